Source: an optimization exercise on an open RTL-to-GDS flow (aim: small area). Production flows keep margins and buffers that such runs may drop. The RTL was checked by simulation tests, not by an equivalence proof against the original design. The runs stand in the order in which they began. Some may have run side by side, so a run need not build on the results above it, and the first need not be the original design. Some runs may be left out. An edit can pass the tests and still lose a function that they never use. Power figures rest on the tool's default switching activity, not on a simulated workload.

[flow/config.mk]
export PLATFORM = sky130hd
export DESIGN_NAME = dma_copy_ctrl
export DESIGN_NICKNAME = dma_copy_ctrl
export VERILOG_FILES = /design/flow/design.v
export SDC_FILE = /design/flow/constraint.sdc
export NUM_CORES = 4
export LEC_CHECK = 0
export CAP_MARGIN = 20
export CORE_MARGIN = 2
export CORE_UTILIZATION = 30
export SLEW_MARGIN = 20
[flow/constraint.sdc]
create_clock -name core_clock -period 10.0 [get_ports {clk}]
set_input_delay 2.0000 -clock core_clock [delete_from_list [all_inputs] [get_ports {clk}]]
set_output_delay 2.0000 -clock core_clock [all_outputs]
set_load 0.01 [all_outputs]
[flow/design.v]
module dma_copy_ctrl #(
  parameter int N_SLOT = 8,
  parameter int ADDR_W = 40,
  parameter int LEN_W  = 16
) (
  input  logic              clk,
  input  logic              rstn,
  input  logic              cmd_valid,
  input  logic [ADDR_W-1:0] cmd_src,
  input  logic [ADDR_W-1:0] cmd_dst,
  input  logic [LEN_W-1:0]  cmd_beats,
  output logic              cmd_ready,
  output logic              busy,
  output logic              done,
  output logic              err,
  output logic              req_valid,
  output logic [119:0]      req_o,
  input  logic              req_ready,
  input  logic              rsp_valid,
  input  logic [71:0]       rsp_i,
  output logic              rsp_ready
);
  localparam int DMA_ADDR_W = 40;
  typedef enum logic {REQ_READ = 1'b0, REQ_WRITE = 1'b1} req_type_e;
  typedef struct packed {
    req_type_e             req_type;
    logic [6:0]            tid;
    logic [DMA_ADDR_W-1:0] addr;
    logic [63:0]           wdata;
    logic [7:0]            mask;
  } dma_req_t;
  typedef struct packed {
    logic [6:0]  tid;
    logic [63:0] rdata;
    logic        is_wr_rsp;
  } dma_rsp_t;
  dma_req_t          req;
  dma_rsp_t          rsp;
  assign req_o = req;
  assign rsp   = rsp_i;
  localparam int SW = $clog2(N_SLOT);
  typedef enum logic [1:0] {IDLE, RUN, DONE} state_e;
  typedef enum logic [1:0] {FREE, RD_PEND, DATA} slot_e;
  state_e            state_q, state_d;
  logic [ADDR_W-1:0] src_q, src_d, dst_q, dst_d;
  logic [LEN_W-1:0]  beats_q, beats_d, rd_iss_q, rd_iss_d, wr_iss_q, wr_iss_d, wr_ack_q, wr_ack_d;
  logic              err_q, err_d, hold_q, hold_d;
  dma_req_t          hreq_q, hreq_d, arb_req;
  slot_e             st_q [N_SLOT];
  slot_e             st_d [N_SLOT];
  logic [LEN_W-1:0]  idx_q [N_SLOT];
  logic [LEN_W-1:0]  idx_d [N_SLOT];
  logic [63:0]       data_q [N_SLOT];
  logic [63:0]       data_d [N_SLOT];
  logic              any_free, any_data, all_free, rd_ok, wr_ok, acc, in_rng;
  logic [SW-1:0]     free_s, data_s, acc_s, rsp_s;
  assign cmd_ready = state_q == IDLE;
  assign busy      = state_q != IDLE;
  assign done      = state_q == DONE;
  assign err       = err_q;
  assign rsp_ready = 1'b1;
  assign req_valid = hold_q | wr_ok | rd_ok;
  assign req       = hold_q ? hreq_q : (wr_ok | rd_ok) ? arb_req : '0;
  always_comb begin
    any_free = 1'b0;
    any_data = 1'b0;
    all_free = 1'b1;
    free_s   = '0;
    data_s   = '0;
    for (int i = N_SLOT - 1; i >= 0; i--) begin
      if (st_q[i] == FREE) begin
        any_free = 1'b1;
        free_s   = SW'(i);
      end
      if (st_q[i] == DATA) begin
        any_data = 1'b1;
        data_s   = SW'(i);
      end
      if (st_q[i] != FREE) all_free = 1'b0;
    end
    wr_ok            = state_q == RUN && any_data;
    rd_ok            = state_q == RUN && any_free && rd_iss_q < beats_q;
    arb_req.req_type = wr_ok ? REQ_WRITE : REQ_READ;
    arb_req.tid      = wr_ok ? {1'b1, 6'(data_s)} : {1'b0, 6'(free_s)};
    arb_req.addr     = wr_ok ? dst_q + (ADDR_W'(idx_q[data_s]) << 3) : src_q + (ADDR_W'(rd_iss_q) << 3);
    arb_req.wdata    = wr_ok ? data_q[data_s] : 64'd0;
    arb_req.mask     = wr_ok ? 8'hFF : 8'h00;
  end
  always_comb begin
    state_d  = state_q;
    src_d    = src_q;
    dst_d    = dst_q;
    beats_d  = beats_q;
    rd_iss_d = rd_iss_q;
    wr_iss_d = wr_iss_q;
    wr_ack_d = wr_ack_q;
    err_d    = err_q;
    for (int i = 0; i < N_SLOT; i++) begin
      st_d[i]   = st_q[i];
      idx_d[i]  = idx_q[i];
      data_d[i] = data_q[i];
    end
    acc      = req_valid & req_ready;
    hold_d   = req_valid & ~req_ready;
    hreq_d   = req;
    acc_s    = req.tid[SW-1:0];
    rsp_s    = rsp.tid[SW-1:0];
    in_rng   = {1'b0, rsp.tid[5:0]} < 7'(N_SLOT);
    if (acc && req.req_type == REQ_WRITE) begin
      st_d[acc_s] = FREE;
      wr_iss_d    = wr_iss_q + LEN_W'(1);
    end
    if (acc && req.req_type == REQ_READ) begin
      st_d[acc_s]  = RD_PEND;
      idx_d[acc_s] = rd_iss_q;
      rd_iss_d     = rd_iss_q + LEN_W'(1);
    end
    if (rsp_valid) begin
      if (!rsp.is_wr_rsp && !rsp.tid[6] && in_rng && st_q[rsp_s] == RD_PEND) begin
        st_d[rsp_s]   = DATA;
        data_d[rsp_s] = rsp.rdata;
      end else if (rsp.is_wr_rsp && rsp.tid[6] && in_rng && state_q == RUN && wr_ack_q < wr_iss_q) begin
        wr_ack_d = wr_ack_q + LEN_W'(1);
      end else begin
        err_d = 1'b1;
      end
    end
    if (state_q == IDLE && cmd_valid) begin
      src_d    = cmd_src;
      dst_d    = cmd_dst;
      beats_d  = cmd_beats;
      rd_iss_d = '0;
      wr_iss_d = '0;
      wr_ack_d = '0;
      err_d    = 1'b0;
      state_d  = cmd_beats == '0 ? DONE : RUN;
    end
    if (state_q == RUN && rd_iss_q == beats_q && wr_iss_q == beats_q && wr_ack_q == beats_q && all_free)
      state_d = DONE;
    if (state_q == DONE) state_d = IDLE;
  end
  always_ff @(posedge clk or negedge rstn) begin
    if (!rstn) begin
      state_q  <= IDLE;
      src_q    <= '0;
      dst_q    <= '0;
      beats_q  <= '0;
      rd_iss_q <= '0;
      wr_iss_q <= '0;
      wr_ack_q <= '0;
      err_q    <= 1'b0;
      hold_q   <= 1'b0;
      hreq_q   <= '0;
      for (int i = 0; i < N_SLOT; i++) begin
        st_q[i]   <= FREE;
        idx_q[i]  <= '0;
        data_q[i] <= '0;
      end
    end else begin
      state_q  <= state_d;
      src_q    <= src_d;
      dst_q    <= dst_d;
      beats_q  <= beats_d;
      rd_iss_q <= rd_iss_d;
      wr_iss_q <= wr_iss_d;
      wr_ack_q <= wr_ack_d;
      err_q    <= err_d;
      hold_q   <= hold_d;
      hreq_q   <= hreq_d;
      for (int i = 0; i < N_SLOT; i++) begin
        st_q[i]   <= st_d[i];
        idx_q[i]  <= idx_d[i];
        data_q[i] <= data_d[i];
      end
    end
  end
endmodule
[flow/run.sh]
#!/bin/bash
# synth_recipe.tcl (not shown) runs the flow's synth.tcl, then flattens the netlist and writes it again
# the make line also repeats each setting of config.mk as NAME=value (left out here)
make -C /OpenROAD-flow-scripts/flow DESIGN_CONFIG=/design/flow/config.mk WORK_HOME=/design/flow/orfs CLKGATE_MAP_FILE= SYNTH_SCRIPT=/design/flow/synth_recipe.tcl finish
==> metrics.log, run 1 <==
[metrics] Initial DRC Count: 3282
[metrics] number of buffers inserted during clock tree synthesis: 97
[metrics] initial antenna violation count: 23
[metrics] number of levels in the clock H-tree: 3
[metrics] final-layout setup total negative slack: 0 ns
[metrics] Resized Gates After CTS: 0
[metrics] clock latency (worst-skew pair): 0.74 ns
[metrics] crit path setup slack, layout: 1.302 ns
[metrics] part of the cycle the worst path needs: 86.98%
[metrics] WL per Instance: 21.28 um
[metrics] maximum vdd ir drop: 228.9 uV
[metrics] number of nets with antenna violations after routing: 0
[metrics] placer congestion estimate: 0.8703
[metrics] non-filler instance count after layout: 6833
[metrics] growth of design area from synthesis to finish: 18.07%
[metrics] hold endpoint: data_q[7][25]
[metrics] data arrival at the endpoint of the critical path: 6.70 ns
[metrics] most frequent cell on the critical path: a21oi_1
[metrics] placed inst area: 48130 um2
[metrics] run status: complete, no violations
[metrics] number of warnings printed during yosys synthesis: 7
[metrics] Via-to-Cell Ratio: 5.156
[metrics] most instantiated flip-flop cell in the synthesis netlist: dfrtp_1
[metrics] startpoint of the worst setup timing path: st_q[7][0]
[metrics] Avg Synthesized Cell Area: 9.182 um2
[metrics] Syn Std Cell Area: 43600 um2
[metrics] Tot GR Track Use: 19.23%
[metrics] post-cts hold buffer count: 0
[metrics] HPWL after DPL: 89750 um
[metrics] RSZ-0062 raised after global routing: false
[metrics] standard-cell rows: 139
[metrics] Routed Wire Length: 145400 um
[metrics] clock root buffer master: clkbuf_16
[metrics] # setup viols final: 0
[metrics] pwr dens: 249.4 nW/um2
[metrics] minimum setup slack among reg-to-reg paths: 4.36 ns
[metrics] cell total after placement: 6654
[metrics] clk slew on worst S/H paths: 0.07 ns
[metrics] Post-synth EDFFs: 0
[metrics] leakage power: 24.95 nW
[metrics] via count of the first global-routing pass: 34270
[metrics] NumNets Final: 5097
[metrics] number of top-level pins: 299
[metrics] core box area: 144000 um2
[metrics] worst slew margin relative to its limit: 23.33%
[metrics] highest-count cells in the layout ignoring fill and taps: 1839 x nand2_1, 923 x dfrtp_1, 296 x clkdlybuf4s50_1
[metrics] post-synthesis adder-cell area fraction: 2.072%
[metrics] setup skew after layout: 0.06499 ns
[metrics] async set-reset flop share out of synthesis: 100.0%
[metrics] Critical Path Source Type: flop
[metrics] proportion of layout cells with a drive suffix above 1: 10.09%
[metrics] number of unique standard cell types used by synthesis: 85
[metrics] Worst Setup End Kind: primary output
[metrics] die area: 148400 um2
[metrics] CTS max path bufs: 3
[metrics] worst setup slack before clock tree synthesis: 2.110 ns
[metrics] Hold WS: 0.4615 ns
[metrics] worst r2r src: st_q[7][0]
[metrics] number of max-slew violations in the final report: 0
[metrics] most common cell after layout, fill and taps aside: nand2_1
[metrics] global-route wire length before repair: 219900 um
[metrics] number of flip-flops and latches in the synthesized netlist: 924
[metrics] count of buffers from port buffering: 297
[metrics] compound-cell area share of the yosys netlist: 11.46%
[metrics] number of standard cells after synthesis: 4748
[metrics] R2R Path End: hreq_q[103]
[metrics] classification of the worst setup path: flop to primary output
[metrics] number of violations of the max-capacitance limit: 0
[metrics] class of the worst hold path: flop to flop
[metrics] GRT overflow: 0
[metrics] clock sink count: 924
[metrics] detailed-router iteration count before antenna repair: 7
[metrics] # Post-CTS Setup Buffers: 0
[metrics] final hold viol count: 0
[metrics] combinational family with the most area after synthesis: simple AND/OR/NAND/NOR gates
[metrics] Chip Width: 385.2 um
[metrics] largest stage delay on the critical path: 0.81 ns
[metrics] worst-path cell with the longest stage delay: o21ai_4
[metrics] shortest clock period the worst path allows after layout: 8.698 ns
[metrics] starting utilization of the core area: 30.27%
[metrics] TritonCTS clock tree: built
[metrics] Worst Tran Pin Value: 1.146 ns
[metrics] Non-Filler Cell Area, Final: 51470 um2
[metrics] share of synthesized area spent on multiplexers: 6.621%
[metrics] WP data required: 8.00 ns
[metrics] Hold Crit Depth: 2
[metrics] cell depth of the worst flop-to-flop path: 17
[metrics] share of the synthesized netlist area taken by xor and xnor gates: 1.828%
[metrics] Max Clk Rate: 115.0 MHz
[metrics] CP Max Fanout: 28
[metrics] DRC violations left: 0
[metrics] total number of vias: 35230
[metrics] critical path cell sequence: nand2b_1 -> o21ai_0 -> a21oi_1 -> o21ai_4 -> nand2_1 -> a21oi_1 -> nor2_1 -> a21oi_1 -> ha_1 -> a21o_1 -> or3_1 -> a311oi_1 -> nor2_1 -> a21oi_1 -> nor3b_1 -> xnor2_1 -> o221ai_1 -> clkdlybuf4s50_1
[metrics] startpoint of the worst hold path: data_q[7][25]
[metrics] die outline height: 385.2 um
[metrics] sequential cell area fraction in the yosys report: 53.04%
[metrics] simple-gate share of the synthesized area: 21.00%
[metrics] largest net degree at the start of global routing: 179
==> layout make-up <==
class | count | area (um2)
Antenna cell | 4 | 10.01
Tap cell | 1903 | 2381
Clock inverter | 37 | 470.5
Clock buffer | 135 | 2801
Sequential cell | 924 | 23130
Timing Repair Buffer | 358 | 3495
Inverter | 70 | 262.8
Fill cell | 14540 | 92530
Multi-Input combinational cell | 3402 | 18930
==> sequential cells by signal, indices dropped and copies added, names as in the netlist <==
| register | count |
|---|---|
| beats_q | 16 |
| data_q | 512 |
| dst_q | 40 |
| err_q | 1 |
| hold_q | 1 |
| hreq_q | 120 |
| idx_q | 128 |
| rd_iss_q | 16 |
| src_q | 40 |
| st_q | 16 |
| state_q | 2 |
| wr_ack_q | 16 |
| wr_iss_q | 16 |
==> worst max-delay path by stage <==
stage                     slack (ns)         end  cells past startpoint
after floorplan                 3.25   req_o[98]                     18
after global placement          1.99   req_o[98]                     17
after detailed placement        2.11  req_o[107]                     18
after CTS                       1.33  req_o[107]                     18
after global routing            0.94  req_o[109]                     18
final                           1.30  req_o[107]                     18
==> cells in the mapped netlist, drive strengths merged (12+ instances only) <==
cell / number / area (um2)
a222oi: 69 / 690.7
a21o: 26 / 195.2
nand3: 48 / 250.2
a211oi: 19 / 142.6
nor2b: 14 / 87.58
o221ai: 17 / 148.9
a21oi: 163 / 827.1
and2: 12 / 75.08
a22oi: 56 / 420.4
a221oi: 49 / 446.7
xnor2: 56 / 490.5
or3: 21 / 131.4
o22ai: 13 / 81.33
clkbuf: 264 / 991.0
mux2: 225 / 2534
inv: 69 / 259.0
nand2b: 18 / 112.6
nor3: 62 / 337.8
buf: 88 / 478.0
mux2i: 33 / 330.3
nor2: 126 / 488.0
dfrtp: 924 / 23120
ha: 69 / 863.3
o211ai: 28 / 210.2
a31oi: 16 / 121.4
and3: 30 / 187.7
o21ai: 179 / 895.9
a22o: 29 / 254.0
nor4: 22 / 167.7
xor2: 35 / 306.5
nand4: 34 / 212.7
nand2: 1842 / 6917
==> per-stage QoR <==
stage	total power, mW	util, %
after global placement	9.044	33.42
after CTS	12.87	35.70
final	12.83	35.74
after floorplan	6.942	-
after detailed placement	9.089	33.43
after global routing	13.39	35.74
==> worst max-delay path, delay by kind of cell, from the launching register on <==
kind,cells,cell delay [ns]
AO/OA/AOI/OAI,9,3.42
XOR/XNOR,1,0.17
adder cells (fa/ha/maj),1,0.33
buffers and inverters,1,0.60
flip-flops,1,0.43
AND/OR/NAND/NOR,6,1.04
==> metal layers <==
layer / up-vias / routed length, um / global-route usage (%)
met1: 17520 / 64320 / 26.72
li1: 16210 / - / -
met4: 20 / 3377 / 5.037
met2: 1247 / 66360 / 30.42
met5: - / 127 / 0
met3: 228 / 11210 / 3.975
==> logic make-up after synthesis <==
family,after synthesis
flops,924
other cells,1
fa+ha+maj,71
xor+xnor,91
compound gates,726
buf+inv,422
simple gates,2254
mux,259
==> report_power, final <==
group	total, mW	internal (mW)	switching, mW
registers	4.38	4.09	0.289
clock network	3.74	2.14	1.60
logic	4.71	1.48	3.22
total	12.8	7.72	5.11
==> run 2, diff against run 1 <==
==> flow/design.v (replaced) <==
module dma_copy_ctrl #(
  parameter int N_SLOT = 8,
  parameter int ADDR_W = 40,
  parameter int LEN_W  = 16
) (
  input  logic              clk,
  input  logic              rstn,
  input  logic              cmd_valid,
  input  logic [ADDR_W-1:0] cmd_src,
  input  logic [ADDR_W-1:0] cmd_dst,
  input  logic [LEN_W-1:0]  cmd_beats,
  output logic              cmd_ready,
  output logic              busy,
  output logic              done,
  output logic              err,
  output logic              req_valid,
  output logic [119:0]      req_o,
  input  logic              req_ready,
  input  logic              rsp_valid,
  input  logic [71:0]       rsp_i,
  output logic              rsp_ready
);
  localparam int SW = $clog2(N_SLOT);
  logic              busy_q, done_q, err_q, hold_q;
  logic              h_wr_q;
  logic [SW-1:0]     h_slot_q;
  logic [N_SLOT-1:0] pend_q, data_q;        
  logic [ADDR_W-1:0] src_q, dst_q;
  logic [LEN_W-1:0]  beats_q, rd_iss_q, owr_q;
  logic [LEN_W-1:0]  idx_q [N_SLOT];
  logic [63:0]       dat_q [N_SLOT];
  logic              run, any_free, any_data, all_free, rd_left, wr_ok, rd_ok;
  logic [SW-1:0]     free_s, data_s, sel_s, rsp_s;
  logic              sel_wr, acc, acc_wr, acc_rd, rsp_rd_ok, rsp_ack_ok, start;
  logic [LEN_W-1:0]  idx_sel, off;
  logic [ADDR_W-1:0] base, addr;
  logic [63:0]       wdata;
  assign run       = busy_q & ~done_q;
  assign cmd_ready = ~busy_q;
  assign busy      = busy_q;
  assign done      = done_q;
  assign err       = err_q;
  assign rsp_ready = 1'b1;
  logic [N_SLOT-1:0] free_v, free_oh, data_oh, hold_oh, sel_oh, wsel;
  assign free_v   = ~(pend_q | data_q);
  assign free_oh  = free_v & (~free_v + N_SLOT'(1));
  assign data_oh  = data_q & (~data_q + N_SLOT'(1));
  assign any_free = |free_v;
  assign any_data = |data_q;
  always_comb begin
    free_s = '0;
    data_s = '0;
    for (int i = 0; i < N_SLOT; i++) begin
      if (free_oh[i]) free_s = free_s | SW'(i);
      if (data_oh[i]) data_s = data_s | SW'(i);
    end
  end
  assign hold_oh   = N_SLOT'(1) << h_slot_q;
  assign all_free  = ~|(pend_q | data_q);
  assign rd_left   = rd_iss_q != beats_q;
  assign wr_ok     = run & any_data;
  assign rd_ok     = run & any_free & rd_left;
  assign req_valid = hold_q | wr_ok | rd_ok;
  assign sel_wr    = hold_q ? h_wr_q : wr_ok;
  assign sel_s     = hold_q ? h_slot_q : (wr_ok ? data_s : free_s);
  assign sel_oh    = hold_q ? hold_oh : (wr_ok ? data_oh : free_oh);
  assign wsel      = sel_wr ? sel_oh : '0;
  always_comb begin
    idx_sel = '0;
    wdata   = '0;
    for (int i = 0; i < N_SLOT; i++) begin
      idx_sel = idx_sel | (idx_q[i] & {LEN_W{sel_oh[i]}});
      wdata   = wdata | (dat_q[i] & {64{wsel[i]}});
    end
  end
  assign base  = sel_wr ? dst_q : src_q;
  assign off   = sel_wr ? idx_sel : rd_iss_q;
  assign addr  = base + (ADDR_W'(off) << 3);
  assign req_o = {sel_wr, sel_wr, 3'b000, sel_s, addr, wdata, {8{sel_wr}}};
  assign acc        = req_valid & req_ready;
  assign acc_wr     = acc & sel_wr;
  assign acc_rd     = acc & ~sel_wr;
  assign rsp_s      = rsp_i[65+:SW];
  assign rsp_rd_ok  = rsp_valid & ~rsp_i[0] & ~rsp_i[71] & (rsp_i[70:68] == 3'b000) & pend_q[rsp_s];
  assign rsp_ack_ok = rsp_valid &  rsp_i[0] &  rsp_i[71] & (rsp_i[70:68] == 3'b000) & run & (owr_q != '0);
  assign start      = ~busy_q & cmd_valid;
  always_ff @(posedge clk or negedge rstn) begin
    if (!rstn) begin
      busy_q <= 1'b0;
      done_q <= 1'b0;
      err_q  <= 1'b0;
      hold_q <= 1'b0;
      pend_q <= '0;
      data_q <= '0;
    end else begin
      if (start) begin
        busy_q <= 1'b1;
        done_q <= cmd_beats == '0;
      end else if (done_q) begin
        busy_q <= 1'b0;
        done_q <= 1'b0;
      end else if (run && !rd_left && owr_q == '0 && all_free) begin
        done_q <= 1'b1;
      end
      if (start)
        err_q <= 1'b0;
      else if (rsp_valid && !rsp_rd_ok && !rsp_ack_ok)
        err_q <= 1'b1;
      hold_q <= req_valid & ~req_ready;
      for (int i = 0; i < N_SLOT; i++) begin
        if (acc && sel_s == SW'(i)) begin
          pend_q[i] <= ~sel_wr;
          data_q[i] <= 1'b0;
        end
        if (rsp_rd_ok && rsp_s == SW'(i)) begin
          pend_q[i] <= 1'b0;
          data_q[i] <= 1'b1;
        end
      end
    end
  end
  always_ff @(posedge clk) begin
    h_wr_q   <= sel_wr;
    h_slot_q <= sel_s;
    if (start) begin
      src_q   <= cmd_src;
      dst_q   <= cmd_dst;
      beats_q <= cmd_beats;
    end
    if (start)
      rd_iss_q <= '0;
    else if (acc_rd)
      rd_iss_q <= rd_iss_q + LEN_W'(1);
    if (start)
      owr_q <= '0;
    else if (acc_wr && !rsp_ack_ok)
      owr_q <= owr_q + LEN_W'(1);
    else if (!acc_wr && rsp_ack_ok)
      owr_q <= owr_q - LEN_W'(1);
    for (int i = 0; i < N_SLOT; i++) begin
      if (acc_rd && sel_s == SW'(i)) idx_q[i] <= rd_iss_q;
      if (rsp_rd_ok && rsp_s == SW'(i)) dat_q[i] <= rsp_i[64:1];
    end
  end
endmodule
==> metrics.log, run 2 <==
[metrics] most frequent cell on the critical path: nand3_1
[metrics] Biggest register: dat_q
[metrics] clock root buffer master: clkbuf_16
[metrics] class of the worst hold path: flop to flop
[metrics] critical path cell sequence: or4_1 -> o21ai_4 -> nand3_1 -> nand3_1 -> a22o_1 -> a221oi_1 -> a21oi_1 -> ha_1 -> inv_1 -> fa_1 -> nor2b_1 -> o31a_1 -> o221ai_1 -> a211o_1 -> a2111oi_2 -> o21ai_0 -> xor2_1 -> clkdlybuf4s50_1
[metrics] Critical Path Source Type: flop
[metrics] Resized Gates After CTS: 0
[metrics] Syn Std Cell Area: 31730 um2
[metrics] switching power: 2.853 mW
[metrics] number of nets with antenna violations after routing: 0
[metrics] largest cells by area after synthesis: edfxtp_1 70%, nand2_1 3.0%, dfxtp_1 2.3%
[metrics] leakage power: 12.86 nW
[metrics] growth of design area from synthesis to finish: 23.66%
[metrics] most common cell after layout, fill and taps aside: edfxtp_1
[metrics] number of unique standard cell types used by synthesis: 84
[metrics] Initial DRC Count: 1920
[metrics] fillcell total: 10040
[metrics] number of levels in the clock H-tree: 3
[metrics] post-layout utilization of the core: 37.32%
[metrics] Chip Width: 329.2 um
[metrics] Sequential cell area: 23320 um2
[metrics] classification of the worst setup path: flop to primary output
[metrics] Via-to-Cell Ratio: 5.139
[metrics] shortest clock period the worst path allows after layout: 9.149 ns
[metrics] Bufs and invs on worst path: 2
[metrics] number of flip-flops and latches in the synthesized netlist: 792
[metrics] clock latency (worst-skew pair): 0.67 ns
[metrics] Avg Synthesized Cell Area: 14.99 um2
[metrics] total number of vias: 20000
[metrics] cell type with the largest total area after synthesis: edfxtp_1
[metrics] NumNets Final: 2634
[metrics] core box area: 105100 um2
[metrics] global-route wire length before repair: 126500 um
[metrics] final-layout setup total negative slack: 0 ns
[metrics] initial antenna violation count: 10
[metrics] WL per Instance: 22.19 um
[metrics] die outline height: 329.2 um
[metrics] Post-synth EDFFs: 736
[metrics] run status: complete, no violations
[metrics] cell-internal power: 6.767 mW
[metrics] crit path setup slack, layout: 0.8513 ns
[metrics] startpoint of the worst hold path: owr_q[8]
[metrics] WP data required: 8.00 ns
[metrics] share of total power in sequential cells: 41.0%
[metrics] DRC violations left: 0
[metrics] worst-path cell with the longest stage delay: a2111oi_2
[metrics] placed inst area: 36340 um2
[metrics] Worst Tran Pin Value: 1.163 ns
[metrics] combinational fraction of design power: 25.6%
[metrics] sequential cell area fraction in the yosys report: 73.51%
[metrics] worst setup slack before clock tree synthesis: 1.538 ns
[metrics] startpoint of the worst setup timing path: data_q[0]
[metrics] largest registers in the final layout: dat_q x512, idx_q x128
[metrics] worst r2r src: hold_q
[metrics] number of top-level pins: 299
[metrics] placer congestion estimate: 0.8483
[metrics] TritonCTS clock tree: built
[metrics] Routed Wire Length: 86360 um
[metrics] highest-count cells in the layout ignoring fill and taps: 736 x edfxtp_1, 293 x clkdlybuf4s50_1, 255 x nand2_1
[metrics] overall power after layout: 9.620 mW
[metrics] pwr dens: 245.2 nW/um2
[metrics] via count of the first global-routing pass: 19570
[metrics] starting utilization of the core area: 30.18%
[metrics] detailed-router iteration count before antenna repair: 7
[metrics] standard-cell rows: 119
[metrics] number of standard cells after synthesis: 2117
[metrics] data arrival at the endpoint of the critical path: 7.15 ns
[metrics] final hold viol count: 0
[metrics] number of warnings printed during yosys synthesis: 3
[metrics] maximum vdd ir drop: 191.5 uV
[metrics] area of combinational cells with multiple inputs: 7880 um2
[metrics] clock network fraction of design power: 33.3%
[metrics] CP Max Fanout: 16
[metrics] largest stage delay on the critical path: 0.77 ns
[metrics] setup skew after layout: 0.04385 ns
[metrics] most frequent cell after synthesis: edfxtp_1
[metrics] die area: 108400 um2
[metrics] top-area cell type share of the netlist area: 69.66%
[metrics] Worst Setup End Kind: primary output
[metrics] clock sink count: 792
[metrics] part of the cycle the worst path needs: 91.49%
[metrics] async set-reset flop share out of synthesis: 2.525%
[metrics] worst slew margin relative to its limit: 21.82%
[metrics] number of violations of the max-capacitance limit: 0
[metrics] number of max-slew violations in the final report: 0
[metrics] Non-Filler Cell Area, Final: 39230 um2
[metrics] switching part of the total: 29.65%
[metrics] count of buffers from port buffering: 294
[metrics] CTS max path bufs: 3
[metrics] most instantiated flip-flop cell in the synthesis netlist: edfxtp_1
[metrics] number of buffers inserted during clock tree synthesis: 86
[metrics] max FFs per register: 512
[metrics] proportion of layout cells with a drive suffix above 1: 8.520%
[metrics] HPWL after DPL: 51040 um
[metrics] # setup viols final: 0
[metrics] CP top delay family: compound AO/OA/AOI/OAI gates
[metrics] most frequent cells after synthesis: 736 x edfxtp_1, 255 x nand2_1, 92 x nand4_1
[metrics] clk slew on worst S/H paths: 0.05 ns
[metrics] largest net degree at the start of global routing: 67
[metrics] RSZ-0062 raised after global routing: false
[metrics] Tot GR Track Use: 15.54%
[metrics] # Post-CTS Setup Buffers: 0
[metrics] GRT overflow: 0
[metrics] post-cts hold buffer count: 0
[metrics] Max Clk Rate: 109.3 MHz
[run 2: cell types whose count changed in the layout (fill, tap and decap cells not counted), sizes merged, moves of 36 or more]
cell	delta
a21boi	+61
a21oi	-105
dfrtp	-904
dfxtp	+36
edfxtp	+736
ha	-37
inv	-40
mux2	-223
nand2	-1587
nand4	+58
nor2	-53
nor3	-38
o21ai	-141
[run 2: worst min-delay path, cell delays in order (launching register included)]
cell     delay (ns)
dfxtp_1        0.33
nand2_1        0.07
a21oi_1        0.05
[run 2: stage by stage]
step | cells | hold slack, ns
finish | 3892 | 0.4898
global route | 3892 | 0.5097
CTS | 3891 | 0.4908
detailed placement | 3730 | 0.4855
global placement | 3730 | 0.4739
floorplan | 2119 | 0.4580
[run 2: final timing paths]
| check | to | slack [ns] | depth (start not counted) |
|---|---|---|---|
| max | req_o[105] | 0.85 | 18 |
| min | owr_q[8] | 0.49 | 2 |
| max reg2reg | owr_q[14] | 4.03 | 16 |
| min reg2reg | owr_q[8] | 0.49 | 2 |
| max in group asynchronous | data_q[0] | 8.32 | 1 |
| min in group asynchronous | err_q | 1.33 | 1 |
[run 2: routing by layer]
layer / GRT usage [%] / share of wire, % / wire (um) / vias to the layer above
met5: 0 / 0.12 / 100 / -
met4: 4.081 / 1.9 / 1663 / 16
met3: 3.758 / 8.1 / 7030 / 125
met2: 24.22 / 45 / 39280 / 816
met1: 21.70 / 44 / 38280 / 9989
li1: - / - / - / 9055
[run 2: kinds of logic after synthesis]
group	after synthesis	share of synthesized area, %
buffers and inverters	150	2.059
XOR/XNOR	74	2.043
multiplexers	29	1.002
other	2	0.02367
AND/OR/NAND/NOR	578	8.818
flip-flops	792	73.51
adder cells (fa/ha/maj)	34	1.388
AO/OA/AOI/OAI	458	11.15
[run 2: area by class of cell]
cell class              instances  share of cell area [%]
flip-flops and latches        792                   59.45
multi-input cells            1177                   20.09
repair buffers                338                   8.330
clock buffers                 100                   5.725
well taps                    1391                   4.436
clock inverters                61                   1.655
inverters                      32                  0.3126
diodes                          1                0.006379
[run 2: power groups by stage]
stage | sequential (mW) | clock [mW] | combinational, mW
2_1_floorplan | 3.96 | 0 | 1.43
3_3_place_gp | 4.01 | 0 | 2.46
3_5_place_dp | 4.01 | 0 | 2.46
4_1_cts | 3.94 | 3.28 | 2.48
5_1_grt | 3.96 | 3.40 | 2.68
6_report | 3.95 | 3.21 | 2.47
==> run 3, diff against run 2 <==
--- a/flow/design.v
+++ b/flow/design.v
@@ -34,3 +34,3 @@
   logic              sel_wr, acc, acc_wr, acc_rd, rsp_rd_ok, rsp_ack_ok, start;
-  logic [LEN_W-1:0]  idx_sel, off;
+  logic [LEN_W-1:0]  off;
   logic [ADDR_W-1:0] base, addr;
@@ -68,6 +68,6 @@
   always_comb begin
-    idx_sel = '0;
+    off     = sel_wr ? '0 : rd_iss_q;
     wdata   = '0;
     for (int i = 0; i < N_SLOT; i++) begin
-      idx_sel = idx_sel | (idx_q[i] & {LEN_W{sel_oh[i]}});
+      off     = off | (idx_q[i] & {LEN_W{wsel[i]}});
       wdata   = wdata | (dat_q[i] & {64{wsel[i]}});
@@ -76,4 +76,13 @@
   assign base  = sel_wr ? dst_q : src_q;
-  assign off   = sel_wr ? idx_sel : rd_iss_q;
-  assign addr  = base + (ADDR_W'(off) << 3);
+  logic [LEN_W:0]          lo_sum;
+  logic [ADDR_W-LEN_W-4:0] up_p;
+  assign lo_sum = {1'b0, base[LEN_W+2:3]} + {1'b0, off};
+  always_comb begin
+    up_p[0] = 1'b1;
+    for (int i = 1; i <= ADDR_W - LEN_W - 4; i++) up_p[i] = up_p[i-1] & base[LEN_W+2+i];
+    addr[2:0]          = base[2:0];
+    addr[LEN_W+2:3]    = lo_sum[LEN_W-1:0];
+    for (int i = 0; i <= ADDR_W - LEN_W - 4; i++)
+      addr[LEN_W+3+i] = base[LEN_W+3+i] ^ (lo_sum[LEN_W] & up_p[i]);
+  end
   assign req_o = {sel_wr, sel_wr, 3'b000, sel_s, addr, wdata, {8{sel_wr}}};
@@ -86,2 +95,17 @@
   assign start      = ~busy_q & cmd_valid;
+  logic [LEN_W-1:0] rd_iss_nx, owr_nx;
+  logic [LEN_W:0]   rcy, ocy;
+  logic             o_up, o_dn;
+  assign o_up = acc_wr & ~rsp_ack_ok;
+  assign o_dn = rsp_ack_ok & ~acc_wr;
+  always_comb begin
+    rcy[0] = acc_rd;
+    ocy[0] = o_up | o_dn;
+    for (int i = 0; i < LEN_W; i++) begin
+      rd_iss_nx[i] = rd_iss_q[i] ^ rcy[i];
+      rcy[i+1]     = rd_iss_q[i] & rcy[i];
+      owr_nx[i]    = owr_q[i] ^ ocy[i];
+      ocy[i+1]     = ocy[i] & (owr_q[i] ^ o_dn);
+    end
+  end
   always_ff @(posedge clk or negedge rstn) begin
@@ -124,20 +148,12 @@
     h_slot_q <= sel_s;
-    if (start) begin
-      src_q   <= cmd_src;
-      dst_q   <= cmd_dst;
-      beats_q <= cmd_beats;
-    end
-    if (start)
-      rd_iss_q <= '0;
-    else if (acc_rd)
-      rd_iss_q <= rd_iss_q + LEN_W'(1);
-    if (start)
-      owr_q <= '0;
-    else if (acc_wr && !rsp_ack_ok)
-      owr_q <= owr_q + LEN_W'(1);
-    else if (!acc_wr && rsp_ack_ok)
-      owr_q <= owr_q - LEN_W'(1);
+    src_q   <= (cmd_src & {ADDR_W{start}}) | (src_q & {ADDR_W{busy_q}});
+    dst_q   <= (cmd_dst & {ADDR_W{start}}) | (dst_q & {ADDR_W{busy_q}});
+    beats_q <= (cmd_beats & {LEN_W{start}}) | (beats_q & {LEN_W{busy_q}});
+    rd_iss_q <= start ? '0 : rd_iss_nx;
+    owr_q    <= start ? '0 : owr_nx;
     for (int i = 0; i < N_SLOT; i++) begin
-      if (acc_rd && sel_s == SW'(i)) idx_q[i] <= rd_iss_q;
-      if (rsp_rd_ok && rsp_s == SW'(i)) dat_q[i] <= rsp_i[64:1];
+      idx_q[i] <= (rd_iss_q & {LEN_W{acc_rd && sel_s == SW'(i)}}) |
+                  (idx_q[i] & {LEN_W{pend_q[i] | data_q[i]}});
+      dat_q[i] <= (rsp_i[64:1] & {64{rsp_rd_ok && rsp_s == SW'(i)}}) |
+                  (dat_q[i] & {64{data_q[i]}});
     end
==> flow/flow/run.sh (new file) <==
#!/bin/bash
# The standard layout (standard.sh) with two changes:
#  - synthesis maps the logic with an area-oriented ABC script (flow/abc.script) in place of
#    ORFS's delay-oriented one; everything else in synthesis (registers, naming, flattening)
#    is the standard one, so the registers are the standard synthesis's;
#  - the buffers placed on every input and output port are buf_1 instead of the default cell.
# Each tool's output is kept in logs: standard.log (make), orfs/logs/... (per step).
set -euo pipefail
W=$PWD
rm -rf "$W/scripts_local"
cp -r "$FLOW_HOME/scripts" "$W/scripts_local"
cp "$W/flow/abc.script" "$W/scripts_local/abc_speed.script"
printf '\nexport BUFFER_PORTS_ARGS = -buffer_cell sky130_fd_sc_hd__buf_1\n' >> "$W/config.mk"
bash "$W/standard.sh" SCRIPTS_DIR="$W/scripts_local" finish > "$W/standard.log" 2>&1
==> flow/flow/abc.script (new file) <==
strash
&get -n
&st
&dch -f
&nf -R 1000
&put
topo
==> flow/standard.sh (new file) <==
#!/bin/bash
# synth_recipe.tcl (not shown) runs the flow's synth.tcl, then flattens the netlist and writes it again
# the make line also repeats each setting of config.mk as NAME=value (left out here)
make -C /OpenROAD-flow-scripts/flow DESIGN_CONFIG=/design/flow/config.mk WORK_HOME=/design/flow/orfs CLKGATE_MAP_FILE= SYNTH_SCRIPT=/design/flow/synth_recipe.tcl "${@:-finish}"
--- a/flow/config.mk
+++ b/flow/config.mk
@@ -9,3 +9,8 @@
 export CORE_MARGIN = 2
-export CORE_UTILIZATION = 30
+export CORE_UTILIZATION = 70
+export CTS_BUF_LIST = sky130_fd_sc_hd__clkbuf_16
+export CTS_CLUSTER_DIAMETER = 70
+export CTS_CLUSTER_SIZE = 30
 export SLEW_MARGIN = 20
+
+export BUFFER_PORTS_ARGS = -buffer_cell sky130_fd_sc_hd__buf_1
removed: flow/run.sh
==> metrics.log, run 3 <==
[metrics] run status: complete, no violations
[metrics] TritonCTS clock tree: built
[metrics] clock sink count: 792
[metrics] data arrival at the endpoint of the critical path: 7.58 ns
[metrics] classification of the worst setup path: flop to primary output
[metrics] Tot GR Track Use: 39.84%
[metrics] largest stage delay on the critical path: 0.44 ns
[metrics] initial antenna violation count: 5
[metrics] largest cells by area after synthesis: dfxtp_1 54%, a22o_1 23%, a222oi_1 5.6%
[metrics] share of total power in sequential cells: 51.9%
[metrics] most instantiated flip-flop cell in the synthesis netlist: dfxtp_1
[metrics] total number of vias: 24420
[metrics] die outline height: 205.5 um
[metrics] overall power after layout: 6.916 mW
[metrics] post-cts hold buffer count: 0
[metrics] HPWL after DPL: 50800 um
[metrics] largest registers in the final layout: dat_q x512, idx_q x128
[metrics] global-route wire length before repair: 133400 um
[metrics] setup skew after layout: 0.03106 ns
[metrics] core box area: 39910 um2
[metrics] placed inst area: 30580 um2
[metrics] async set-reset flop share out of synthesis: 2.525%
[metrics] GRT overflow: 0
[metrics] most common cell after layout, fill and taps aside: dfxtp_1
[metrics] Avg Synthesized Cell Area: 11.98 um2
[metrics] clock root buffer master: clkbuf_16
[metrics] RSZ-0062 raised after global routing: false
[metrics] via count of the first global-routing pass: 23850
[metrics] final-layout setup total negative slack: 0 ns
[metrics] clock latency (worst-skew pair): 0.60 ns
[metrics] cell-internal power: 4.673 mW
[metrics] Worst Setup End Kind: primary output
[metrics] # setup viols final: 0
[metrics] CP Max Fanout: 28
[metrics] clock network fraction of design power: 26.1%
[metrics] number of buffers inserted during clock tree synthesis: 37
[metrics] largest net degree at the start of global routing: 98
[metrics] top-area cell type share of the netlist area: 54.39%
[metrics] Chip Width: 205.5 um
[metrics] fillcell total: 2540
[metrics] WL per Instance: 26.24 um
[metrics] class of the worst hold path: flop to flop
[metrics] clk slew on worst S/H paths: 0.11 ns
[metrics] number of standard cells after synthesis: 2372
[metrics] number of flip-flops and latches in the synthesized netlist: 792
[metrics] Initial DRC Count: 3290
[metrics] proportion of layout cells with a drive suffix above 1: 4.960%
[metrics] count of buffers from port buffering: 294
[metrics] final hold viol count: 0
[metrics] placer congestion estimate: 0.9046
[metrics] CTS max path bufs: 3
[metrics] WP data required: 8.00 ns
[metrics] die area: 42220 um2
[metrics] number of warnings printed during yosys synthesis: 3
[metrics] maximum vdd ir drop: 153.8 uV
[metrics] startpoint of the worst hold path: dst_q[23]
[metrics] most frequent cell on the critical path: nand3_1
[metrics] Critical Path Source Type: flop
[metrics] starting utilization of the core area: 71.20%
[metrics] part of the cycle the worst path needs: 95.84%
[metrics] cell total after placement: 3226
[metrics] shortest clock period the worst path allows after layout: 9.584 ns
[metrics] worst-path cell with the longest stage delay: dfrtp_2
[metrics] number of max-slew violations in the final report: 0
[metrics] Hold Crit Depth: 1
[metrics] highest-count cells in the layout ignoring fill and taps: 772 x dfxtp_1, 738 x a22o_1, 294 x buf_1
[metrics] switching part of the total: 32.42%
[metrics] minimum setup slack among reg-to-reg paths: 3.61 ns
[metrics] growth of design area from synthesis to finish: 11.80%
[metrics] number of nets with antenna violations after routing: 0
[metrics] Syn Std Cell Area: 28420 um2
[metrics] Max Clk Rate: 104.3 MHz
[metrics] standard-cell rows: 73
[metrics] NumNets Final: 2950
[metrics] max FFs per register: 512
[metrics] sequential cell area fraction in the yosys report: 56.15%
[metrics] Via-to-Cell Ratio: 7.425
[metrics] combinational fraction of design power: 22.0%
[metrics] leakage power: 12.53 nW
[metrics] Biggest register: dat_q
[metrics] cell type with the largest total area after synthesis: dfxtp_1
[metrics] Sequential cell area: 15970 um2
[metrics] most frequent cell after synthesis: dfxtp_1
[metrics] most frequent cells after synthesis: 772 x dfxtp_1, 738 x a22o_1, 160 x a222oi_1
[metrics] startpoint of the worst setup timing path: data_q[1]
[metrics] area of combinational cells with multiple inputs: 12460 um2
[metrics] Post-synth EDFFs: 0
[metrics] DRC violations left: 0
[metrics] number of top-level pins: 299
[metrics] worst slew margin relative to its limit: 24.77%
[metrics] cell depth of the worst flop-to-flop path: 19
[metrics] non-filler instance count after layout: 3289
[metrics] post-layout utilization of the core: 79.60%
[metrics] switching power: 2.242 mW
[metrics] number of levels in the clock H-tree: 2
[metrics] Routed Wire Length: 86300 um
[metrics] pwr dens: 217.7 nW/um2
[metrics] worst r2r src: rd_iss_q[7]
[metrics] detailed-router iteration count before antenna repair: 10
[metrics] number of violations of the max-capacitance limit: 0
[metrics] number of unique standard cell types used by synthesis: 40
[metrics] Worst Tran Pin Value: 1.127 ns
[metrics] Non-Filler Cell Area, Final: 31770 um2
-- run 3: changes by cell type in the layout (fill, tap and decap cells not counted), sizes merged, moves of 65 or more --
cell	delta
a22o	+724
nand2	-98
edfxtp	-736
a221o	+65
nand4	-83
buf	+299
a222oi	+93
dfxtp	+736
a22oi	-67
clkdlybuf4s50	-293
-- run 3: cells by family after synthesis --
family / after synthesis / share of synthesized area (%)
compound gates: 1066 / 33.04
mux: 22 / 0.8630
simple gates: 363 / 5.772
fa+ha+maj: 34 / 1.523
buf+inv: 24 / 0.5019
other cells: 2 / 0.02643
flops: 792 / 56.15
xor+xnor: 69 / 2.127
-- run 3: final timing paths --
kind | to
min reg2reg | dst_q[23]
min | dst_q[23]
max reg2reg | owr_q[15]
max | req_o[111]
max in group asynchronous | data_q[7]
min in group asynchronous | data_q[1]
-- run 3: area by class of cell --
| cell class | instances | area share (%) |
|---|---|---|
| well taps | 525 | 2.068 |
| diodes | 2 | 0.01575 |
| clock inverters | 20 | 0.6695 |
| flip-flops and latches | 792 | 50.26 |
| multi-input cells | 1558 | 39.22 |
| repair buffers | 344 | 4.655 |
| inverters | 10 | 0.1221 |
| clock buffers | 38 | 2.993 |
-- run 3: power groups by stage --
stage          Combinational, mW  Sequential, mW  Clock, mW
6_report                    1.52            3.59       1.81
3_3_place_gp                1.43            3.63          0
5_1_grt                     1.63            3.60       1.90
4_1_cts                     1.48            3.58       1.81
2_1_floorplan              0.920            3.60          0
3_5_place_dp                1.46            3.65          0
-- run 3: stage by stage --
stage,worst slack [ns],hold WS [ns]
detailed placement,0.9899,0.4646
global route,0.06499,0.5034
global placement,1.145,0.4613
CTS,0.2681,0.4930
finish,0.4156,0.4891
floorplan,0.02163,0.4485
-- run 3: worst max-delay path: cells and delay by family, from the launching register on --
family	cells	cell delay (ns)
XOR/XNOR	1	0.23
AO/OA/AOI/OAI	8	2.02
AND/OR/NAND/NOR	17	2.86
buffers and inverters	4	0.99
adder cells (fa/ha/maj)	1	0.41
flip-flops	1	0.44
-- run 3: timing repair --
action,CTS,global route
resized for setup,0,1
setup buffers,0,3
endpoints found under the setup margin,0,14
-- run 3: metal layers --
layer  vias to the layer above  track usage (%)  wire length [um]
li1                      10560                -                 -
met1                     11940            54.22             34230
met2                      1679            63.36             39350
met3                       232            7.333             10010
met4                         6            15.24              2649
met5                         -                0                49
==> run 4, diff against run 3 <==
--- a/flow/flow/run.sh
+++ b/flow/flow/run.sh
@@ -1,3 +1,3 @@
 #!/bin/bash
-# The standard layout (standard.sh) with two changes:
+# The standard layout (standard.sh) with these changes:
 #  - synthesis maps the logic with an area-oriented ABC script (flow/abc.script) in place of
@@ -5,2 +5,4 @@
 #    is the standard one, so the registers are the standard synthesis's;
+#  - floorplan removes synthesis buffers instead of upsizing gates against wire-load
+#    estimates (REMOVE_ABC_BUFFERS); timing is repaired later on placed parasitics;
 #  - the buffers placed on every input and output port are buf_1 instead of the default cell.
@@ -12,3 +14,3 @@
 cp "$W/flow/abc.script" "$W/scripts_local/abc_speed.script"
-printf '\nexport BUFFER_PORTS_ARGS = -buffer_cell sky130_fd_sc_hd__buf_1\n' >> "$W/config.mk"
+printf '\nexport BUFFER_PORTS_ARGS = -buffer_cell sky130_fd_sc_hd__buf_1\nexport REMOVE_ABC_BUFFERS = 1\n' >> "$W/config.mk"
 bash "$W/standard.sh" SCRIPTS_DIR="$W/scripts_local" finish > "$W/standard.log" 2>&1
--- a/flow/config.mk
+++ b/flow/config.mk
@@ -16 +16,2 @@
 export BUFFER_PORTS_ARGS = -buffer_cell sky130_fd_sc_hd__buf_1
+export REMOVE_ABC_BUFFERS = 1
==> metrics.log, run 4 <==
[metrics] Worst Tran Pin Value: 1.019 ns
[metrics] count of buffers from port buffering: 294
[metrics] Tot GR Track Use: 38.47%
[metrics] most frequent cells after synthesis: 772 x dfxtp_1, 738 x a22o_1, 160 x a222oi_1
[metrics] DRC violations left: 0
[metrics] CP Max Fanout: 69
[metrics] top-area cell type share of the netlist area: 54.39%
[metrics] number of nets with antenna violations after routing: 0
[metrics] CP top delay family: compound AO/OA/AOI/OAI gates
[metrics] via count of the first global-routing pass: 23520
[metrics] startpoint of the worst hold path: idx_q[5][5]
[metrics] Critical Path Source Type: flop
[metrics] die area: 42220 um2
[metrics] largest cells by area after synthesis: dfxtp_1 54%, a22o_1 23%, a222oi_1 5.6%
[metrics] Post-synth EDFFs: 0
[metrics] worst-path cell with the longest stage delay: buf_4
[metrics] clock latency (worst-skew pair): 0.60 ns
[metrics] most frequent cell after synthesis: dfxtp_1
[metrics] largest stage delay on the critical path: 0.73 ns
[metrics] NumNets Final: 2951
[metrics] hold endpoint: idx_q[5][5]
[metrics] worst r2r src: data_q[5]
[metrics] number of max-slew violations in the final report: 0
[metrics] CTS max path bufs: 3
[metrics] GRT overflow: 0
[metrics] number of top-level pins: 299
[metrics] max FFs per register: 512
[metrics] setup skew after layout: 0.02912 ns
[metrics] crit path setup slack, layout: 0.5774 ns
[metrics] TritonCTS clock tree: built
[metrics] non-filler instance count after layout: 3292
[metrics] classification of the worst setup path: flop to primary output
[metrics] RSZ-0062 raised after global routing: false
[metrics] clock root buffer master: clkbuf_16
[metrics] cell type with the largest total area after synthesis: dfxtp_1
[metrics] sequential cell area fraction in the yosys report: 56.15%
[metrics] Routed Wire Length: 83020 um
[metrics] Bufs and invs on worst path: 3
[metrics] WP data required: 8.00 ns
[metrics] Avg Synthesized Cell Area: 11.98 um2
[metrics] Worst Setup End Kind: primary output
[metrics] clock sink count: 792
[metrics] number of violations of the max-capacitance limit: 0
[metrics] Non-Filler Cell Area, Final: 31840 um2
[metrics] clk slew on worst S/H paths: 0.12 ns
[metrics] highest-count cells in the layout ignoring fill and taps: 772 x dfxtp_1, 738 x a22o_1, 294 x buf_1
[metrics] die outline height: 205.5 um
[metrics] largest registers in the final layout: dat_q x512, idx_q x128
[metrics] most instantiated flip-flop cell in the synthesis netlist: dfxtp_1
[metrics] initial antenna violation count: 3
[metrics] number of standard cells after synthesis: 2372
[metrics] cell total after placement: 3230
[metrics] detailed-router iteration count before antenna repair: 9
[metrics] most common cell after layout, fill and taps aside: dfxtp_1
[metrics] # setup viols final: 0
[metrics] number of levels in the clock H-tree: 2
[metrics] Initial DRC Count: 3311
[metrics] number of unique standard cell types used by synthesis: 40
[metrics] starting utilization of the core area: 71.20%
[metrics] Max Clk Rate: 106.1 MHz
[metrics] Syn Std Cell Area: 28420 um2
[metrics] Hold Crit Depth: 1
[metrics] pwr dens: 217.8 nW/um2
[metrics] Hold WS: 0.4911 ns
[metrics] core box area: 39910 um2
[metrics] standard-cell rows: 73
[metrics] Chip Width: 205.5 um
[metrics] cell depth of the worst flop-to-flop path: 20
[metrics] global-route wire length before repair: 129300 um
[metrics] leakage power: 12.58 nW
[metrics] largest net degree at the start of global routing: 100
[metrics] proportion of layout cells with a drive suffix above 1: 4.953%
[metrics] run status: complete, no violations
[metrics] number of warnings printed during yosys synthesis: 3
[metrics] WL per Instance: 25.22 um
[metrics] total number of vias: 24050
[metrics] worst slew margin relative to its limit: 32.05%
[metrics] minimum setup slack among reg-to-reg paths: 3.74 ns
[metrics] class of the worst hold path: flop to flop
[metrics] Biggest register: dat_q
[metrics] HPWL after DPL: 48680 um
[metrics] async set-reset flop share out of synthesis: 2.525%
[metrics] Via-to-Cell Ratio: 7.307
[metrics] maximum vdd ir drop: 192.3 uV
[metrics] part of the cycle the worst path needs: 94.23%
[metrics] data arrival at the endpoint of the critical path: 7.42 ns
[metrics] number of buffers inserted during clock tree synthesis: 36
[metrics] shortest clock period the worst path allows after layout: 9.423 ns
[metrics] placer congestion estimate: 0.9252
[metrics] final hold viol count: 0
[metrics] worst setup slack before clock tree synthesis: 0.6448 ns
[metrics] placed inst area: 30600 um2
[metrics] R2R Path End: owr_q[15]
[metrics] number of flip-flops and latches in the synthesized netlist: 792
[metrics] growth of design area from synthesis to finish: 12.06%
## run 4: cells by family after synthesis
kind of cell | count (synthesis) | share of synthesized area [%]
and+or+nand+nor | 363 | 5.772
DFF | 792 | 56.15
muxes | 22 | 0.8630
adders and majority gates | 34 | 1.523
AOI/OAI and AO/OA | 1066 | 33.04
buffers and inverters | 24 | 0.5019
other | 2 | 0.02643
xor gates and xnor gates | 69 | 2.127
## run 4: how the worst max path moves through the flow
stage	slack, ns	startpoint	cells past startpoint	endpoint
2_1_floorplan	-4.23	data_q[1]	26	req_o[103]
3_3_place_gp	0.95	data_q[1]	31	req_o[103]
3_5_place_dp	0.64	data_q[1]	31	req_o[103]
4_1_cts	0.22	data_q[1]	32	req_o[104]
5_1_grt	0.04	data_q[1]	32	req_o[104]
6_report	0.58	data_q[5]	28	req_o[103]
## run 4: per-layer routing
layer  vias to the layer above  wire length, um  global-route usage (%)
li1                      10560                -                       -
met1                     11840            33320                   52.79
met2                      1480            37210                   60.14
met3                       169            10180                   8.600
met4                         4             2281                   13.44
met5                         -               27                       0
## run 4: area by class of cell
| type | instances | area (um2) |
|---|---|---|
| Clock inverter | 23 | 290.3 |
| Multi-Input combinational cell | 1558 | 12460 |
| Timing Repair Buffer | 346 | 1501 |
| Fill cell | 2542 | 8070 |
| Sequential cell | 792 | 15970 |
| Clock buffer | 37 | 925.9 |
| Tap cell | 525 | 656.9 |
| Antenna cell | 1 | 2.502 |
| Inverter | 10 | 37.54 |
## run 4: stage by stage
stage	setup TNS [ns]	power, mW	utilization [%]
2_1_floorplan	-230.03	4.501	-
3_3_place_gp	0	5.052	76.65
3_5_place_dp	0	5.097	76.65
4_1_cts	0	6.891	79.70
5_1_grt	0	7.178	79.77
6_report	0	6.935	79.78
## run 4: what timing repair did
item,4_1_cts,5_1_grt
pin swaps,0,0
setup endpoints to repair,2,19
resized for setup,1,5
setup buffers,0,1
hold buffers,0,0
## run 4: where the power goes
group          internal [mW]  switching, mW  total [mW]
combinational          0.538          0.978        1.52
clock                  0.813           1.04        1.85
sequential              3.38          0.188        3.57
==> run 5, diff against run 4 <==
==> flow/flow/run.sh (replaced) <==
#!/bin/bash
# The standard layout (standard.sh) with these changes:
#  - synthesis maps the logic with an area-oriented ABC script (flow/abc.script) in place of
#    ORFS's delay-oriented one; everything else in synthesis (registers, naming, flattening)
#    is the standard one, so the registers are the standard synthesis's;
#  - the buffers placed on every input and output port are buf_1 instead of the default cell;
set -euo pipefail
W=$PWD
rm -rf "$W/scripts_local"
cp -r "$FLOW_HOME/scripts" "$W/scripts_local"
cp "$W/flow/abc.script" "$W/scripts_local/abc_speed.script"
cat >> "$W/config.mk" <<'EOC'

export BUFFER_PORTS_ARGS = -buffer_cell sky130_fd_sc_hd__buf_1
export CTS_ARGS = -sink_clustering_enable -repair_clock_nets -sink_clustering_size 30 -sink_clustering_max_diameter 70 -buf_list sky130_fd_sc_hd__clkbuf_16 -dont_use_dummy_load
EOC
bash "$W/standard.sh" SCRIPTS_DIR="$W/scripts_local" finish > "$W/standard.log" 2>&1
--- a/flow/config.mk
+++ b/flow/config.mk
@@ -16,2 +16,2 @@
 export BUFFER_PORTS_ARGS = -buffer_cell sky130_fd_sc_hd__buf_1
-export REMOVE_ABC_BUFFERS = 1
+export CTS_ARGS = -sink_clustering_enable -repair_clock_nets -sink_clustering_size 30 -sink_clustering_max_diameter 70 -buf_list sky130_fd_sc_hd__clkbuf_16 -dont_use_dummy_load
==> metrics.log, run 5 <==
[metrics] run status: complete, no violations
[metrics] setup skew after layout: 0.05490 ns
[metrics] die outline height: 205.5 um
[metrics] number of levels in the clock H-tree: 2
[metrics] CP Max Fanout: 28
[metrics] number of violations of the max-capacitance limit: 0
[metrics] leakage power: 12.42 nW
[metrics] DRC violations left: 0
[metrics] Syn Std Cell Area: 28420 um2
[metrics] most instantiated flip-flop cell in the synthesis netlist: dfxtp_1
[metrics] growth of design area from synthesis to finish: 10.98%
[metrics] largest net degree at the start of global routing: 98
[metrics] worst-path cell with the longest stage delay: dfrtp_2
[metrics] switching power: 2.148 mW
[metrics] clock sink count: 792
[metrics] busiest layer in global routing: met2
[metrics] # setup viols final: 0
[metrics] part of the cycle the worst path needs: 95.76%
[metrics] cell type with the largest total area after synthesis: dfxtp_1
[metrics] number of buffers inserted during clock tree synthesis: 37
[metrics] die area: 42220 um2
[metrics] cell total after placement: 3226
[metrics] number of warnings printed during yosys synthesis: 3
[metrics] global-route wire length before repair: 132300 um
[metrics] Avg Synthesized Cell Area: 11.98 um2
[metrics] maximum vdd ir drop: 166.8 uV
[metrics] clock latency (worst-skew pair): 0.60 ns
[metrics] share of total power in sequential cells: 53.3%
[metrics] Critical Path Source Type: flop
[metrics] RSZ-0062 raised after global routing: false
[metrics] overall power after layout: 6.735 mW
[metrics] number of top-level pins: 299
[metrics] core box area: 39910 um2
[metrics] most frequent cell on the critical path: nand3_1
[metrics] WP data required: 8.00 ns
[metrics] Biggest register: dat_q
[metrics] Routed Wire Length: 86180 um
[metrics] largest registers in the final layout: dat_q x512, idx_q x128
[metrics] GRT overflow: 0
[metrics] proportion of layout cells with a drive suffix above 1: 4.414%
[metrics] starting utilization of the core area: 71.20%
[metrics] number of standard cells after synthesis: 2372
[metrics] non-filler instance count after layout: 3269
[metrics] number of max-slew violations in the final report: 0
[metrics] clock network fraction of design power: 24.1%
[metrics] max FFs per register: 512
[metrics] classification of the worst setup path: flop to primary output
[metrics] sequential cell area fraction in the yosys report: 56.15%
[metrics] Initial DRC Count: 3144
[metrics] class of the worst hold path: flop to flop
[metrics] data arrival at the endpoint of the critical path: 7.58 ns
[metrics] number of nets with antenna violations after routing: 0
[metrics] placer congestion estimate: 0.9046
[metrics] detailed-router iteration count before antenna repair: 9
[metrics] shortest clock period the worst path allows after layout: 9.576 ns
[metrics] Worst Setup End Kind: primary output
[metrics] standard-cell rows: 73
[metrics] Chip Width: 205.5 um
[metrics] Via-to-Cell Ratio: 7.448
[metrics] largest stage delay on the critical path: 0.44 ns
[metrics] final-layout setup total negative slack: 0 ns
[metrics] number of flip-flops and latches in the synthesized netlist: 792
[metrics] Max Clk Rate: 104.4 MHz
[metrics] most frequent cell after synthesis: dfxtp_1
[metrics] Hold Crit Depth: 1
[metrics] number of unique standard cell types used by synthesis: 40
[metrics] highest-count cells in the layout ignoring fill and taps: 772 x dfxtp_1, 738 x a22o_1, 294 x buf_1
[metrics] TritonCTS clock tree: built
[metrics] final hold viol count: 0
[metrics] largest cells by area after synthesis: dfxtp_1 54%, a22o_1 23%, a222oi_1 5.6%
[metrics] combinational fraction of design power: 22.6%
[metrics] HPWL after DPL: 50800 um
[metrics] met3 GRT Util: 8.774%
[metrics] async set-reset flop share out of synthesis: 2.525%
[metrics] met1 Usage GRT: 52.77%
[metrics] clock root buffer master: clkbuf_16
[metrics] met2 layer usage reported by global route: 63.37%
[metrics] Post-synth EDFFs: 0
[metrics] cell-internal power: 4.587 mW
[metrics] most frequent cells after synthesis: 772 x dfxtp_1, 738 x a22o_1, 160 x a222oi_1
[metrics] switching part of the total: 31.89%
[metrics] via count of the first global-routing pass: 23880
[metrics] Worst Tran Pin Value: 1.161 ns
[metrics] NumNets Final: 2950
[metrics] count of buffers from port buffering: 294
[metrics] worst slew margin relative to its limit: 22.53%
[metrics] initial antenna violation count: 5
[metrics] most common cell after layout, fill and taps aside: dfxtp_1
[metrics] pwr dens: 213.5 nW/um2
[metrics] Tot GR Track Use: 39.71%
[metrics] CTS max path bufs: 3
[metrics] total number of vias: 24350
[metrics] WL per Instance: 26.36 um
[metrics] clk slew on worst S/H paths: 0.11 ns
[metrics] cell depth of the worst flop-to-flop path: 19
[metrics] top-area cell type share of the netlist area: 54.39%
==> run 5: cell counts after synthesis <==
Identical to the previous run, type by type.
==> run 5: worst max-delay path, delay by kind of cell, from the launching register on <==
kind / cells / cell delay (ns)
AO/OA/AOI/OAI: 8 / 2.02
XOR/XNOR: 1 / 0.23
adder cells (fa/ha/maj): 1 / 0.41
buffers and inverters: 4 / 1.01
flip-flops: 1 / 0.44
AND/OR/NAND/NOR: 17 / 2.85
==> run 5: logic make-up after synthesis <==
group / after synthesis / synth area share, %
buffers and inverters: 24 / 0.5019
AND/OR/NAND/NOR: 363 / 5.772
other: 2 / 0.02643
flip-flops: 792 / 56.15
AO/OA/AOI/OAI: 1066 / 33.04
multiplexers: 22 / 0.8630
adder cells (fa/ha/maj): 34 / 1.523
XOR/XNOR: 69 / 2.127
==> run 5: through the flow <==
stage	worst slack, ns	util [%]	area [um2]	hold slack (ns)
floorplan	0.02163	-	28470	0.4485
global placement	1.145	76.60	30580	0.4613
detailed placement	0.9899	76.61	30580	0.4646
CTS	0.3062	78.93	31500	0.4875
global route	0.06709	79.00	31530	0.5000
finish	0.4235	79.01	31540	0.4882
==> run 5: metal layers <==
metal | wire length [um] | vias to the layer above
met3 | 10390 | 229
met2 | 39320 | 1630
li1 | - | 10540
met4 | 2533 | 6
met5 | 47 | -
met1 | 33890 | 11950
==> run 5: cell type report <==
class,instances,area [um2]
tap,525,656.9
fill,2573,8378
multi-input combinational,1558,12460
sequential,792,15970
clock buffer,37,925.9
antenna,3,7.507
inverter,10,38.79
timing repair buffer,344,1479
==> run 5: worst paths after layout <==
path	startpoint	endpoint	slack [ns]
worst min-delay path	idx_q[3][14]	idx_q[3][14]	0.49
worst max register to register	rd_iss_q[4]	owr_q[15]	3.70
worst max-delay path	data_q[1]	req_o[111]	0.42
max in group asynchronous	rstn	data_q[7]	8.33
worst min register to register	idx_q[3][14]	idx_q[3][14]	0.49
min in group asynchronous	rstn	data_q[1]	1.36
==> run 5: power by group through the flow <==
stage	Clock [mW]	Combinational, mW	Sequential [mW]
2_1_floorplan	0	0.920	3.60
3_3_place_gp	0	1.43	3.63
3_5_place_dp	0	1.46	3.65
4_1_cts	1.62	1.48	3.57
5_1_grt	1.72	1.63	3.60
6_report	1.62	1.52	3.59
==> run 5: repair_timing <==
item / CTS / global route
setup endpoints to repair: 0 / 14
hold buffers: 0 / 0
hold endpoints to repair: 0 / 0
setup buffers: 0 / 3
resized for setup: 0 / 1
==> run 6, diff against run 5 <==
--- a/flow/flow/run.sh
+++ b/flow/flow/run.sh
@@ -14,3 +14,3 @@
 export BUFFER_PORTS_ARGS = -buffer_cell sky130_fd_sc_hd__buf_1
-export CTS_ARGS = -sink_clustering_enable -repair_clock_nets -sink_clustering_size 30 -sink_clustering_max_diameter 70 -buf_list sky130_fd_sc_hd__clkbuf_16 -dont_use_dummy_load
+export CTS_ARGS = -sink_clustering_enable -repair_clock_nets -sink_clustering_size 18 -sink_clustering_max_diameter 55 -buf_list sky130_fd_sc_hd__clkbuf_8 -dont_use_dummy_load
 EOC
==> flow/config.mk (replaced) <==
export PLATFORM = sky130hd
export DESIGN_NAME = dma_copy_ctrl
export DESIGN_NICKNAME = dma_copy_ctrl
export VERILOG_FILES = /design/flow/design.v
export SDC_FILE = /design/flow/constraint.sdc
export NUM_CORES = 4
export LEC_CHECK = 0
export CAP_MARGIN = 20
export CORE_MARGIN = 2
export CORE_UTILIZATION = 70
export CTS_BUF_LIST = sky130_fd_sc_hd__clkbuf_8
export CTS_CLUSTER_DIAMETER = 55
export CTS_CLUSTER_SIZE = 18
export SLEW_MARGIN = 20

export BUFFER_PORTS_ARGS = -buffer_cell sky130_fd_sc_hd__buf_1
export CTS_ARGS = -sink_clustering_enable -repair_clock_nets -sink_clustering_size 18 -sink_clustering_max_diameter 55 -buf_list sky130_fd_sc_hd__clkbuf_8 -dont_use_dummy_load
==> metrics.log, run 6 <==
[metrics] run status: complete, no violations
[metrics] Routed Wire Length: 85140 um
[metrics] data arrival at the endpoint of the critical path: 7.49 ns
[metrics] growth of design area from synthesis to finish: 10.37%
[metrics] R2R Path End: owr_q[15]
[metrics] class of the worst hold path: flop to flop
[metrics] hold endpoint: idx_q[5][7]
[metrics] HPWL after DPL: 50800 um
[metrics] GRT overflow: 0
[metrics] Max Clk Rate: 105.3 MHz
[metrics] clock sink count: 792
[metrics] sequential cell area fraction in the yosys report: 56.15%
[metrics] Worst Tran Pin Value: 1.135 ns
[metrics] Avg Synthesized Cell Area: 11.98 um2
[metrics] switching power: 2.137 mW
[metrics] switching part of the total: 32.67%
[metrics] final-layout setup total negative slack: 0 ns
[metrics] standard-cell rows: 73
[metrics] post-cts hold buffer count: 0
[metrics] Hold Crit Depth: 1
[metrics] number of max-slew violations in the final report: 0
[metrics] number of nets with antenna violations after routing: 0
[metrics] CP top delay family: simple AND/OR/NAND/NOR gates
[metrics] number of flip-flops and latches in the synthesized netlist: 792
[metrics] Chip Width: 205.5 um
[metrics] worst slew margin relative to its limit: 24.23%
[metrics] WP data required: 8.00 ns
[metrics] die outline height: 205.5 um
[metrics] number of buffers inserted during clock tree synthesis: 54
[metrics] Tot GR Track Use: 39.53%
[metrics] top-area cell type share of the netlist area: 54.39%
[metrics] combinational fraction of design power: 23.2%
[metrics] Sequential cell area: 15970 um2
[metrics] pwr dens: 208.6 nW/um2
[metrics] Syn Std Cell Area: 28420 um2
[metrics] part of the cycle the worst path needs: 94.93%
[metrics] share of total power in sequential cells: 54.8%
[metrics] largest stage delay on the critical path: 0.44 ns
[metrics] overall power after layout: 6.541 mW
[metrics] area of combinational cells with multiple inputs: 12460 um2
[metrics] minimum setup slack among reg-to-reg paths: 3.82 ns
[metrics] CTS max path bufs: 3
[metrics] startpoint of the worst hold path: idx_q[5][7]
[metrics] most instantiated flip-flop cell in the synthesis netlist: dfxtp_1
[metrics] non-filler instance count after layout: 3288
[metrics] core box area: 39910 um2
[metrics] max FFs per register: 512
[metrics] clock root buffer master: clkbuf_8
[metrics] DRC violations left: 0
[metrics] shortest clock period the worst path allows after layout: 9.493 ns
[metrics] clk slew on worst S/H paths: 0.11 ns
[metrics] RSZ-0062 raised after global routing: false
[metrics] number of violations of the max-capacitance limit: 0
[metrics] async set-reset flop share out of synthesis: 2.525%
[metrics] global-route wire length before repair: 132300 um
[metrics] cell total after placement: 3226
[metrics] most frequent cell after synthesis: dfxtp_1
[metrics] number of standard cells after synthesis: 2372
[metrics] largest registers in the final layout: dat_q x512, idx_q x128
[metrics] detailed-router iteration count before antenna repair: 11
[metrics] maximum vdd ir drop: 169.6 uV
[metrics] leakage power: 12.35 nW
[metrics] NumNets Final: 2968
[metrics] cell depth of the worst flop-to-flop path: 19
[metrics] cell-internal power: 4.404 mW
[metrics] cell type with the largest total area after synthesis: dfxtp_1
[metrics] worst-path cell with the longest stage delay: dfrtp_2
[metrics] Worst Setup End Kind: primary output
[metrics] die area: 42220 um2
[metrics] clock network fraction of design power: 22.0%
[metrics] classification of the worst setup path: flop to primary output
[metrics] CP Max Fanout: 28
[metrics] WL per Instance: 25.89 um
[metrics] most frequent cells after synthesis: 772 x dfxtp_1, 738 x a22o_1, 160 x a222oi_1
[metrics] setup skew after layout: 0.07097 ns
[metrics] count of buffers from port buffering: 294
[metrics] total number of vias: 24290
[metrics] TritonCTS clock tree: built
[metrics] Post-synth EDFFs: 0
[metrics] Biggest register: dat_q
[metrics] proportion of layout cells with a drive suffix above 1: 5.074%
[metrics] largest cells by area after synthesis: dfxtp_1 54%, a22o_1 23%, a222oi_1 5.6%
[metrics] post-layout utilization of the core: 78.58%
[metrics] worst r2r src: rd_iss_q[7]
[metrics] most common cell after layout, fill and taps aside: dfxtp_1
[metrics] largest net degree at the start of global routing: 98
[metrics] Critical Path Source Type: flop
[metrics] via count of the first global-routing pass: 23880
[metrics] fillcell total: 2619
[metrics] clock latency (worst-skew pair): 0.71 ns
[metrics] highest-count cells in the layout ignoring fill and taps: 772 x dfxtp_1, 737 x a22o_1, 294 x buf_1
[metrics] final hold viol count: 0
[metrics] placer congestion estimate: 0.9046
[metrics] starting utilization of the core area: 71.20%
[metrics] Via-to-Cell Ratio: 7.388
[metrics] number of warnings printed during yosys synthesis: 3
[metrics] initial antenna violation count: 5
[metrics] Bufs and invs on worst path: 4
[metrics] Hold WS: 0.4865 ns
[metrics] number of top-level pins: 299
[metrics] # setup viols final: 0
[metrics] number of unique standard cell types used by synthesis: 40
[metrics] Initial DRC Count: 3248
[metrics] number of levels in the clock H-tree: 2
==> run 6: power groups by stage <==
stage / clock network [mW] / registers (mW) / logic [mW]
after global routing: 1.55 / 3.60 / 1.63
after global placement: 0 / 3.63 / 1.43
final: 1.44 / 3.58 / 1.52
after CTS: 1.44 / 3.57 / 1.47
after detailed placement: 0 / 3.65 / 1.46
after floorplan: 0 / 3.60 / 0.920
==> run 6: metrics by stage <==
| step | setup slack [ns] | cell area, um2 |
|---|---|---|
| after floorplan | 0.02163 | 28470 |
| after global placement | 1.145 | 30580 |
| after detailed placement | 0.9899 | 30580 |
| after CTS | 0.2207 | 31320 |
| after global routing | 0.03103 | 31360 |
| final | 0.5073 | 31370 |
==> run 6: worst max-delay path by stage <==
stage | from | endpoint | slack [ns] | depth (start not counted)
final | data_q[1] | req_o[111] | 0.51 | 31
after global routing | data_q[1] | req_o[111] | 0.03 | 31
after CTS | data_q[1] | req_o[111] | 0.22 | 27
after detailed placement | data_q[1] | req_o[111] | 0.99 | 27
after global placement | data_q[1] | req_o[111] | 1.15 | 27
after floorplan | data_q[3] | req_o[103] | 0.02 | 25
==> run 6: what timing repair did <==
action | in CTS | in global routing
setup endpoints to repair | 0 | 16
setup buffers | 0 | 4
gates resized for setup | 0 | 2
==> run 6: metal layers <==
| layer | share of wire [%] | GRT usage [%] | vias to the layer above |
|---|---|---|---|
| met2 | 45 | 62.05 | 1553 |
| li1 | - | - | 10560 |
| met4 | 2.5 | 14.52 | 6 |
| met3 | 12 | 8.663 | 198 |
| met5 | 0.052 | 0 | - |
| met1 | 40 | 53.84 | 11970 |
==> run 6: logic make-up after synthesis <==
group / after synthesis / share of synthesized area [%]
other: 2 / 0.02643
multiplexers: 22 / 0.8630
AO/OA/AOI/OAI: 1066 / 33.04
flip-flops: 792 / 56.15
adder cells (fa/ha/maj): 34 / 1.523
AND/OR/NAND/NOR: 363 / 5.772
XOR/XNOR: 69 / 2.127
buffers and inverters: 24 / 0.5019
==> run 6: area by class of cell <==
| class | count | area share [%] |
|---|---|---|
| multi-input combinational | 1558 | 39.73 |
| clock buffer | 54 | 2.370 |
| inverter | 10 | 0.1237 |
| antenna | 4 | 0.03191 |
| tap | 525 | 2.094 |
| sequential | 792 | 50.91 |
| timing repair buffer | 345 | 4.739 |

static timing again, ports no longer ideal:
How much do the figures lean on ideal ports? The routed layouts below were timed once more, with nothing changed but the port constraints.
Step 1: set_driving_cell puts a clkbuf_16 on clk and a buf_2 on each other input, an assumption about the parent block.
Step 2, shift: input delay + t, output delay - t, t = (earliest + latest rising clock arrival at the registers) / 2. This alone moves slack from input paths to output paths.
a / b / c = ideal ports / drivers / drivers and shift; a / b = the first two.
run	t, ns	setup slack, ns	slew at the worst register clock pin (ns)
run 1	0.772	1.302 / 1.234 / 2.007	0.07 / 0.07
run 2	0.714	0.851 / 0.787 / 1.502	0.06 / 0.06
run 3	0.649	0.416 / 0.355 / 1.004	0.11 / 0.11
run 4	0.647	0.577 / 0.517 / 1.164	0.12 / 0.12
run 5	0.633	0.424 / 0.363 / 0.997	0.11 / 0.11
run 6	0.734	0.507 / 0.448 / 1.182	0.11 / 0.11
After both steps setup and hold are still met in every run listed.
